Source: an optimization exercise on an open RTL-to-GDS flow (aim: small area). Production flows keep margins and buffers that such runs may drop.
Only simulation tests tie the RTL to the original design; equivalence was not proved.
Order is by start time. A run may have started before the one above it ended, and the first run may already hold edits.
The series may have gaps, and a smaller design here may also do less where the tests do not look.

==> design.v <==
`timescale 1ns/1ps
module cpu (
	input  logic        clk,
	input  logic        rst_n,
	output logic [15:0] pc,
	input  logic [15:0] instr,
	output logic        hlt,
	output logic        dmem_valid,
	output logic        dmem_write,
	output logic [15:0] dmem_addr,
	output logic [15:0] dmem_wdata,
	input  logic        dmem_ready,
	input  logic [15:0] dmem_rdata
);
	localparam logic [2:0] S_EX0  = 3'd0;
	localparam logic [2:0] S_EX1  = 3'd1;
	localparam logic [2:0] S_EX2  = 3'd2;
	localparam logic [2:0] S_MEM  = 3'd3;
	localparam logic [2:0] S_MEMW = 3'd4;
	localparam logic [2:0] S_CLR  = 3'd5;
	localparam logic [2:0] S_HALT = 3'd6;
	logic [3:0]   cnt;
	logic [2:0]   st;
	logic [15:1]  pcr;
	logic [15:1]  a;
	logic [15:0]  t;
	logic [239:0] rf;
	logic         z, n, v, c;
	wire [3:0] op   = instr[15:12];
	wire [3:0] f_rd = instr[11:8];
	wire [3:0] f_rs = instr[7:4];
	wire [3:0] f_rt = instr[3:0];
	wire first = (cnt == 4'd0);
	wire last  = (cnt == 4'd15);
	wire ex0 = (st == S_EX0);
	wire ex1 = (st == S_EX1);
	wire ex2 = (st == S_EX2);
	wire mem = (st == S_MEM);
	wire clr = (st == S_CLR);
	wire is_addsub = (op[3:1] == 3'b000);
	wire is_sub    = (op == 4'h1);
	wire is_xor    = (op == 4'h2);
	wire is_sll    = (op == 4'h4);
	wire is_lw     = (op == 4'h8);
	wire is_sw     = (op == 4'h9);
	wire is_ldi    = (op[3:1] == 3'b101);
	wire is_br     = (op == 4'hC);
	wire is_hlt    = (op == 4'hF);
	logic cond;
	always_comb begin
		case (instr[11:9])
			3'd0: cond = ~z;
			3'd1: cond = z;
			3'd2: cond = ~z & ~n;
			3'd3: cond = n;
			3'd4: cond = z | ~n;
			3'd5: cond = z | n;
			3'd6: cond = v;
			default: cond = 1'b1;
		endcase
	end
	logic [3:0] ridx;
	always_comb begin
		if (ex0) begin
			if (op[3]) ridx = is_lw ? f_rs : f_rd;
			else       ridx = is_sll ? f_rs : f_rt;
		end else begin
			ridx = f_rs;
		end
	end
	logic rbit;
	always_comb begin
		rbit = 1'b0;
		for (int k = 1; k < 16; k++)
			if (ridx == k[3:0]) rbit = rf[16*(k-1)];
	end
	wire pass_p    = (ex0 & ~is_lw & ~is_sw) | (ex1 & is_lw) | (ex2 & is_sw);
	wire pass_addr = (ex0 & is_lw) | (ex1 & is_sw);
	wire end_ins   = (ex0 & ~is_addsub & ~is_xor & ~is_sll & ~is_lw & ~is_sw) |
		(ex1 & (is_xor | is_sll | is_lw)) | (ex2 & (is_addsub | is_sw));
	logic immbit;
	logic offbit;
	always_comb begin
		case (cnt)
			4'd1: immbit = instr[0];
			4'd2: immbit = instr[1];
			4'd3: immbit = instr[2];
			default: immbit = instr[3];
		endcase
		offbit = cnt[3] ? instr[8] : instr[cnt[2:0]];
	end
	logic pcbit;
	always_comb begin
		pcbit = 1'b0;
		for (int k = 1; k < 16; k++)
			if (cnt == 4'(k - 1)) pcbit = pcr[k];
	end
	logic add_a;
	logic add_b;
	always_comb begin
		if (pass_p) begin
			add_a = pcbit;
			add_b = is_br & cond & offbit;
		end else if (pass_addr) begin
			add_a = rbit;
			add_b = ~first & immbit;
		end else begin
			add_a = rbit;
			add_b = t[0] ^ is_sub;
		end
	end
	wire cin  = first ? (pass_p | (is_sub & ~pass_addr)) : c;
	wire sum  = add_a ^ add_b ^ cin;
	wire cout = (add_a & add_b) | (cin & (add_a ^ add_b));
	wire ovf  = (add_a == add_b) & (sum != add_a);
	wire ge  = (cnt >= f_rt);
	wire sat = last ? n : ~n;
	logic wbit;
	logic wen;
	always_comb begin
		wbit = 1'b0;
		wen  = 1'b0;
		if (clr) begin
			wen = 1'b1;
		end else if (ex0 & is_ldi) begin
			wen  = 1'b1;
			wbit = (cnt[3] ^ op[0]) ? instr[cnt[2:0]] : rbit;
		end else if (ex1 & is_xor) begin
			wen  = 1'b1;
			wbit = rbit ^ t[0];
		end else if (ex1 & is_sll) begin
			wen  = 1'b1;
			wbit = ge & t[0];
		end else if (ex1 & is_lw) begin
			wen  = 1'b1;
			wbit = t[0];
		end else if (ex2 & is_addsub) begin
			wen  = 1'b1;
			wbit = v ? sat : sum;
		end
	end
	wire zpass = (ex1 & (is_xor | is_sll)) | (ex2 & is_addsub);
	always_ff @(posedge clk) begin
		for (int k = 1; k < 16; k++) begin
			rf[16*(k-1) +: 16] <= {(wen & (clr | f_rd == k[3:0])) ? wbit : rf[16*(k-1)],
				rf[16*(k-1)+1 +: 15]};
		end
	end
	wire a_en = (pass_p & ~last) | (pass_addr & ~first) | clr;
	always_ff @(posedge clk) begin
		if (a_en) a <= {sum & ~clr, a[15:2]};
		if (last & (end_ins | clr)) pcr <= a;
	end
	wire t_ld = mem & dmem_ready;
	wire t_sh = ~mem & (st != S_MEMW) & ~(ex1 & is_sll & ~ge);
	always_ff @(posedge clk) begin
		if (t_ld)      t <= dmem_rdata;
		else if (t_sh) t <= {ex0 ? rbit : t[0], t[15:1]};
	end
	always_ff @(posedge clk) begin
		c <= cout;
		if (clr) begin
			z <= 1'b0;
			n <= 1'b0;
			v <= 1'b0;
		end else begin
			if (zpass) z <= (first | z) & ~wbit;
			if (ex1 & is_addsub & last) begin
				n <= add_a;
				v <= ovf;
			end
			if (ex2 & is_addsub & last) n <= wbit;
		end
	end
	logic [2:0] st_nx;
	always_comb begin
		st_nx = st;
		case (st)
			S_CLR:  if (last) st_nx = S_EX0;
			S_EX0:  if (is_hlt) st_nx = S_HALT;
				else if (last) st_nx = end_ins ? S_EX0 : is_lw ? S_MEM : S_EX1;
			S_EX1:  if (last) st_nx = end_ins ? S_EX0 : is_sw ? S_MEM : S_EX2;
			S_EX2:  if (last) st_nx = S_EX0;
			S_MEM:  if (dmem_ready) st_nx = !last ? S_MEMW : is_lw ? S_EX1 : S_EX2;
			S_MEMW: if (last) st_nx = is_lw ? S_EX1 : S_EX2;
			default: st_nx = st;
		endcase
	end
	always_ff @(posedge clk) begin
		if (!rst_n) begin
			st  <= S_CLR;
			cnt <= 4'd0;
		end else begin
			st  <= st_nx;
			cnt <= cnt + 4'd1;
		end
	end
	assign pc         = {pcr, 1'b0};
	assign hlt        = (st == S_HALT);
	assign dmem_valid = mem;
	assign dmem_write = op[0];
	assign dmem_addr  = {a, 1'b0};
	assign dmem_wdata = t;
endmodule
==> run.sh <==
#!/bin/bash
# synth_recipe.tcl (not shown) runs the flow's synth.tcl, then flattens the netlist and writes it again
# the make line also repeats each setting of config.mk as NAME=value (left out here)
make -C /OpenROAD-flow-scripts/flow DESIGN_CONFIG=/design/flow/config.mk WORK_HOME=/design/flow/orfs CLKGATE_MAP_FILE= SYNTH_SCRIPT=/design/flow/synth_recipe.tcl finish
==> config.mk <==
export PLATFORM = sky130hd
export DESIGN_NAME = cpu
export DESIGN_NICKNAME = cpu
export VERILOG_FILES = /design/flow/design.v
export SDC_FILE = /design/flow/constraint.sdc
export NUM_CORES = 4
export LEC_CHECK = 0
export CAP_MARGIN = 20
export CORE_MARGIN = 2
export CORE_UTILIZATION = 40
export SLEW_MARGIN = 20
==> constraint.sdc <==
create_clock -name core_clock -period 10.0 [get_ports {clk}]
set_input_delay 2.0000 -clock core_clock [delete_from_list [all_inputs] [get_ports {clk}]]
set_output_delay 2.0000 -clock core_clock [all_outputs]
set_load 0.01 [all_outputs]
==> flow_summary.json, run 1 <==
{
  "min_path_cells": 0,
  "register_area_um2": 6410,
  "grt_pass1_vias": 4967,
  "placed_area_um2": 9880,
  "synth_top_area_frac": 0.571,
  "setup_tns_ps": 0,
  "yosys-top-cells-count": "dfxtp_1, edfxtp_1, o21ai_0, a21oi_1, nand2_1",
  "rows": 54,
  "synth_area_leaders": "dfxtp_1, edfxtp_1, mux2_2, o21ai_0, a21oi_1",
  "syn_area_um2": 8800,
  "outcome": "finished clean",
  "r2r-end": "rf[63]",
  "finalMaxSlewViolations": 0,
  "antenna_cells": 0,
  "drc": 0,
  "grt_pass1_wl_um": 26200,
  "tightest_slew_ps": 772,
  "crit_path_end_kind": "flop",
  "dp.cells": 980,
  "fmax_mhz": 154,
  "area_delta_synth_final_pct": 23.9,
  "antenna_found_initial": 0,
  "die_area_um2": 23200,
  "ys_seq_area_frac": 0.728,
  "syn_area_per_cell_um2": 13.8,
  "setup.worst_path.class": "input port to flop",
  "cts_max_level": 1,
  "fin_nets": 775,
  "worstPathMaxFanout": 20,
  "drive_gt1_frac": 0.132,
  "hold_slack_ps": 319,
  "dp_hpwl_um": 11300,
  "synth_top_flop_cell": "dfxtp_1",
  "fin_skew_ps": 9.39,
  "yosys_warnings": 1,
  "insertion_delay_ps": 530,
  "fin_crit_ps": 6510,
  "cts_tree": "done",
  "async_flop_share": 0,
  "rsz0062_at_grt": "no",
  "drt_first_iter_violations": 315,
  "cts-resized-gates": 0,
  "die_x_um": 152,
  "cts_setup_buffers": 0,
  "coreArea_um2": 21700,
  "ant_nets": 0,
  "initial_core_util": 0.406,
  "path_clk_slew_ps": 60,
  "required_ps": 10410,
  "hp-class": "flop to flop",
  "slew_headroom": 0.484,
  "grt_max_degree": 21,
  "clockBufferDepth": 3,
  "rrSetupSlack_ps": 5230,
  "finalCritPeriodShare": 0.651,
  "via_count": 5112,
  "reg2reg_depth": 14,
  "synth.most_common_cell": "dfxtp_1",
  "routedWlPerCell_um": 15.9,
  "final-hold-violation-count": 0,
  "synth_cell_types": 69,
  "die_h_um": 152,
  "numClockSinks": 297,
  "drt-total-wl_um": 16300,
  "synth-edff-count": 46,
  "synthCells": 639,
  "drt_first_pass_iters": 6,
  "cap_violations": 0,
  "postLayoutCellArea_um2": 10900,
  "gp_congestion": 0.878,
  "start_kind": "input port",
  "hold_buffers": 0,
  "io_buffers": 83,
  "stdcell_count": 1030,
  "yosysTopAreaCell": "dfxtp_1",
  "finalSetupViolCount": 0,
  "multiInputGateArea_um2": 2220,
  "overflow": 0,
  "numCtsBuffers": 28,
  "grtUsageTotal": 0.137,
  "reg2reg_from": "st[1]",
  "ys_ff_latch": 297,
  "root_buffer": "clkbuf_16",
  "hold_path_end": "rf[152]",
  "min_from": "rf[153]",
  "fillers": 1838,
  "io_pins": 86,
  "crit_arrival_ps": 6920,
  "viasPerCell": 4.96
}
==> flip-flops by register name, indices dropped and copies added, names as in the netlist <==
| signal | flops |
|---|---|
| c | 1 |
| cnt | 4 |
| rf | 240 |
| st | 3 |
| v | 1 |
| z | 1 |
| a | 15 |
| pcr | 15 |
| n | 1 |
| t | 16 |
==> layout make-up <==
class                      count  area share
clock buffer                  37      0.0758
clock inverter                13      0.0168
sequential                   297       0.588
multi-input combinational    303       0.204
tap                          280      0.0322
inverter                      13     0.00448
timing repair buffer          87      0.0790
==> cell usage in the layout, fill, tap and decap left out, drive strengths merged, types with 5 or more instances in the layout <==
| cell | netlist | routed |
|---|---|---|
| o41ai | 7 | 7 |
| o21ai | 34 | 34 |
| nor2b | 11 | 11 |
| clkinv | 0 | 6 |
| a21oi | 27 | 27 |
| and2 | 6 | 6 |
| a31oi | 11 | 11 |
| edfxtp | 46 | 46 |
| clkbuf | 16 | 37 |
| dfxtp | 251 | 251 |
| ha | 9 | 9 |
| o211ai | 8 | 8 |
| and3 | 5 | 5 |
| nand2 | 27 | 27 |
| mux2 | 16 | 16 |
| clkdlybuf4s50 | 0 | 83 |
| nand2b | 9 | 9 |
| inv | 13 | 16 |
| mux2i | 5 | 5 |
| o31ai | 13 | 13 |
| a22oi | 6 | 6 |
| nor3b | 6 | 6 |
| nor3 | 13 | 13 |
| nor2 | 17 | 17 |
| a21o | 5 | 5 |
| nand3 | 12 | 12 |
==> critical path, stage by stage <==
cell and delay, ps:
clkdlybuf4s50_1 800, nor3b_1 550, o32a_1 320, o21a_1 230
mux4_2 500, nand2b_1 160, o2111a_2 190, a21o_1 240
fa_1 620, mux2i_1 100, nor2_1 90, a21oi_1 40
o21ai_0 430, o21bai_4 280, o41ai_1 340
==> per-stage QoR <==
step | utilization | setup slack [ps]
after floorplan | - | 4330
after global placement | 0.456 | 3270
after detailed placement | 0.456 | 2950
after CTS | 0.502 | 3480
after global routing | 0.502 | 3080
final | 0.502 | 3490
==> routing by layer <==
metal,vias up,wire length [um],GRT usage
li1,2466,-,-
met2,192,7430,0.220
met1,2411,7530,0.183
met3,43,919,0.0301
met4,0,459,0.0490
met5,-,0,0
==> worst max path at each step <==
stage / startpoint / end / slack [ps] / cells past startpoint
2_1_floorplan: instr[12] / rf[223] / 4330 / 16
3_5_place_dp: instr[12] / rf[63] / 2950 / 15
5_1_grt: instr[12] / rf[63] / 3080 / 15
3_3_place_gp: instr[12] / rf[47] / 3270 / 15
6_report: instr[12] / rf[63] / 3490 / 15
4_1_cts: instr[12] / rf[63] / 3480 / 15
==> logic make-up (layout without fill, tap and decap cells) <==
kind of cell    after synthesis  in the layout  synth area share
compound gates              137            137             0.114
xor+xnor                      7              7           0.00697
fa+ha+maj                    11             11            0.0162
buf+inv                      40            150            0.0210
flops                       297            297             0.728
mux                          25             25            0.0378
other cells                   1              2          0.000426
simple gates                121            121            0.0750
Power of run 1 is not shown: the default activity estimate is doubtful for this run.
==> run 2: changes to the inputs <==
--- a/design.v
+++ b/design.v
@@ -19,6 +19,7 @@
 	localparam logic [2:0] S_MEMW = 3'd4;
 	localparam logic [2:0] S_CLR  = 3'd5;
 	localparam logic [2:0] S_HALT = 3'd6;
+	localparam logic [2:0] S_PC   = 3'd7;
 	logic [3:0]   cnt;
 	logic [2:0]   st;
 	logic [15:1]  pcr;
@@ -26,6 +27,7 @@
 	logic [15:0]  t;
 	logic [239:0] rf;
 	logic         z, n, v, c;
+	logic         tk;
 	wire [3:0] op   = instr[15:12];
 	wire [3:0] f_rd = instr[11:8];
 	wire [3:0] f_rs = instr[7:4];
@@ -37,6 +39,7 @@
 	wire ex2 = (st == S_EX2);
 	wire mem = (st == S_MEM);
 	wire clr = (st == S_CLR);
+	wire ppc = (st == S_PC);
 	wire is_addsub = (op[3:1] == 3'b000);
 	wire is_sub    = (op == 4'h1);
 	wire is_xor    = (op == 4'h2);
@@ -74,10 +77,9 @@
 		for (int k = 1; k < 16; k++)
 			if (ridx == k[3:0]) rbit = rf[16*(k-1)];
 	end
-	wire pass_p    = (ex0 & ~is_lw & ~is_sw) | (ex1 & is_lw) | (ex2 & is_sw);
 	wire pass_addr = (ex0 & is_lw) | (ex1 & is_sw);
 	wire end_ins   = (ex0 & ~is_addsub & ~is_xor & ~is_sll & ~is_lw & ~is_sw) |
-		(ex1 & (is_xor | is_sll | is_lw)) | (ex2 & (is_addsub | is_sw));
+		(ex1 & (is_xor | is_sll | is_lw)) | (ex2 & is_addsub);
 	logic immbit;
 	logic offbit;
 	always_comb begin
@@ -89,18 +91,12 @@
 		endcase
 		offbit = cnt[3] ? instr[8] : instr[cnt[2:0]];
 	end
-	logic pcbit;
-	always_comb begin
-		pcbit = 1'b0;
-		for (int k = 1; k < 16; k++)
-			if (cnt == 4'(k - 1)) pcbit = pcr[k];
-	end
 	logic add_a;
 	logic add_b;
 	always_comb begin
-		if (pass_p) begin
-			add_a = pcbit;
-			add_b = is_br & cond & offbit;
+		if (ppc) begin
+			add_a = pcr[1];
+			add_b = tk & t[0];
 		end else if (pass_addr) begin
 			add_a = rbit;
 			add_b = ~first & immbit;
@@ -109,7 +105,7 @@
 			add_b = t[0] ^ is_sub;
 		end
 	end
-	wire cin  = first ? (pass_p | (is_sub & ~pass_addr)) : c;
+	wire cin  = first ? (ppc | (is_sub & ~pass_addr)) : c;
 	wire sum  = add_a ^ add_b ^ cin;
 	wire cout = (add_a & add_b) | (cin & (add_a ^ add_b));
 	wire ovf  = (add_a == add_b) & (sum != add_a);
@@ -146,19 +142,19 @@
 				rf[16*(k-1)+1 +: 15]};
 		end
 	end
-	wire a_en = (pass_p & ~last) | (pass_addr & ~first) | clr;
-	always_ff @(posedge clk) begin
-		if (a_en) a <= {sum & ~clr, a[15:2]};
-		if (last & (end_ins | clr)) pcr <= a;
+	always_ff @(posedge clk) begin
+		if (pass_addr & ~first) a <= {sum, a[15:2]};
+		if ((ppc | clr) & ~last) pcr <= {sum & ~clr, pcr[15:2]};
 	end
 	wire t_ld = mem & dmem_ready;
 	wire t_sh = ~mem & (st != S_MEMW) & ~(ex1 & is_sll & ~ge);
 	always_ff @(posedge clk) begin
 		if (t_ld)      t <= dmem_rdata;
-		else if (t_sh) t <= {ex0 ? rbit : t[0], t[15:1]};
+		else if (t_sh) t <= {ex0 ? (is_br ? offbit : rbit) : t[0], t[15:1]};
 	end
 	always_ff @(posedge clk) begin
 		c <= cout;
+		if (ex0) tk <= is_br & cond;
 		if (clr) begin
 			z <= 1'b0;
 			n <= 1'b0;
@@ -178,11 +174,12 @@
 		case (st)
 			S_CLR:  if (last) st_nx = S_EX0;
 			S_EX0:  if (is_hlt) st_nx = S_HALT;
-				else if (last) st_nx = end_ins ? S_EX0 : is_lw ? S_MEM : S_EX1;
-			S_EX1:  if (last) st_nx = end_ins ? S_EX0 : is_sw ? S_MEM : S_EX2;
-			S_EX2:  if (last) st_nx = S_EX0;
-			S_MEM:  if (dmem_ready) st_nx = !last ? S_MEMW : is_lw ? S_EX1 : S_EX2;
-			S_MEMW: if (last) st_nx = is_lw ? S_EX1 : S_EX2;
+				else if (last) st_nx = end_ins ? S_PC : is_lw ? S_MEM : S_EX1;
+			S_EX1:  if (last) st_nx = end_ins ? S_PC : is_sw ? S_MEM : S_EX2;
+			S_EX2:  if (last) st_nx = S_PC;
+			S_PC:   if (last) st_nx = S_EX0;
+			S_MEM:  if (dmem_ready) st_nx = !last ? S_MEMW : is_lw ? S_EX1 : S_PC;
+			S_MEMW: if (last) st_nx = is_lw ? S_EX1 : S_PC;
 			default: st_nx = st;
 		endcase
 	end
==> flow/run.sh (new file) <==
#!/bin/bash
# Standard layout with buf_1 port buffers and a clock tree without dummy loads.
export BUFFER_PORTS_ARGS="-buffer_cell sky130_fd_sc_hd__buf_1"
export CTS_ARGS="-sink_clustering_enable -repair_clock_nets -dont_use_dummy_load -buf_list sky130_fd_sc_hd__clkbuf_8 -sink_clustering_size 20 -sink_clustering_max_diameter 60"
bash standard.sh > standard.log 2>&1
==> standard.sh (new file) <==
#!/bin/bash
# synth_recipe.tcl (not shown) runs the flow's synth.tcl, then flattens the netlist and writes it again
# the make line also repeats each setting of config.mk as NAME=value (left out here)
make -C /OpenROAD-flow-scripts/flow DESIGN_CONFIG=/design/flow/config.mk WORK_HOME=/design/flow/orfs CLKGATE_MAP_FILE= SYNTH_SCRIPT=/design/flow/synth_recipe.tcl "${@:-finish}"
--- a/config.mk
+++ b/config.mk
@@ -5,6 +5,7 @@
 export SDC_FILE = /design/flow/constraint.sdc
 export NUM_CORES = 4
 export LEC_CHECK = 0
+export ABC_AREA = 1
 export CAP_MARGIN = 20
 export CORE_MARGIN = 2
 export CORE_UTILIZATION = 40
removed: run.sh
==> run 2 against run 1 <==
  * Global-route usage decreased by 1.2 points
  * First-iteration DRC count is 40% lower
  * Non-clock buffer count decreased by 3
  * Synthesized cell count is 12% higher
  * Die area down 2.7%
  * Clock-buffer cell count is 17 lower
  * Critical endpoint is now rf[239]
  * Maximum frequency increased by 22%
  * Register-to-register slack better by 900 ps
  * Sequential share of layout area rose by 9.6 points
  * Critical path type unchanged
  * Flip-flop and latch count rose by 1
==> flow_summary.json, run 2 <==
{
  "slowest_stage": "fa_1",
  "cp_num_buf_inv": 4,
  "numCtsBuffers": 20,
  "slew_headroom": 0.507,
  "die_area_um2": 22600,
  "critPathTopFamily": "simple AND/OR/NAND/NOR gates",
  "fin_nets": 855,
  "critPathMostFrequentCell": "nand2_1",
  "placed_area_um2": 9140,
  "synth-edff-count": 47,
  "die_x_um": 150,
  "tightest_slew_ps": 739,
  "grt_pass1_vias": 4561,
  "routedWlPerCell_um": 12.9,
  "yosysTopAreaCell": "dfxtp_1",
  "grtUsageTotal": 0.125,
  "drt_first_iter_violations": 190,
  "finalSetupViolCount": 0,
  "gp_congestion": 0.861,
  "initial_core_util": 0.407,
  "finalCritPeriodShare": 0.532,
  "cts-resized-gates": 0,
  "area_delta_synth_final_pct": 10.1,
  "fin_skew_ps": 72.8,
  "rows": 53,
  "yosys_warnings": 1,
  "via_count": 4788,
  "insertion_delay_ps": 540,
  "postLayoutCellArea_um2": 9420,
  "numClockSinks": 298,
  "grt_max_degree": 21,
  "yosys-top-cells-count": "dfxtp_1, nand2_1, inv_1, edfxtp_1, nor2_1",
  "synth_top_flop_cell": "dfxtp_1",
  "async_flop_share": 0,
  "antenna_cells": 0,
  "drt-total-wl_um": 14000,
  "ys_ff_latch": 298,
  "setup_tns_ps": 0,
  "reg_top3": "rf x240, t x16",
  "crit_path_end_kind": "flop",
  "final-hold-violation-count": 0,
  "finalMaxSlewViolations": 0,
  "ys_seq_area_frac": 0.753,
  "dp_hpwl_um": 9680,
  "synth.most_common_cell": "dfxtp_1",
  "rsz0062_at_grt": "no",
  "cts_setup_buffers": 0,
  "coreArea_um2": 21000,
  "largest_reg_flops": 240,
  "hp-class": "flop to flop",
  "viasPerCell": 4.42,
  "mostFrequentLayoutCells": "dfxtp_1, nand2_1, buf_1",
  "fin_crit_ps": 5320,
  "synth_top_area_frac": 0.588,
  "syn_area_um2": 8550,
  "drive_gt1_frac": 0.0730,
  "crit_arrival_ps": 5730,
  "ant_nets": 0,
  "required_ps": 10410,
  "die_h_um": 150,
  "fillers": 1990,
  "setup.worst_path.class": "input port to flop",
  "final_common_cell": "dfxtp_1",
  "drc": 0,
  "path_clk_slew_ps": 110,
  "overflow": 0,
  "syn_area_per_cell_um2": 12.0,
  "cts_tree": "done",
  "io_pins": 86,
  "slowest_delay_ps": 580,
  "outcome": "finished clean",
  "clockBufferDepth": 3,
  "worstPathMaxFanout": 16,
  "synth_area_leaders": "dfxtp_1, edfxtp_1, nand2_1, inv_1, nand3_1",
  "synth_cell_types": 41,
  "hold_buffers": 0,
  "root_buffer": "clkbuf_8",
  "grt_pass1_wl_um": 22300,
  "drt_first_pass_iters": 4,
  "multiInputGateArea_um2": 1790,
  "start_kind": "input port",
  "synthCells": 715,
  "io_buffers": 83,
  "fmax_mhz": 188,
  "register_area_um2": 6440,
  "regMostFlops": "rf",
  "cts_max_level": 1,
  "antenna_found_initial": 1,
  "cap_violations": 0
}
[run 2: kinds of logic (layout without fill, tap and decap cells)]
logic type | Yosys count | count (layout) | synth area share
XOR/XNOR | 2 | 2 | 0.00205
other | 1 | 2 | 0.000439
buffers and inverters | 78 | 170 | 0.0385
AO/OA/AOI/OAI | 74 | 74 | 0.0568
flip-flops | 298 | 298 | 0.753
adder cells (fa/ha/maj) | 10 | 10 | 0.0155
AND/OR/NAND/NOR | 252 | 252 | 0.134
[run 2: area by class of cell]
type                       count  share of cell area
timing repair buffer          84              0.0339
sequential                   298               0.684
tap                          275              0.0365
inverter                      66              0.0263
clock buffer                  20              0.0292
multi-input combinational    340               0.190
[run 2: worst paths after layout]
path | slack [ps] | end | cells after the start | from
setup reg to reg | 6130 | rf[239] | 15 | st[0]
hold / removal | 250 | rf[90] | 0 | rf[91]
setup / recovery | 4680 | rf[239] | 27 | instr[15]
hold reg to reg | 250 | rf[90] | 0 | rf[91]
[run 2: stage by stage]
| step | setup slack, ps | cells | util | hold slack, ps |
|---|---|---|---|---|
| global placement | 4060 | 1063 | 0.435 | 310 |
| floorplan | 4940 | 716 | - | 310 |
| finish | 4680 | 1083 | 0.448 | 250 |
| CTS | 4710 | 1083 | 0.448 | 248 |
| global route | 4190 | 1083 | 0.448 | 246 |
| detailed placement | 4160 | 1063 | 0.435 | 312 |
[run 2: layer usage]
metal  global-route usage  vias to the layer above  wire length [um]
met5                    0                        -                13
met4               0.0448                        2               397
met3               0.0273                       28               738
met1                0.173                     2178              6920
met2                0.193                      104              5890
li1                     -                     2476                 -
Power of run 2 is not shown: the default activity estimate is doubtful for this run.
==> run 3: changes to the inputs <==
==> flow/run.sh (replaced) <==
#!/bin/bash
# Standard layout with buf_1 port buffers and a clock tree without dummy loads.
export BUFFER_PORTS_ARGS="-buffer_cell sky130_fd_sc_hd__buf_1"
export CTS_ARGS="-sink_clustering_enable -repair_clock_nets -dont_use_dummy_load -buf_list sky130_fd_sc_hd__clkbuf_4 -sink_clustering_size 12 -sink_clustering_max_diameter 50"
bash standard.sh > standard.log 2>&1
==> run 3 against run 2 <==
  * Still clean
  * Clock skew up 8.2 ps
  * Utilization down 0.26 points
  * Non-clock buffer count unchanged
  * Maximum frequency up 2.2%
  * Hold slack better by 69 ps
  * Register-to-register slack about the same
  * First-iteration DRC count up 8.9%
  * Critical path type unchanged
  * Largest cell class unchanged
==> flow_summary.json, run 3 <==
{
  "outcome": "finished clean",
  "area_delta_synth_final_pct": 9.48,
  "hp-class": "flop to flop",
  "synth_top_area_frac": 0.588,
  "highest_layer": "met5",
  "required_ps": 10520,
  "finalCritPeriodShare": 0.521,
  "overflow": 0,
  "grtUsageTotal": 0.125,
  "synth-edff-count": 47,
  "gp_congestion": 0.861,
  "synth_cell_types": 41,
  "die_h_um": 150,
  "initial_core_util": 0.407,
  "grt_pass1_vias": 4647,
  "drt-total-wl_um": 14000,
  "cp_num_buf_inv": 4,
  "final_common_cell": "dfxtp_1",
  "ys_ff_latch": 298,
  "numCtsBuffers": 29,
  "worstPathMaxFanout": 16,
  "grt_max_degree": 19,
  "path_clk_slew_ps": 120,
  "slowest_delay_ps": 580,
  "reg2reg_from": "st[0]",
  "drt_first_pass_iters": 5,
  "die_area_um2": 22600,
  "setup.worst_path.class": "input port to flop",
  "cts_setup_buffers": 0,
  "start_kind": "input port",
  "setup_tns_ps": 0,
  "rsz0062_at_grt": "no",
  "io_buffers": 83,
  "synth.most_common_cell": "dfxtp_1",
  "largest_reg_flops": 240,
  "syn_area_um2": 8550,
  "grt_pass1_wl_um": 22500,
  "via_count": 4861,
  "dp_hpwl_um": 9680,
  "root_buffer": "clkbuf_4",
  "min_from": "rf[227]",
  "finalSetupViolCount": 0,
  "yosysTopAreaCell": "dfxtp_1",
  "crit_path_end_kind": "flop",
  "fin_skew_ps": 81.0,
  "die_x_um": 150,
  "syn_area_per_cell_um2": 12.0,
  "critPathTopFamily": "simple AND/OR/NAND/NOR gates",
  "yosys_warnings": 1,
  "drt_first_iter_violations": 207,
  "ant_nets": 0,
  "numClockSinks": 298,
  "routedWlPerCell_um": 12.8,
  "cts_max_level": 1,
  "final-hold-violation-count": 0,
  "synth_area_leaders": "dfxtp_1, edfxtp_1, nand2_1, inv_1, nand3_1",
  "cts_tree": "done",
  "io_pins": 86,
  "slew_headroom": 0.516,
  "critPathMostFrequentCell": "nand2_1",
  "coreArea_um2": 21000,
  "drt-met1-wl_um": 6850,
  "drc": 0,
  "min_path_cells": 0,
  "synth_top_flop_cell": "dfxtp_1",
  "crit_arrival_ps": 5730,
  "cts-resized-gates": 0,
  "rows": 53,
  "viasPerCell": 4.45,
  "slowest_stage": "fa_1",
  "drive_gt1_frac": 0.0832,
  "async_flop_share": 0,
  "wl_met3_um": 779,
  "r2r-end": "rf[239]",
  "rrSetupSlack_ps": 6130,
  "ys_seq_area_frac": 0.753,
  "antenna_found_initial": 2,
  "cap_violations": 0,
  "fin_crit_ps": 5210,
  "yosys-top-cells-count": "dfxtp_1, nand2_1, inv_1, edfxtp_1, nor2_1",
  "finalMaxSlewViolations": 0,
  "synthCells": 715,
  "wl_met2_um": 5970,
  "tightest_slew_ps": 725,
  "insertion_delay_ps": 650,
  "regMostFlops": "rf",
  "fin_nets": 864,
  "clockBufferDepth": 3,
  "fmax_mhz": 192,
  "hold_path_end": "rf[226]",
  "reg2reg_depth": 15,
  "hold_buffers": 0,
  "mostFrequentLayoutCells": "dfxtp_1, nand2_1, buf_1",
  "reg_top3": "rf x240, t x16"
}
run 3: cell counts after synthesis:
Identical to the previous run, type by type.
run 3: logic make-up (layout without fill, tap and decap cells):
family	after synthesis	count (layout)	synth area share
xor gates and xnor gates	2	2	0.00205
DFF	298	298	0.753
and+or+nand+nor	252	252	0.134
AOI/OAI and AO/OA	74	74	0.0568
buffers and inverters	78	179	0.0385
adders and majority gates	10	10	0.0155
other	1	3	0.000439
run 3: through the flow:
step	cells	hold WS [ps]	area, um^2	setup WS, ps	utilization
global route	1093	320	9360	4340	0.445
detailed placement	1063	312	9140	4160	0.435
CTS	1092	323	9360	4860	0.445
global placement	1063	310	9140	4060	0.435
floorplan	716	310	8550	4940	-
finish	1093	318	9360	4790	0.445
run 3: final cells by class:
cell class	instances	area, um^2
Fill cell	2003	11700
Sequential cell	298	6440
Antenna cell	1	2.50
Timing Repair Buffer	84	319
Clock buffer	29	218
Tap cell	275	344
Multi-Input combinational cell	340	1790
Inverter	66	248
run 3: worst register-to-register path: cells and delay by family (launching register included):
family / cells / cell delay (ps)
adders and majority gates: 1 / 530
DFF: 1 / 450
AOI/OAI and AO/OA: 6 / 940
buffers and inverters: 2 / 180
and+or+nand+nor: 6 / 1650
run 3: metal layers:
metal,vias to the layer above,track usage
li1,2505,-
met1,2206,0.172
met2,121,0.195
met3,27,0.0288
met4,2,0.0429
met5,-,0
run 3: worst max-delay path by stage:
stage | end | from | slack [ps] | depth (start not counted)
6_report | rf[239] | instr[15] | 4790 | 27
5_1_grt | rf[143] | instr[15] | 4340 | 27
4_1_cts | rf[239] | instr[15] | 4860 | 27
3_5_place_dp | rf[239] | instr[15] | 4160 | 27
3_3_place_gp | z | instr[15] | 4060 | 17
2_1_floorplan | rf[223] | instr[15] | 4940 | 16
Power of run 3 is not shown: the default activity estimate is doubtful for this run.
==> run 4: changes to the inputs <==
==> flow/run.sh (replaced) <==
#!/bin/bash
# Standard layout with buf_1 port buffers and a clock tree without dummy loads.
export BUFFER_PORTS_ARGS="-buffer_cell sky130_fd_sc_hd__buf_1"
export CTS_ARGS="-sink_clustering_enable -repair_clock_nets -dont_use_dummy_load -buf_list sky130_fd_sc_hd__clkbuf_4 -sink_clustering_size 12 -sink_clustering_max_diameter 50"
export RECOVER_POWER=100
bash standard.sh > standard.log 2>&1
==> run 4 against run 3 <==
  * Register-to-register slack got worse by 1100 ps
  * Cell area decreased by 0.67%
  * Largest cell class unchanged
  * Clock skew decreased by 3.5 ps
  * Hold slack about the same
  * Die area unchanged
  * Global-route usage unchanged
  * Maximum frequency decreased by 12%
==> flow_summary.json, run 4 <==
{
  "grt_pass1_vias": 4647,
  "die_area_um2": 22600,
  "slowest_stage": "fa_1",
  "worstPathMaxFanout": 16,
  "synth.most_common_cell": "dfxtp_1",
  "cts-resized-gates": 0,
  "outcome": "finished clean",
  "ant_nets": 0,
  "async_flop_share": 0,
  "die_h_um": 150,
  "setup_tns_ps": 0,
  "synth_area_leaders": "dfxtp_1, edfxtp_1, nand2_1, inv_1, nand3_1",
  "critPathTopFamily": "simple AND/OR/NAND/NOR gates",
  "crit_arrival_ps": 6420,
  "numCtsBuffers": 29,
  "largest_reg_flops": 240,
  "fin_nets": 864,
  "syn_area_per_cell_um2": 12.0,
  "cap_violations": 0,
  "grtUsageTotal": 0.125,
  "viasPerCell": 4.44,
  "finalMaxSlewViolations": 0,
  "postLayoutCellArea_um2": 9300,
  "io_pins": 86,
  "finalCritPeriodShare": 0.593,
  "worst-path-stages": 27,
  "clockBufferDepth": 3,
  "fin_skew_ps": 77.5,
  "drc": 0,
  "via_count": 4848,
  "hp-class": "flop to flop",
  "rsz0062_at_grt": "no",
  "die_x_um": 150,
  "syn_area_um2": 8550,
  "antenna_found_initial": 2,
  "dp_hpwl_um": 9680,
  "drt_first_iter_violations": 182,
  "initial_core_util": 0.407,
  "drt_first_pass_iters": 6,
  "cp_num_buf_inv": 4,
  "synth-edff-count": 47,
  "grt_pass1_wl_um": 22500,
  "coreArea_um2": 21000,
  "synth_top_flop_cell": "dfxtp_1",
  "reg2reg_depth": 25,
  "root_buffer": "clkbuf_4",
  "regMostFlops": "rf",
  "grt_max_degree": 19,
  "area_delta_synth_final_pct": 8.75,
  "numClockSinks": 298,
  "cts_max_level": 1,
  "yosys_warnings": 1,
  "fmax_mhz": 169,
  "insertion_delay_ps": 650,
  "synthCells": 715,
  "fillers": 2017,
  "path_clk_slew_ps": 120,
  "reg_top3": "rf x240, t x16",
  "fin_crit_ps": 5930,
  "yosys-top-cells-count": "dfxtp_1, nand2_1, inv_1, edfxtp_1, nor2_1",
  "synth_cell_types": 41,
  "slowest_delay_ps": 580,
  "drive_gt1_frac": 0.0661,
  "cts_setup_buffers": 0,
  "cts_tree": "done",
  "overflow": 0,
  "yosysTopAreaCell": "dfxtp_1",
  "tightest_slew_ps": 1180,
  "slew_headroom": 0.213,
  "synth_top_area_frac": 0.588,
  "ys_ff_latch": 298,
  "gp_congestion": 0.861,
  "ys_seq_area_frac": 0.753,
  "min_path_cells": 0,
  "required_ps": 10490,
  "final_common_cell": "dfxtp_1",
  "drt-total-wl_um": 14000,
  "final-hold-violation-count": 0,
  "io_buffers": 83,
  "crit_path_end_kind": "flop",
  "mostFrequentLayoutCells": "dfxtp_1, nand2_1, buf_1",
  "routedWlPerCell_um": 12.8,
  "finalSetupViolCount": 0,
  "start_kind": "input port",
  "setup.worst_path.class": "input port to flop",
  "hold_slack_ps": 318,
  "hold_buffers": 0,
  "critPathMostFrequentCell": "nand2_1",
  "placed_area_um2": 9140,
  "rows": 53
}
run 4: logic make-up (layout without fill, tap and decap cells):
| group | after synthesis | count (layout) | synth area share |
|---|---|---|---|
| fa+ha+maj | 10 | 10 | 0.0155 |
| buf+inv | 78 | 179 | 0.0385 |
| flops | 298 | 298 | 0.753 |
| simple gates | 252 | 252 | 0.134 |
| compound gates | 74 | 74 | 0.0568 |
| other cells | 1 | 3 | 0.000439 |
| xor+xnor | 2 | 2 | 0.00205 |
run 4: layout make-up:
type	instances	area [um^2]	share of cell area
multi-input cells	340	1730	0.186
flip-flops and latches	298	6440	0.692
well taps	275	344	0.0370
inverters	66	248	0.0266
diodes	1	2.50	0.000269
clock buffers	29	218	0.0234
repair buffers	84	319	0.0343
run 4: metrics by stage:
stage          utilization  instances  setup slack, ps
6_report             0.442       1093             4070
5_1_grt              0.442       1093             3520
4_1_cts              0.445       1092             4860
3_5_place_dp         0.435       1063             4160
3_3_place_gp         0.435       1063             4060
2_1_floorplan            -        716             4940
run 4: worst paths after layout:
path | from | to | slack, ps
setup reg to reg | st[1] | rf[239] | 5030
hold reg to reg | rf[227] | rf[226] | 320
hold / removal | rf[227] | rf[226] | 320
setup / recovery | instr[15] | rf[239] | 4070
run 4: metal layers:
metal	wire length, um	vias to the layer above	track usage
met3	747	23	0.0288
met4	308	2	0.0429
met1	6920	2200	0.172
met5	8	-	0
met2	6020	118	0.195
li1	-	2505	-
run 4: worst register-to-register path, stage by stage, from the launching register on:
cell,delay [ps]
dfxtp_1,370
inv_2,110
nand2_2,60
nor2_1,710
nand3_1,340
nand2_1,150
nand2_1,180
a21oi_1,180
nand2_1,60
nand3_1,80
nand2_1,50
nand2_1,50
nand2_1,50
nand2_1,60
nand2_1,60
nand2_1,110
inv_1,80
nand2_1,80
nand2_1,130
fa_1,580
o211ai_1,200
o221ai_1,130
a21oi_1,190
nand2_2,80
nand2_1,570
o21ai_0,170
Power of run 4 is not shown: the default activity estimate is doubtful for this run.
==> run 5: changes to the inputs <==
==> flow/run.sh (replaced) <==
#!/bin/bash
# The standard ORFS flow (standard.sh), with:
#  - an area-oriented ABC script for mapping the combinational logic
#    (registers are mapped before ABC runs, so they are the standard ones)
#  - buf_1 cells as the port buffers
#  - a clock tree of clkbuf_4 cells without dummy loads
#  - power recovery (downsizing cells with slack) after global routing
set -euo pipefail
rm -rf scripts_area
cp -r "$FLOW_HOME/scripts" scripts_area
cp flow/abc_area.script scripts_area/abc_area.script
export BUFFER_PORTS_ARGS="-buffer_cell sky130_fd_sc_hd__buf_1"
export CTS_ARGS="-sink_clustering_enable -repair_clock_nets -dont_use_dummy_load -buf_list sky130_fd_sc_hd__clkbuf_4 -sink_clustering_size 12 -sink_clustering_max_diameter 50"
export RECOVER_POWER=100
bash standard.sh SCRIPTS_DIR="$PWD/scripts_area" finish > standard.log 2>&1
==> flow/abc_area.script (new file) <==
strash
dc2
dc2
dc2
&get -n
&dch -f
&nf -a -R 1000
&put
==> run 5 against run 4 <==
  * Utilization increased by 1.3 points
  * Clock skew increased by 23 ps
  * Via count decreased by 6.8%
  * Wire length decreased by 2.6%
  * Clock-buffer cell count increased by 1
  * Highest routed layer unchanged
==> flow_summary.json, run 5 <==
{
  "crit_path_end_kind": "flop",
  "grt_pass1_vias": 4298,
  "synth_area_leaders": "dfxtp_1, edfxtp_1, mux2_1, a21oi_1, o21ai_0",
  "drt_first_iter_violations": 311,
  "drt_first_pass_iters": 7,
  "drc": 0,
  "routedWlPerCell_um": 14.6,
  "synthCells": 551,
  "hold_path_end": "rf[215]",
  "syn_area_um2": 8070,
  "min_path_cells": 0,
  "numClockSinks": 298,
  "syn_area_per_cell_um2": 14.7,
  "grtUsageTotal": 0.127,
  "ys_ff_latch": 298,
  "finalSetupViolCount": 0,
  "antenna_found_initial": 1,
  "largest_reg_flops": 240,
  "post-route-util": 0.455,
  "register_area_um2": 6440,
  "area_delta_synth_final_pct": 10.8,
  "worstPathMaxFanout": 11,
  "cap_violations": 0,
  "ys_seq_area_frac": 0.797,
  "mostFrequentLayoutCells": "dfxtp_1, buf_1, edfxtp_1",
  "outcome": "finished clean",
  "regMostFlops": "rf",
  "synth_cell_types": 40,
  "cts-resized-gates": 0,
  "rsz0062_at_grt": "no",
  "die_x_um": 146,
  "start_kind": "input port",
  "cts_setup_buffers": 0,
  "fin_skew_ps": 100,
  "rows": 51,
  "rrSetupSlack_ps": 4690,
  "cts_tree": "done",
  "cts_max_level": 1,
  "coreArea_um2": 19700,
  "crit_arrival_ps": 6930,
  "dp_hpwl_um": 9340,
  "hp-class": "flop to flop",
  "root_buffer": "clkbuf_4",
  "numCtsBuffers": 30,
  "drive_gt1_frac": 0.0495,
  "setup_tns_ps": 0,
  "initial_core_util": 0.411,
  "drt-total-wl_um": 13600,
  "synth_top_area_frac": 0.622,
  "insertion_delay_ps": 680,
  "required_ps": 10530,
  "final-hold-violation-count": 0,
  "hold_buffers": 0,
  "grt_pass1_wl_um": 22000,
  "async_flop_share": 0,
  "finalCritPeriodShare": 0.639,
  "fmax_mhz": 156,
  "overflow": 0,
  "finalMaxSlewViolations": 0,
  "yosysTopAreaCell": "dfxtp_1",
  "gp_congestion": 0.859,
  "reg2reg_from": "st[0]",
  "fillers": 1801,
  "die_h_um": 146,
  "reg_top3": "rf x240, t x16",
  "final_common_cell": "dfxtp_1",
  "min_from": "rf[216]",
  "ant_nets": 0,
  "path_clk_slew_ps": 110,
  "synth_top_flop_cell": "dfxtp_1",
  "clockBufferDepth": 3,
  "io_pins": 86,
  "viasPerCell": 4.84,
  "synth-edff-count": 47,
  "io_buffers": 83,
  "grt_max_degree": 20,
  "r2r-end": "rf[127]",
  "multiInputGateArea_um2": 1570,
  "yosys-top-cells-count": "dfxtp_1, edfxtp_1, a21oi_1, o21ai_0, nand2_1",
  "tightest_slew_ps": 943,
  "synth.most_common_cell": "dfxtp_1",
  "hold_slack_ps": 259,
  "setup.worst_path.class": "input port to flop",
  "reg2reg_depth": 18,
  "via_count": 4520,
  "yosys_warnings": 1,
  "fin_crit_ps": 6390,
  "die_area_um2": 21300,
  "slew_headroom": 0.370,
  "fin_nets": 714
}
run 5: worst max-delay path: stages:
cell	delay, ps
clkbuf_1	320
nor2b_1	290
nand2_1	160
nand2_1	130
o22ai_1	80
a22oi_1	600
mux2_1	390
a21oi_1	140
o21ai_0	100
a21oi_1	140
a21oi_1	110
mux2_1	410
fa_1	650
nor2_1	60
a211oi_1	200
mux2i_1	90
o21ai_0	160
o211ai_1	260
clkbuf_1	320
o41ai_1	340
run 5: per-layer routing:
layer	share of wire	routed length (um)	global-route usage	vias up
met5	0.00095	13	0	-
met2	0.42	5700	0.188	171
met3	0.072	980	0.0341	41
li1	-	-	-	2167
met1	0.48	6480	0.177	2139
met4	0.034	458	0.0495	2
run 5: metrics by stage:
step / worst slack (ps) / instance area (um^2) / std cells
5_1_grt: 3260 / 8940 / 932
3_3_place_gp: 3220 / 8730 / 901
4_1_cts: 3590 / 8950 / 931
3_5_place_dp: 2850 / 8730 / 901
2_1_floorplan: 3990 / 8080 / 552
6_report: 3610 / 8940 / 933
run 5: final cells by class:
type | instances | area share
diodes | 1 | 0.000280
inverters | 12 | 0.00504
flip-flops and latches | 298 | 0.720
repair buffers | 88 | 0.0369
multi-input cells | 239 | 0.176
clock buffers | 30 | 0.0252
well taps | 265 | 0.0371
run 5: worst max-delay path by stage:
stage                         start  slack, ps       to  cells past startpoint
after floorplan           instr[12]       3990        z                     18
after CTS                 instr[12]       3590  rf[111]                     19
after global placement    instr[15]       3220        z                     19
after global routing      instr[15]       3260   rf[63]                     20
after detailed placement  instr[12]       2850        z                     20
final                     instr[15]       3610  rf[127]                     20
run 5: cell families (layout without fill, tap and decap cells):
family                     count (synthesis)  in the layout  synth area share
DFF                                      298            298             0.797
AOI/OAI and AO/OA                        102            102            0.0775
and+or+nand+nor                           96             96            0.0575
muxes                                     24             24            0.0372
buffers and inverters                     15            130           0.00837
adders and majority gates                 10             10            0.0164
xor gates and xnor gates                   5              5           0.00542
other                                      1              3          0.000464
Power of run 5 is not shown: the default activity estimate is doubtful for this run.
==> run 6: changes to the inputs <==
--- a/design.v
+++ b/design.v
@@ -12,14 +12,14 @@
 	input  logic        dmem_ready,
 	input  logic [15:0] dmem_rdata
 );
-	localparam logic [2:0] S_EX0  = 3'd0;
-	localparam logic [2:0] S_EX1  = 3'd1;
-	localparam logic [2:0] S_EX2  = 3'd2;
-	localparam logic [2:0] S_MEM  = 3'd3;
-	localparam logic [2:0] S_MEMW = 3'd4;
-	localparam logic [2:0] S_CLR  = 3'd5;
-	localparam logic [2:0] S_HALT = 3'd6;
-	localparam logic [2:0] S_PC   = 3'd7;
+	localparam logic [2:0] S_EX0  = 3'd1;
+	localparam logic [2:0] S_EX1  = 3'd7;
+	localparam logic [2:0] S_EX2  = 3'd4;
+	localparam logic [2:0] S_MEM  = 3'd5;
+	localparam logic [2:0] S_MEMW = 3'd3;
+	localparam logic [2:0] S_CLR  = 3'd0;
+	localparam logic [2:0] S_HALT = 3'd2;
+	localparam logic [2:0] S_PC   = 3'd6;
 	logic [3:0]   cnt;
 	logic [2:0]   st;
 	logic [15:1]  pcr;
@@ -71,12 +71,15 @@
 			ridx = f_rs;
 		end
 	end
-	logic rbit;
-	always_comb begin
-		rbit = 1'b0;
-		for (int k = 1; k < 16; k++)
-			if (ridx == k[3:0]) rbit = rf[16*(k-1)];
-	end
+	logic [15:0] rlsb;
+	always_comb begin
+		rlsb[0] = 1'b0;
+		for (int k = 1; k < 16; k++) rlsb[k] = rf[16*(k-1)];
+	end
+	logic [3:0] rl1;
+	always_comb
+		for (int g = 0; g < 4; g++) rl1[g] = rlsb[{g[1:0], ridx[1:0]}];
+	wire rbit = rl1[ridx[3:2]];
 	wire pass_addr = (ex0 & is_lw) | (ex1 & is_sw);
 	wire end_ins   = (ex0 & ~is_addsub & ~is_xor & ~is_sll & ~is_lw & ~is_sw) |
 		(ex1 & (is_xor | is_sll | is_lw)) | (ex2 & is_addsub);
==> flow/run.sh (replaced) <==
#!/bin/bash
# The standard ORFS flow (standard.sh), with:
#  - an area-oriented ABC script for mapping the combinational logic
#    (registers are mapped before ABC runs, so they are the standard ones)
#  - no extraction of half/full adder cells before ABC (ABC maps them better)
#  - buf_1 cells as the port buffers
#  - a clock tree of clkbuf_4 cells without dummy loads
#  - power recovery (downsizing cells with slack) after global routing
set -euo pipefail
rm -rf scripts_area
cp -r "$FLOW_HOME/scripts" scripts_area
cp flow/abc_area.script scripts_area/abc_area.script
export BUFFER_PORTS_ARGS="-buffer_cell sky130_fd_sc_hd__buf_1"
export CTS_ARGS="-sink_clustering_enable -repair_clock_nets -dont_use_dummy_load -buf_list sky130_fd_sc_hd__clkbuf_4 -sink_clustering_size 12 -sink_clustering_max_diameter 50"
export RECOVER_POWER=100
bash standard.sh SCRIPTS_DIR="$PWD/scripts_area" ADDER_MAP_FILE= finish > standard.log 2>&1
==> run 6 against run 5 <==
  * Now fails the layout checks on max-capacitance violations, max-slew violations
  * Worst setup slack got worse by 520 ps
  * Flip-flop and latch count unchanged
  * Global-route usage grew 0.58 points
  * Cell area decreased by 1.2%
  * Critical path depth unchanged
  * Hold slack better by 7.8 ps
  * Critical path type unchanged
  * Final cell count increased by 0.32%
  * Critical endpoint is now rf[63]
  * Via count shrank 2.0%
==> flow_summary.json, run 6 <==
{
  "tightest_slew_ps": 1550,
  "grt_use_met1": 0.175,
  "reg_top3": "rf x240, t x16",
  "mostFrequentLayoutCells": "dfxtp_1, buf_1, edfxtp_1",
  "hp-class": "flop to flop",
  "start_kind": "input port",
  "yosysTopAreaCell": "dfxtp_1",
  "grt_pass1_vias": 4414,
  "drt_first_pass_iters": 4,
  "finalCritPeriodShare": 0.692,
  "worstPathMaxFanout": 17,
  "fin_skew_ps": 70.6,
  "die_h_um": 145,
  "slew_headroom": -0.0330,
  "rsz0062_at_grt": "no",
  "fin_nets": 707,
  "drt-total-wl_um": 14000,
  "fin_crit_ps": 6920,
  "cts_setup_buffers": 0,
  "yosys-top-cells-count": "dfxtp_1, edfxtp_1, o21ai_0, nand2_1, nor2_1",
  "routedWlPerCell_um": 14.9,
  "final_common_cell": "dfxtp_1",
  "viasPerCell": 4.73,
  "ys_ff_latch": 298,
  "busiest_layer": "met2",
  "io_pins": 86,
  "numClockSinks": 298,
  "grt_max_degree": 19,
  "synthXorXnorAreaFrac": 0.00330,
  "cap_violations": 1,
  "synth_area_leaders": "dfxtp_1, edfxtp_1, o21ai_0, mux2_1, nand2_1",
  "drt_first_iter_violations": 222,
  "synth_top_area_frac": 0.632,
  "cts_tree": "done",
  "grt_util_met3": 0.0321,
  "finalMaxSlewViolations": 17,
  "coreArea_um2": 19500,
  "final-hold-violation-count": 0,
  "grtUsageTotal": 0.132,
  "largest_reg_flops": 240,
  "setup.worst_path.class": "input port to flop",
  "initial_core_util": 0.409,
  "finalSetupViolCount": 0,
  "ys_seq_area_frac": 0.809,
  "syn_area_um2": 7960,
  "setup_tns_ps": 0,
  "cts-resized-gates": 0,
  "synth_top_flop_cell": "dfxtp_1",
  "drive_gt1_frac": 0.0493,
  "synth_simple_gate_area_share": 0.0723,
  "synth.most_common_cell": "dfxtp_1",
  "so_faults": "max-capacitance violations, max-slew violations",
  "async_flop_share": 0,
  "grtUsageMet2": 0.210,
  "rows": 51,
  "synth_comb_area_leader": "compound AO/OA/AOI/OAI gates",
  "synth_cell_types": 42,
  "synth-edff-count": 47,
  "synthCells": 554,
  "io_buffers": 83,
  "synth_compound_area_frac": 0.0745,
  "yosys_warnings": 1,
  "regMostFlops": "rf",
  "crit_arrival_ps": 7450,
  "cts_max_level": 1,
  "dp_hpwl_um": 9670,
  "muxShareOfSynthArea": 0.0292,
  "overflow": 0,
  "syn_area_per_cell_um2": 14.4,
  "via_count": 4428,
  "area_delta_synth_final_pct": 11.0,
  "die_x_um": 145,
  "fmax_mhz": 145,
  "grt_pass1_wl_um": 22500,
  "outcome": "complete, but fails checks",
  "clockBufferDepth": 3,
  "required_ps": 10530,
  "insertion_delay_ps": 660,
  "synth_fa_ha_area_frac": 0.00126,
  "antenna_found_initial": 1,
  "gp_congestion": 0.892,
  "path_clk_slew_ps": 110,
  "root_buffer": "clkbuf_4",
  "drc": 0,
  "numCtsBuffers": 30,
  "die_area_um2": 21000,
  "ant_nets": 0,
  "hold_buffers": 0,
  "crit_path_end_kind": "flop"
}
run 6: cell types whose count changed in the layout (fill, tap and decap cells not counted), moves of 7 or more:
cell | previous run | this run
ha_1 | 9 | 0
o211ai_1 | 9 | 0
o21ai_0 | 30 | 39
or3_1 | 0 | 7
a21oi_1 | 30 | 18
o32ai_1 | 1 | 9
run 6: worst paths after layout:
path	slack [ps]	from	endpoint	cells after the start
max reg2reg	4620	st[0]	rf[63]	19
min	270	rf[143]	rf[142]	0
min reg2reg	270	rf[143]	rf[142]	0
max	3080	instr[15]	rf[63]	20
run 6: worst max-delay path, stage by stage:
cell      delay (ps)
clkbuf_1         350
nor4b_1          920
nor2_1           210
nand2_1          160
o22ai_1           80
nor2_1           560
mux2i_1          220
o21ai_0          200
o21ai_0          100
o21ai_0          510
mux2i_1          240
nand3_1          150
nand2_1           80
xnor2_1          250
nor2_1            80
o311a_1          330
nor3_1           170
o31ai_1           90
clkbuf_1         330
o41ai_1          420
run 6: metal layers:
| metal | part of all wire | vias up |
|---|---|---|
| met1 | 0.47 | 2085 |
| li1 | - | 2176 |
| met5 | 0 | - |
| met4 | 0.031 | 0 |
| met3 | 0.051 | 33 |
| met2 | 0.45 | 134 |
run 6: cell families (layout without fill, tap and decap cells):
| logic type | Yosys count | after routing |
|---|---|---|
| mux | 20 | 20 |
| other cells | 1 | 3 |
| buf+inv | 18 | 133 |
| simple gates | 116 | 116 |
| flops | 298 | 298 |
| xor+xnor | 3 | 3 |
| compound gates | 97 | 97 |
| fa+ha+maj | 1 | 1 |
run 6: area by class of cell:
cell class | instances | area [um^2]
Fill cell | 1798 | 10600
Antenna cell | 1 | 2.50
Clock buffer | 30 | 225
Multi-Input combinational cell | 239 | 1450
Inverter | 15 | 56.3
Timing Repair Buffer | 88 | 338
Tap cell | 265 | 332
Sequential cell | 298 | 6440
run 6: per-stage QoR:
| step | cell area (um^2) | hold slack [ps] | util | setup WS [ps] | instances |
|---|---|---|---|---|---|
| after floorplan | 7960 | 310 | - | 3590 | 555 |
| after global placement | 8620 | 310 | 0.443 | 3090 | 905 |
| after detailed placement | 8620 | 312 | 0.443 | 2790 | 905 |
| after CTS | 8850 | 269 | 0.455 | 3460 | 935 |
| after global routing | 8830 | 272 | 0.454 | 2570 | 936 |
| final | 8830 | 266 | 0.454 | 3080 | 936 |
Power of run 6 is not shown: the default activity estimate is doubtful for this run.
==> run 7: changes to the inputs <==
--- a/flow/run.sh
+++ b/flow/run.sh
@@ -5,12 +5,10 @@
 #  - no extraction of half/full adder cells before ABC (ABC maps them better)
 #  - buf_1 cells as the port buffers
 #  - a clock tree of clkbuf_4 cells without dummy loads
-#  - power recovery (downsizing cells with slack) after global routing
 set -euo pipefail
 rm -rf scripts_area
 cp -r "$FLOW_HOME/scripts" scripts_area
 cp flow/abc_area.script scripts_area/abc_area.script
 export BUFFER_PORTS_ARGS="-buffer_cell sky130_fd_sc_hd__buf_1"
 export CTS_ARGS="-sink_clustering_enable -repair_clock_nets -dont_use_dummy_load -buf_list sky130_fd_sc_hd__clkbuf_4 -sink_clustering_size 12 -sink_clustering_max_diameter 50"
-export RECOVER_POWER=100
 bash standard.sh SCRIPTS_DIR="$PWD/scripts_area" ADDER_MAP_FILE= finish > standard.log 2>&1
==> run 7 against run 6 <==
  * Now clean on timing, DRC and antenna
  * Global-route usage is the same
  * Final cell count is the same
  * Utilization grew 0.077 points
  * Via count shrank 0.14%
  * Clock-buffer cell count is the same
  * Synthesized cell count is the same
  * Synthesized area is the same
  * Worst setup slack gained 210 ps
  * Sequential share of layout area shrank 0.12 points
  * Clock skew grew 2.1 ps
  * Flip-flop and latch count is the same
  * Non-clock buffer count is the same
  * Critical path type unchanged
  * Critical endpoint unchanged
  * Largest cell class unchanged
  * Highest routed layer unchanged
==> flow_summary.json, run 7 <==
{
  "viasPerCell": 4.72,
  "finalSetupViolCount": 0,
  "dp_hpwl_um": 9670,
  "tightest_slew_ps": 1050,
  "overflow": 0,
  "slew_headroom": 0.291,
  "min_path_cells": 0,
  "cts_max_level": 1,
  "fin_skew_ps": 72.7,
  "finalCritPeriodShare": 0.671,
  "outcome": "finished clean",
  "slowest_stage": "nor4b_1",
  "rows": 51,
  "r2r-end": "rf[63]",
  "synth.most_common_cell": "dfxtp_1",
  "setup_ws_ps": 3290,
  "hold_path_end": "rf[142]",
  "synth_top_flop_cell": "dfxtp_1",
  "die_h_um": 145,
  "grtUsageTotal": 0.132,
  "dp.cells": 905,
  "setup_tns_ps": 0,
  "synth_area_leaders": "dfxtp_1, edfxtp_1, o21ai_0, mux2_1, nand2_1",
  "cts-resized-gates": 0,
  "hold_buffers": 0,
  "crit_arrival_ps": 7240,
  "rsz0062_at_grt": "no",
  "root_buffer": "clkbuf_4",
  "die_area_um2": 21000,
  "hp-class": "flop to flop",
  "rrSetupSlack_ps": 4810,
  "grt_pass1_wl_um": 22500,
  "clockBufferDepth": 3,
  "path_clk_slew_ps": 110,
  "initial_core_util": 0.409,
  "setup.worst_path.class": "input port to flop",
  "cp_num_buf_inv": 2,
  "fin_nets": 707,
  "largest_reg_flops": 240,
  "drt_first_iter_violations": 227,
  "fmax_mhz": 149,
  "grt_pass1_vias": 4414,
  "ys_seq_area_frac": 0.809,
  "drive_gt1_frac": 0.0552,
  "cts_setup_buffers": 0,
  "yosys_warnings": 1,
  "area_delta_synth_final_pct": 11.2,
  "routedWlPerCell_um": 15.0,
  "numClockSinks": 298,
  "numCtsBuffers": 30,
  "dpl_worst_slack_ps": 2790,
  "reg2reg_from": "st[0]",
  "crit_path_end_kind": "flop",
  "via_count": 4422,
  "mostFrequentLayoutCells": "dfxtp_1, buf_1, edfxtp_1",
  "drt_first_pass_iters": 4,
  "syn_area_um2": 7960,
  "synth_cell_types": 42,
  "synthCells": 554,
  "cts_tree": "done",
  "regMostFlops": "rf",
  "io_pins": 86,
  "ant_nets": 0,
  "drc": 0,
  "insertion_delay_ps": 660,
  "yosysTopAreaCell": "dfxtp_1",
  "drt-total-wl_um": 14000,
  "reg_top3": "rf x240, t x16",
  "worstPathMaxFanout": 17,
  "final-hold-violation-count": 0,
  "crit_chain": "buf_1 > nor4b_1 > nor2_1 > nand2_1 > o22ai_1 > nor2_1 > mux2i_1 > o21ai_0 > o21ai_0 > o21ai_0 > mux2i_1 > nand3_1 > nand2_1 > xnor2_1 > nor2_1 > o311a_1 > nor3_1 > o31ai_1 > buf_4 > o41ai_1",
  "reg2reg_depth": 19,
  "antenna_found_initial": 1,
  "io_buffers": 83,
  "required_ps": 10530,
  "yosys-top-cells-count": "dfxtp_1, edfxtp_1, o21ai_0, nand2_1, nor2_1",
  "stdcell_count": 936,
  "min_from": "rf[143]",
  "grt_max_degree": 19,
  "ys_ff_latch": 298,
  "syn_area_per_cell_um2": 14.4,
  "final_common_cell": "dfxtp_1",
  "finalMaxSlewViolations": 0,
  "start_kind": "input port",
  "cap_violations": 0,
  "async_flop_share": 0,
  "synth_top_area_frac": 0.632,
  "die_x_um": 145,
  "slowest_delay_ps": 900,
  "critPathTopFamily": "simple AND/OR/NAND/NOR gates",
  "fin_crit_ps": 6710,
  "gp_congestion": 0.892,
  "synth-edff-count": 47,
  "coreArea_um2": 19500
}
==> run 7: metrics by stage <==
stage          instance area (um^2)   util  hold WS [ps]
6_report                       8850  0.455           268
2_1_floorplan                  7960      -           310
5_1_grt                        8850  0.455           272
3_5_place_dp                   8620  0.443           312
4_1_cts                        8850  0.455           269
3_3_place_gp                   8620  0.443           310
==> run 7: cell type report <==
type / count / area, um^2
multi-input cells: 239 / 1450
fillers: 1796 / 10600
well taps: 265 / 332
flip-flops and latches: 298 / 6440
diodes: 1 / 2.50
inverters: 15 / 56.3
clock buffers: 30 / 225
repair buffers: 88 / 349
==> run 7: logic make-up (layout without fill, tap and decap cells) <==
| group | Yosys count | after routing | share of synthesized area |
|---|---|---|---|
| other | 1 | 3 | 0.000471 |
| and+or+nand+nor | 116 | 116 | 0.0723 |
| AOI/OAI and AO/OA | 97 | 97 | 0.0745 |
| xor gates and xnor gates | 3 | 3 | 0.00330 |
| buffers and inverters | 18 | 133 | 0.00991 |
| adders and majority gates | 1 | 1 | 0.00126 |
| muxes | 20 | 20 | 0.0292 |
| DFF | 298 | 298 | 0.809 |
==> run 7: how the worst max path moves through the flow <==
stage                   start  endpoint  cells past startpoint
global placement    instr[15]   rf[127]                     21
floorplan           instr[12]   rf[111]                     19
detailed placement  instr[15]    rf[63]                     20
CTS                 instr[15]    rf[63]                     21
finish              instr[15]    rf[63]                     20
global route        instr[15]    rf[63]                     21
==> run 7: per-layer routing <==
| layer | part of all wire | track usage | vias up | wire [um] |
|---|---|---|---|---|
| met5 | 0 | 0 | - | 0 |
| met4 | 0.031 | 0.0540 | 0 | 435 |
| met3 | 0.056 | 0.0321 | 32 | 777 |
| met2 | 0.45 | 0.210 | 145 | 6300 |
| met1 | 0.46 | 0.175 | 2066 | 6480 |
| li1 | - | - | 2179 | - |
Power of run 7 is not shown: the default activity estimate is doubtful for this run.
==> run 8: changes to the inputs <==
--- a/flow/run.sh
+++ b/flow/run.sh
@@ -10,5 +10,5 @@
 cp -r "$FLOW_HOME/scripts" scripts_area
 cp flow/abc_area.script scripts_area/abc_area.script
 export BUFFER_PORTS_ARGS="-buffer_cell sky130_fd_sc_hd__buf_1"
-export CTS_ARGS="-sink_clustering_enable -repair_clock_nets -dont_use_dummy_load -buf_list sky130_fd_sc_hd__clkbuf_4 -sink_clustering_size 12 -sink_clustering_max_diameter 50"
+export CTS_ARGS="-sink_clustering_enable -repair_clock_nets -dont_use_dummy_load -buf_list sky130_fd_sc_hd__clkbuf_8 -sink_clustering_size 22 -sink_clustering_max_diameter 60"
 bash standard.sh SCRIPTS_DIR="$PWD/scripts_area" ADDER_MAP_FILE= finish > standard.log 2>&1
==> run 8 against run 7 <==
  * Still clean
  * First-iteration DRC count shrank 3.5%
  * Maximum frequency down 1.2%
  * Synthesized area unchanged
  * Worst setup slack worse by 80 ps
  * Via count shrank 1.6%
  * Sequential share of layout area shrank 0.28 points
  * Flip-flop and latch count unchanged
  * Die area unchanged
  * Critical path depth unchanged
  * Critical endpoint unchanged
  * Highest routed layer unchanged
==> flow_summary.json, run 8 <==
{
  "grt_pass1_vias": 4299,
  "cts_setup_buffers": 0,
  "register_area_um2": 6440,
  "reg_top3": "rf x240, t x16",
  "antenna_cells": 0,
  "final-hold-violation-count": 0,
  "via_count": 4353,
  "outcome": "finished clean",
  "cap_violations": 0,
  "rows": 51,
  "regMostFlops": "rf",
  "slowest_stage": "nor4b_1",
  "die_x_um": 145,
  "tightest_slew_ps": 1040,
  "slowest_delay_ps": 890,
  "ant_nets": 0,
  "numClockSinks": 298,
  "numCtsBuffers": 19,
  "slew_headroom": 0.299,
  "cp-startpoint": "instr[15]",
  "gp_congestion": 0.892,
  "fin_crit_ps": 6790,
  "crit_arrival_ps": 7180,
  "syn_area_per_cell_um2": 14.4,
  "antenna_found_initial": 0,
  "yosys-top-cells-count": "dfxtp_1, edfxtp_1, o21ai_0, nand2_1, nor2_1",
  "required_ps": 10400,
  "largest_reg_flops": 240,
  "fin_skew_ps": 33.0,
  "drive_gt1_frac": 0.0395,
  "clockBufferDepth": 3,
  "die_area_um2": 21000,
  "drt-total-wl_um": 13800,
  "mostFrequentLayoutCells": "dfxtp_1, buf_1, edfxtp_1",
  "drc": 0,
  "final_common_cell": "dfxtp_1",
  "path_clk_slew_ps": 110,
  "synth_top_area_frac": 0.632,
  "cts_tree": "done",
  "ys_ff_latch": 298,
  "reg2reg_from": "st[0]",
  "grtUsageTotal": 0.131,
  "fmax_mhz": 147,
  "dp_hpwl_um": 9670,
  "initial_core_util": 0.409,
  "hp-class": "flop to flop",
  "area_delta_synth_final_pct": 11.7,
  "synth-edff-count": 47,
  "rsz0062_at_grt": "no",
  "synthCells": 554,
  "fin_nets": 696,
  "viasPerCell": 4.71,
  "routedWlPerCell_um": 14.9,
  "root_buffer": "clkbuf_8",
  "ys_seq_area_frac": 0.809,
  "synth.most_common_cell": "dfxtp_1",
  "drt_first_iter_violations": 219,
  "grt_pass1_wl_um": 22300,
  "syn_area_um2": 7960,
  "start_kind": "input port",
  "crit_chain": "buf_1 > nor4b_1 > nor2_1 > nand2_1 > o22ai_1 > nor2_1 > mux2i_1 > o21ai_0 > o21ai_0 > o21ai_0 > mux2i_1 > nand3_1 > nand2_1 > xnor2_1 > nor2_1 > o311a_1 > nor3_1 > o31ai_1 > buf_4 > o41ai_1",
  "cts_max_level": 1,
  "synth_area_leaders": "dfxtp_1, edfxtp_1, o21ai_0, mux2_1, nand2_1",
  "grt_max_degree": 23,
  "yosys_warnings": 1,
  "fillers": 1796,
  "crit_path_end_kind": "flop",
  "finalSetupViolCount": 0,
  "coreArea_um2": 19500,
  "yosysTopAreaCell": "dfxtp_1",
  "cts-resized-gates": 0,
  "io_pins": 86,
  "overflow": 0,
  "async_flop_share": 0,
  "multiInputGateArea_um2": 1450,
  "synth_cell_types": 42,
  "worstPathMaxFanout": 17,
  "hold_buffers": 0,
  "synth_top_flop_cell": "dfxtp_1",
  "min_from": "rf[5]",
  "finalCritPeriodShare": 0.679,
  "die_h_um": 145,
  "io_buffers": 83,
  "setup_tns_ps": 0,
  "setup.worst_path.class": "input port to flop",
  "insertion_delay_ps": 520,
  "finalMaxSlewViolations": 0,
  "drt_first_pass_iters": 8
}
run 8: critical path, delay by kind of cell:
kind	cells	cell delay (ps)
simple gates	8	2270
compound gates	7	1640
mux	2	450
buf+inv	2	550
xor+xnor	1	250
run 8: final cells by class:
class,instances,share of cell area
multi-input cells,239,0.163
flip-flops and latches,298,0.725
repair buffers,88,0.0393
well taps,265,0.0373
inverters,15,0.00634
clock buffers,19,0.0294
run 8: cell families (layout without fill, tap and decap cells):
kind of cell	after synthesis	after routing	share of synthesized area
and+or+nand+nor	116	116	0.0723
xor gates and xnor gates	3	3	0.00330
muxes	20	20	0.0292
DFF	298	298	0.809
buffers and inverters	18	122	0.00991
other	1	2	0.000471
AOI/OAI and AO/OA	97	97	0.0745
adders and majority gates	1	1	0.00126
run 8: layer usage:
layer  global-route usage  vias to the layer above  share of wire
met5                    0                        -              0
met4               0.0520                        0          0.033
met3               0.0286                       37          0.052
met2                0.209                      132           0.45
met1                0.173                     2043           0.47
li1                     -                     2141              -
run 8: metrics by stage:
step / setup slack, ps / util / hold WS [ps] / instance area (um^2) / std cells
3_5_place_dp: 2790 / 0.443 / 312 / 8620 / 905
3_3_place_gp: 3090 / 0.443 / 310 / 8620 / 905
4_1_cts: 3280 / 0.456 / 293 / 8880 / 924
2_1_floorplan: 3590 / - / 310 / 7960 / 555
5_1_grt: 2700 / 0.456 / 303 / 8880 / 924
6_report: 3210 / 0.456 / 293 / 8880 / 924
run 8: final timing paths:
check / to / slack, ps / cells past startpoint
hold reg to reg: rf[4] / 290 / 0
hold / removal: rf[4] / 290 / 0
setup reg to reg: rf[63] / 4860 / 19
setup / recovery: rf[63] / 3210 / 20
Power of run 8 is not shown: the default activity estimate is doubtful for this run.
==> run 9: changes to the inputs <==
--- a/design.v
+++ b/design.v
@@ -146,7 +146,7 @@
 		end
 	end
 	always_ff @(posedge clk) begin
-		if (pass_addr & ~first) a <= {sum, a[15:2]};
+		if (pass_addr) a <= {sum, a[15:2]};
 		if ((ppc | clr) & ~last) pcr <= {sum & ~clr, pcr[15:2]};
 	end
 	wire t_ld = mem & dmem_ready;
--- a/flow/run.sh
+++ b/flow/run.sh
@@ -10,5 +10,5 @@
 cp -r "$FLOW_HOME/scripts" scripts_area
 cp flow/abc_area.script scripts_area/abc_area.script
 export BUFFER_PORTS_ARGS="-buffer_cell sky130_fd_sc_hd__buf_1"
-export CTS_ARGS="-sink_clustering_enable -repair_clock_nets -dont_use_dummy_load -buf_list sky130_fd_sc_hd__clkbuf_8 -sink_clustering_size 22 -sink_clustering_max_diameter 60"
+export CTS_ARGS="-sink_clustering_enable -repair_clock_nets -dont_use_dummy_load -buf_list sky130_fd_sc_hd__clkbuf_4 -sink_clustering_size 12 -sink_clustering_max_diameter 50"
 bash standard.sh SCRIPTS_DIR="$PWD/scripts_area" ADDER_MAP_FILE= finish > standard.log 2>&1
==> run 9 against run 8 <==
  * Flip-flop and latch count unchanged
  * Still clean on timing, DRC and antenna
  * Hold slack worse by 37 ps
  * Utilization down 0.30 points
  * Non-clock buffer count unchanged
==> flow_summary.json, run 9 <==
{
  "routedWlPerCell_um": 14.8,
  "insertion_delay_ps": 680,
  "gp_congestion": 0.860,
  "synth_area_leaders": "dfxtp_1, edfxtp_1, o21ai_0, mux2_1, nor2_1",
  "synth_cell_types": 43,
  "min_from": "rf[231]",
  "rows": 51,
  "grtUsageTotal": 0.132,
  "drive_gt1_frac": 0.0594,
  "tightest_slew_ps": 830,
  "synth_top_area_frac": 0.633,
  "root_buffer": "clkbuf_4",
  "ys_seq_area_frac": 0.811,
  "die_area_um2": 21000,
  "finalMaxSlewViolations": 0,
  "yosysTopAreaCell": "dfxtp_1",
  "regMostFlops": "rf",
  "numClockSinks": 298,
  "drc": 0,
  "fin_crit_ps": 5840,
  "area_delta_synth_final_pct": 11.2,
  "start_kind": "input port",
  "reg2reg_depth": 19,
  "cts-resized-gates": 0,
  "outcome": "finished clean",
  "antenna_found_initial": 1,
  "cts_max_level": 1,
  "cts_setup_buffers": 0,
  "numCtsBuffers": 30,
  "register_area_um2": 6440,
  "setup_tns_ps": 0,
  "cp-startpoint": "instr[15]",
  "final_common_cell": "dfxtp_1",
  "clockBufferDepth": 3,
  "grt_max_degree": 18,
  "coreArea_um2": 19500,
  "dp_hpwl_um": 9370,
  "worstPathMaxFanout": 17,
  "drt_first_pass_iters": 5,
  "fmax_mhz": 171,
  "viasPerCell": 4.65,
  "largest_reg_flops": 240,
  "finalCritPeriodShare": 0.584,
  "slew_headroom": 0.441,
  "path_clk_slew_ps": 110,
  "ant_nets": 0,
  "yosys_warnings": 1,
  "hp-class": "flop to flop",
  "yosys-top-cells-count": "dfxtp_1, edfxtp_1, o21ai_0, nor2_1, nand2_1",
  "reg_top3": "rf x240, t x16",
  "synth-edff-count": 47,
  "drt-total-wl_um": 13700,
  "fin_skew_ps": 88.5,
  "initial_core_util": 0.408,
  "die_x_um": 145,
  "reg2reg_from": "st[2]",
  "ys_ff_latch": 298,
  "io_pins": 86,
  "grt_pass1_wl_um": 21400,
  "setup.worst_path.class": "input port to flop",
  "hold_buffers": 0,
  "synth.most_common_cell": "dfxtp_1",
  "fillers": 1762,
  "via_count": 4295,
  "synth_top_flop_cell": "dfxtp_1",
  "multiInputGateArea_um2": 1450,
  "grt_pass1_vias": 4114,
  "synthCells": 541,
  "min_path_cells": 0,
  "cts_tree": "done",
  "crit_path_end_kind": "flop",
  "final-hold-violation-count": 0,
  "fin_nets": 694,
  "cap_violations": 0,
  "overflow": 0,
  "syn_area_per_cell_um2": 14.7,
  "io_buffers": 83,
  "required_ps": 10570,
  "mostFrequentLayoutCells": "dfxtp_1, buf_1, edfxtp_1",
  "finalSetupViolCount": 0,
  "rsz0062_at_grt": "no",
  "async_flop_share": 0,
  "syn_area_um2": 7930,
  "crit_arrival_ps": 6410,
  "die_h_um": 145,
  "drt_first_iter_violations": 199,
  "rrSetupSlack_ps": 5350
}
run 9: cell types whose count changed after synthesis, sizes merged, moves of 4 or more:
cell / change
nor2: +9
clkinv: -8
nand2b: +6
nor2b: -6
a21oi: +5
o21ai: -5
or3: -5
a31oi: -4
nand2: -4
run 9: cell families (layout without fill, tap and decap cells):
logic type      count (synthesis)  count (layout)  synth area share
compound gates                 91              91            0.0700
buf+inv                        10             125           0.00615
mux                            22              22            0.0364
simple gates                  114             114            0.0699
flops                         298             298             0.811
xor+xnor                        4               4           0.00442
other cells                     1               4          0.000473
fa+ha+maj                       1               1           0.00126
run 9: path summary, 6_finish.rpt:
path,to
setup / recovery,rf[63]
hold / removal,rf[230]
setup reg to reg,rf[63]
hold reg to reg,rf[230]
run 9: per-stage QoR:
| stage | area, um^2 | worst slack [ps] | std cells | hold slack [ps] | util |
|---|---|---|---|---|---|
| after floorplan | 7940 | 3800 | 542 | 310 | - |
| after global placement | 8590 | 3710 | 892 | 311 | 0.442 |
| after detailed placement | 8590 | 3480 | 892 | 312 | 0.442 |
| after CTS | 8820 | 4230 | 922 | 248 | 0.453 |
| after global routing | 8820 | 3490 | 924 | 229 | 0.453 |
| final | 8820 | 4160 | 924 | 256 | 0.453 |
run 9: area by class of cell:
class	count	share of cell area
antenna	2	0.000567
multi-input combinational	234	0.164
inverter	7	0.00298
clock buffer	30	0.0255
timing repair buffer	88	0.0396
sequential	298	0.729
tap	265	0.0376
run 9: layer usage:
metal | wire length (um) | global-route usage | up-vias | part of all wire
met5 | 0 | 0 | - | 0
met4 | 456 | 0.0521 | 0 | 0.033
met3 | 847 | 0.0299 | 33 | 0.062
met2 | 6070 | 0.212 | 143 | 0.44
met1 | 6320 | 0.173 | 1991 | 0.46
li1 | - | - | 2128 | -
run 9: worst max-delay path: stages:
cell	delay (ps)
buf_1	280
nor2b_1	250
and2_0	270
nor2_1	130
o21ai_0	670
mux4_2	590
or2_0	220
a21oi_1	120
a21oi_1	110
mux2i_1	300
xnor2_1	120
xnor2_1	250
nor2_1	70
nor3_1	180
a21oi_1	60
o21ai_0	140
o21ai_0	90
buf_4	200
o41ai_1	340
Power of run 9 is not shown: the default activity estimate is doubtful for this run.
==> run 10: changes to the inputs <==
--- a/config.mk
+++ b/config.mk
@@ -6,7 +6,7 @@
 export NUM_CORES = 4
 export LEC_CHECK = 0
 export ABC_AREA = 1
-export CAP_MARGIN = 20
+export CAP_MARGIN = 0
 export CORE_MARGIN = 2
 export CORE_UTILIZATION = 40
-export SLEW_MARGIN = 20
+export SLEW_MARGIN = 0
==> run 10 against run 9 <==
  * Still clean on timing, DRC and antenna
  * Global-route usage unchanged
  * First-iteration DRC count did not move
  * Clock-buffer cell count unchanged
  * Register-to-register slack about the same
  * Worst setup slack did not move
  * Final cell count unchanged
  * Clock skew unchanged
  * Critical endpoint unchanged
==> flow_summary.json, run 10 <==
{
  "outcome": "finished clean",
  "routedWlPerCell_um": 14.8,
  "cts_tree": "done",
  "async_flop_share": 0,
  "synth_cell_types": 43,
  "drt_first_iter_violations": 199,
  "finalCritPeriodShare": 0.584,
  "gp_congestion": 0.860,
  "grt_pass1_wl_um": 21400,
  "required_ps": 10570,
  "numCtsBuffers": 30,
  "rsz0062_at_grt": "no",
  "ant_nets": 0,
  "start_kind": "input port",
  "largest_reg_flops": 240,
  "ys_seq_area_frac": 0.811,
  "register_area_um2": 6440,
  "die_x_um": 145,
  "reg2reg_from": "st[2]",
  "yosys-top-cells-count": "dfxtp_1, edfxtp_1, o21ai_0, nor2_1, nand2_1",
  "cts_setup_buffers": 0,
  "crit_path_end_kind": "flop",
  "antenna_found_initial": 1,
  "final-hold-violation-count": 0,
  "numClockSinks": 298,
  "synth_area_leaders": "dfxtp_1, edfxtp_1, o21ai_0, mux2_1, nor2_1",
  "rrSetupSlack_ps": 5350,
  "mostFrequentLayoutCells": "dfxtp_1, buf_1, edfxtp_1",
  "area_delta_synth_final_pct": 11.2,
  "r2r-end": "rf[63]",
  "regMostFlops": "rf",
  "syn_area_per_cell_um2": 14.7,
  "grt_max_degree": 18,
  "hp-class": "flop to flop",
  "worstPathMaxFanout": 17,
  "via_count": 4295,
  "drt_first_pass_iters": 5,
  "synth-edff-count": 47,
  "initial_core_util": 0.408,
  "setup_tns_ps": 0,
  "synth_top_area_frac": 0.633,
  "setup.worst_path.class": "input port to flop",
  "cap_violations": 0,
  "syn_area_um2": 7930,
  "finalMaxSlewViolations": 0,
  "synth_top_flop_cell": "dfxtp_1",
  "hold_path_end": "rf[230]",
  "drt-total-wl_um": 13700,
  "hold_buffers": 0,
  "root_buffer": "clkbuf_4",
  "synthCells": 541,
  "die_area_um2": 21000,
  "yosysTopAreaCell": "dfxtp_1",
  "stdcell_count": 924,
  "yosys_warnings": 1,
  "cts-resized-gates": 0,
  "min_from": "rf[231]",
  "grtUsageTotal": 0.132,
  "fin_crit_ps": 5840,
  "fin_skew_ps": 88.5,
  "final_common_cell": "dfxtp_1",
  "reg_top3": "rf x240, t x16",
  "die_h_um": 145,
  "coreArea_um2": 19500,
  "fillers": 1762,
  "reg2reg_depth": 19,
  "synth.most_common_cell": "dfxtp_1",
  "finalSetupViolCount": 0,
  "viasPerCell": 4.65,
  "fmax_mhz": 171,
  "fin_nets": 694,
  "path_clk_slew_ps": 110,
  "rows": 51,
  "clockBufferDepth": 3,
  "overflow": 0,
  "grt_pass1_vias": 4114,
  "tightest_slew_ps": 830,
  "insertion_delay_ps": 680,
  "hold_slack_ps": 256,
  "crit_arrival_ps": 6410,
  "io_buffers": 83,
  "slew_headroom": 0.441,
  "cts_max_level": 1,
  "drive_gt1_frac": 0.0594,
  "drc": 0,
  "post-route-util": 0.453,
  "ys_ff_latch": 298,
  "multiInputGateArea_um2": 1450,
  "dp_hpwl_um": 9370,
  "dp.cells": 892,
  "io_pins": 86,
  "min_path_cells": 0
}
run 10: cell counts in the layout (fill, tap and decap cells not counted):
No cell type changed its count.
run 10: worst max-delay path by stage:
stage | cells past startpoint | to | start | slack [ps]
2_1_floorplan | 19 | rf[239] | instr[12] | 3800
3_3_place_gp | 19 | rf[127] | instr[15] | 3710
3_5_place_dp | 19 | rf[63] | instr[15] | 3480
4_1_cts | 19 | rf[63] | instr[15] | 4230
5_1_grt | 20 | rf[127] | instr[12] | 3490
6_report | 19 | rf[63] | instr[15] | 4160
run 10: final cells by class:
| class | count | share of cell area |
|---|---|---|
| Clock buffer | 30 | 0.0255 |
| Multi-Input combinational cell | 234 | 0.164 |
| Antenna cell | 2 | 0.000567 |
| Timing Repair Buffer | 88 | 0.0396 |
| Tap cell | 265 | 0.0376 |
| Inverter | 7 | 0.00298 |
| Sequential cell | 298 | 0.729 |
run 10: worst max-delay path: stages:
cell and delay, ps:
buf_1 280, nor2b_1 250, and2_0 270, nor2_1 130, o21ai_0 670, mux4_2 590, or2_0 220, a21oi_1 120
a21oi_1 110, mux2i_1 300, xnor2_1 120, xnor2_1 250, nor2_1 70, nor3_1 180, a21oi_1 60, o21ai_0 140
o21ai_0 90, buf_4 200, o41ai_1 340
run 10: kinds of logic after synthesis:
family	share of synthesized area
xor gates and xnor gates	0.00442
DFF	0.811
buffers and inverters	0.00615
muxes	0.0364
adders and majority gates	0.00126
and+or+nand+nor	0.0699
AOI/OAI and AO/OA	0.0700
other	0.000473
run 10: through the flow:
stage / cell area [um^2] / worst slack [ps]
floorplan: 7940 / 3800
global placement: 8590 / 3710
detailed placement: 8590 / 3480
CTS: 8820 / 4230
global route: 8820 / 3490
finish: 8820 / 4160
run 10: metal layers:
layer | vias up | track usage | share of wire
li1 | 2128 | - | -
met1 | 1991 | 0.173 | 0.46
met2 | 143 | 0.212 | 0.44
met3 | 33 | 0.0299 | 0.062
met4 | 0 | 0.0521 | 0.033
met5 | - | 0 | 0
Power of run 10 is not shown: the default activity estimate is doubtful for this run.
==> run 11: changes to the inputs <==
--- a/flow/run.sh
+++ b/flow/run.sh
@@ -9,6 +9,20 @@
 rm -rf scripts_area
 cp -r "$FLOW_HOME/scripts" scripts_area
 cp flow/abc_area.script scripts_area/abc_area.script
+# after power recovery, repair any slew or capacitance it broke and legalize
+python3 - <<'PY'
+p = "scripts_area/util.tcl"
+s = open(p).read()
+a = """  log_cmd repair_timing {*}$additional_args
+  report_tns"""
+assert a in s
+s = s.replace(a, """  log_cmd repair_timing {*}$additional_args
+  repair_design_helper
+  log_cmd detailed_placement
+  report_tns""", 1)
+open(p, "w").write(s)
+PY
+export RECOVER_POWER=100
 export BUFFER_PORTS_ARGS="-buffer_cell sky130_fd_sc_hd__buf_1"
 export CTS_ARGS="-sink_clustering_enable -repair_clock_nets -dont_use_dummy_load -buf_list sky130_fd_sc_hd__clkbuf_4 -sink_clustering_size 12 -sink_clustering_max_diameter 50"
 bash standard.sh SCRIPTS_DIR="$PWD/scripts_area" ADDER_MAP_FILE= finish > standard.log 2>&1
--- a/config.mk
+++ b/config.mk
@@ -6,7 +6,7 @@
 export NUM_CORES = 4
 export LEC_CHECK = 0
 export ABC_AREA = 1
-export CAP_MARGIN = 0
+export CAP_MARGIN = 20
 export CORE_MARGIN = 2
 export CORE_UTILIZATION = 40
-export SLEW_MARGIN = 0
+export SLEW_MARGIN = 20
==> run 11 against run 10 <==
  * Synthesized cell count unchanged
  * Maximum frequency down 4.7%
  * Wire length up 0.30%
  * Clock skew up 0.92 ps
  * Non-clock buffer count unchanged
  * Register-to-register slack worse by 480 ps
  * Synthesized area unchanged
  * Critical path depth up 1
  * First-iteration DRC count down 8.5%
  * Final cell count unchanged
  * Critical path type unchanged
==> flow_summary.json, run 11 <==
{
  "outcome": "finished clean",
  "antenna_found_initial": 1,
  "area_delta_synth_final_pct": 11.1,
  "crit_path_end_kind": "flop",
  "drt_first_pass_iters": 4,
  "io_buffers": 83,
  "io_pins": 86,
  "numClockSinks": 298,
  "synth_top_area_frac": 0.633,
  "reg_top3": "rf x240, t x16",
  "yosysTopAreaCell": "dfxtp_1",
  "drt-total-wl_um": 13700,
  "multiInputGateArea_um2": 1450,
  "via_count": 4270,
  "yosys-top-cells-count": "dfxtp_1, edfxtp_1, o21ai_0, nor2_1, nand2_1",
  "slew_headroom": 0.428,
  "slowest_stage": "o21ai_0",
  "fin_crit_ps": 6130,
  "synth.most_common_cell": "dfxtp_1",
  "regMostFlops": "rf",
  "ant_nets": 0,
  "synth_cell_types": 43,
  "die_x_um": 145,
  "fmax_mhz": 163,
  "coreArea_um2": 19500,
  "fin_skew_ps": 89.4,
  "syn_area_per_cell_um2": 14.7,
  "crit_chain": "clkbuf_1 > nor2b_1 > and2_0 > nor2_1 > o21ai_0 > mux4_2 > or2_0 > a21oi_1 > a21oi_1 > mux2i_1 > xnor2_1 > xnor2_1 > nor2_1 > nor3_1 > a21oi_1 > o21ai_0 > o21ai_0 > clkbuf_1 > a21oi_1 > a31o_1",
  "initial_core_util": 0.408,
  "setup.worst_path.class": "input port to flop",
  "cts_setup_buffers": 0,
  "critPathMostFrequentCell": "a21oi_1",
  "rsz0062_at_grt": "no",
  "fillers": 1767,
  "largest_reg_flops": 240,
  "finalMaxSlewViolations": 0,
  "path_clk_slew_ps": 110,
  "hold_buffers": 0,
  "required_ps": 10560,
  "die_h_um": 145,
  "final-hold-violation-count": 0,
  "viasPerCell": 4.62,
  "drt_first_iter_violations": 182,
  "fin_nets": 694,
  "drive_gt1_frac": 0.0533,
  "numCtsBuffers": 30,
  "ys_ff_latch": 298,
  "ys_seq_area_frac": 0.811,
  "mostFrequentLayoutCells": "dfxtp_1, buf_1, edfxtp_1",
  "rows": 51,
  "overflow": 0,
  "synth-edff-count": 47,
  "synth_area_leaders": "dfxtp_1, edfxtp_1, o21ai_0, mux2_1, nor2_1",
  "insertion_delay_ps": 680,
  "worstPathMaxFanout": 17,
  "async_flop_share": 0,
  "register_area_um2": 6440,
  "yosys_warnings": 1,
  "setup_tns_ps": 0,
  "finalSetupViolCount": 0,
  "start_kind": "input port",
  "cts_tree": "done",
  "root_buffer": "clkbuf_4",
  "slowest_delay_ps": 690,
  "tightest_slew_ps": 849,
  "synth_top_flop_cell": "dfxtp_1",
  "cap_violations": 0,
  "grt_pass1_vias": 4114,
  "syn_area_um2": 7930,
  "routedWlPerCell_um": 14.9,
  "crit_arrival_ps": 6680,
  "clockBufferDepth": 3,
  "grt_max_degree": 18,
  "finalCritPeriodShare": 0.613,
  "hp-class": "flop to flop",
  "grt_pass1_wl_um": 21400,
  "grtUsageTotal": 0.132,
  "die_area_um2": 21000,
  "synthCells": 541,
  "dp_hpwl_um": 9370,
  "final_common_cell": "dfxtp_1",
  "cts_max_level": 1,
  "gp_congestion": 0.860,
  "drc": 0,
  "cts-resized-gates": 0
}
[run 11: cell counts after synthesis]
Identical to the previous run, type by type.
[run 11: final timing paths]
path	start	to	slack (ps)	cells past startpoint
setup reg to reg	st[2]	rf[239]	4870	20
setup / recovery	instr[15]	rf[239]	3870	20
hold / removal	rf[231]	rf[230]	250	0
hold reg to reg	rf[231]	rf[230]	250	0
[run 11: cell type report]
class | count | area share
repair buffers | 88 | 0.0379
multi-input cells | 234 | 0.165
inverters | 7 | 0.00298
clock buffers | 30 | 0.0256
well taps | 265 | 0.0376
flip-flops and latches | 298 | 0.731
diodes | 2 | 0.000568
[run 11: kinds of logic after synthesis]
kind of cell	after synthesis	synth area share
xor gates and xnor gates	4	0.00442
DFF	298	0.811
and+or+nand+nor	114	0.0699
AOI/OAI and AO/OA	91	0.0700
muxes	22	0.0364
buffers and inverters	10	0.00615
adders and majority gates	1	0.00126
other	1	0.000473
[run 11: critical path, delay by kind of cell]
kind                   cells  cell delay, ps
AO/OA/AOI/OAI              8            1590
multiplexers               2             890
buffers and inverters      2             890
AND/OR/NAND/NOR            6            1010
XOR/XNOR                   2             310
[run 11: per-layer routing]
metal	wire length (um)	part of all wire	GRT usage
met1	6380	0.46	0.173
met2	6140	0.45	0.212
met3	837	0.061	0.0299
met4	368	0.027	0.0521
met5	0	0	0
[run 11: stage by stage]
step	util	std cells	hold WS [ps]	instance area, um^2	setup WS, ps
after floorplan	-	542	310	7940	3800
after global placement	0.442	892	311	8590	3710
after detailed placement	0.442	892	312	8590	3480
after CTS	0.453	922	248	8820	4230
after global routing	0.453	924	229	8810	3190
final	0.453	924	254	8810	3870
Power of run 11 is not shown: the default activity estimate is doubtful for this run.
==> run 12: changes to the inputs <==
--- a/flow/run.sh
+++ b/flow/run.sh
@@ -5,6 +5,8 @@
 #  - no extraction of half/full adder cells before ABC (ABC maps them better)
 #  - buf_1 cells as the port buffers
 #  - a clock tree of clkbuf_4 cells without dummy loads
+#  - power recovery (downsizing cells with slack) after global routing,
+#    followed by a design repair pass for any slew it breaks
 set -euo pipefail
 rm -rf scripts_area
 cp -r "$FLOW_HOME/scripts" scripts_area
==> run 12 against run 11 <==
  * Synthesized area is the same
  * Maximum frequency is the same
  * Synthesized cell count is the same
  * Cell area is the same
  * Worst setup slack is the same
  * Critical path depth is the same
  * Utilization is the same
  * Wire length is the same
  * First-iteration DRC count is the same
  * Non-clock buffer count is the same
  * Sequential share of layout area is the same
  * Highest routed layer unchanged
==> flow_summary.json, run 12 <==
{
  "overflow": 0,
  "finalSetupViolCount": 0,
  "synth_cell_types": 43,
  "mostFrequentLayoutCells": "dfxtp_1, buf_1, edfxtp_1",
  "die_area_um2": 21000,
  "final_common_cell": "dfxtp_1",
  "synth_area_leaders": "dfxtp_1, edfxtp_1, o21ai_0, mux2_1, nor2_1",
  "yosysTopAreaCell": "dfxtp_1",
  "synth_simple_gate_area_share": 0.0699,
  "hold_buffers": 0,
  "fmax_mhz": 163,
  "dp_hpwl_um": 9370,
  "io_pins": 86,
  "grt_max_degree": 18,
  "worstPathMaxFanout": 17,
  "ys_seq_area_frac": 0.811,
  "postLayoutCellArea_um2": 8810,
  "grt_pass1_wl_um": 21400,
  "yosys-top-cells-count": "dfxtp_1, edfxtp_1, o21ai_0, nor2_1, nand2_1",
  "yosys_warnings": 1,
  "insertion_delay_ps": 680,
  "ys_ff_latch": 298,
  "cts_tree": "done",
  "clockBufferDepth": 3,
  "die_h_um": 145,
  "tightest_slew_ps": 849,
  "rows": 51,
  "largest_reg_flops": 240,
  "placed_area_um2": 8590,
  "die_x_um": 145,
  "synth_top_flop_cell": "dfxtp_1",
  "viasPerCell": 4.62,
  "setup_tns_ps": 0,
  "hold_slack_ps": 254,
  "required_ps": 10560,
  "outcome": "finished clean",
  "synth_top_area_frac": 0.633,
  "ant_nets": 0,
  "via_count": 4270,
  "cts_setup_buffers": 0,
  "finalMaxSlewViolations": 0,
  "initial_core_util": 0.408,
  "crit_arrival_ps": 6680,
  "routedWlPerCell_um": 14.9,
  "slew_headroom": 0.428,
  "synth-edff-count": 47,
  "coreArea_um2": 19500,
  "finalCritPeriodShare": 0.613,
  "cap_violations": 0,
  "grtUsageTotal": 0.132,
  "drt_first_pass_iters": 4,
  "numClockSinks": 298,
  "drt_first_iter_violations": 182,
  "syn_area_um2": 7930,
  "drive_gt1_frac": 0.0533,
  "grt_pass1_vias": 4114,
  "fin_crit_ps": 6130,
  "synth_comb_area_leader": "compound AO/OA/AOI/OAI gates",
  "synth.most_common_cell": "dfxtp_1",
  "gp_congestion": 0.860,
  "antenna_found_initial": 1,
  "synth_compound_area_frac": 0.0700,
  "regMostFlops": "rf",
  "synthCells": 541,
  "fillers": 1767,
  "crit_path_end_kind": "flop",
  "root_buffer": "clkbuf_4",
  "drc": 0,
  "numCtsBuffers": 30,
  "muxShareOfSynthArea": 0.0364,
  "setup.worst_path.class": "input port to flop",
  "cts_max_level": 1,
  "async_flop_share": 0,
  "reg_top3": "rf x240, t x16",
  "syn_area_per_cell_um2": 14.7,
  "fin_skew_ps": 89.4,
  "final-hold-violation-count": 0,
  "drt-total-wl_um": 13700,
  "hp-class": "flop to flop",
  "area_delta_synth_final_pct": 11.1,
  "start_kind": "input port",
  "rsz0062_at_grt": "no",
  "fin_nets": 694,
  "path_clk_slew_ps": 110,
  "synthXorXnorAreaFrac": 0.00442,
  "io_buffers": 83,
  "synth_fa_ha_area_frac": 0.00126,
  "cts-resized-gates": 0
}
[run 12: cell counts after synthesis]
No cell type changed its count.
[run 12: routing by layer]
layer  global-route usage  vias up  share of wire
met5                    0        -              0
met1                0.173     1979           0.46
li1                     -     2126              -
met4               0.0521        0          0.027
met3               0.0299       29          0.061
met2                0.212      136           0.45
[run 12: kinds of logic after synthesis]
| logic type | after synthesis |
|---|---|
| other cells | 1 |
| simple gates | 114 |
| compound gates | 91 |
| mux | 22 |
| fa+ha+maj | 1 |
| buf+inv | 10 |
| flops | 298 |
| xor+xnor | 4 |
[run 12: layout make-up]
type	instances	area (um^2)	area share
antenna	2	5.00	0.000568
timing repair buffer	88	334	0.0379
clock buffer	30	225	0.0256
tap	265	332	0.0376
inverter	7	26.3	0.00298
multi-input combinational	234	1450	0.165
sequential	298	6440	0.731
[run 12: path summary, 6_finish.rpt]
kind	startpoint	to	slack, ps	cells past startpoint
min	rf[231]	rf[230]	250	0
max	instr[15]	rf[239]	3870	20
min reg2reg	rf[231]	rf[230]	250	0
max reg2reg	st[2]	rf[239]	4870	20
[run 12: stage by stage]
stage,util,setup WS (ps),cells
after global routing,0.453,3190,924
final,0.453,3870,924
after floorplan,-,3800,542
after detailed placement,0.442,3480,892
after global placement,0.442,3710,892
after CTS,0.453,4230,922
[run 12: worst max-delay path, stage by stage]
cell and delay, ps:
clkbuf_1 300, nor2b_1 240, and2_0 260, nor2_1 120, o21ai_0 690, mux4_2 590
or2_0 210, a21oi_1 120, a21oi_1 110, mux2i_1 300, xnor2_1 180, xnor2_1 130
nor2_1 120, nor3_1 60, a21oi_1 120, o21ai_0 80, o21ai_0 160, clkbuf_1 590
a21oi_1 90, a31o_1 220
Power of run 12 is not shown: the default activity estimate is doubtful for this run.
==> run 13: changes to the inputs <==
--- a/design.v
+++ b/design.v
@@ -49,6 +49,11 @@
 	wire is_ldi    = (op[3:1] == 3'b101);
 	wire is_br     = (op == 4'hC);
 	wire is_hlt    = (op == 4'hF);
+	wire x_addsub  = ~op[3] & ~op[2] & ~op[1];
+	wire x_xor     = op[1];
+	wire x_sll     = op[2];
+	wire x_lw      = op[3] & ~op[0];
+	wire x_sw      = op[3] & op[0];
 	logic cond;
 	always_comb begin
 		case (instr[11:9])
@@ -65,8 +70,8 @@
 	logic [3:0] ridx;
 	always_comb begin
 		if (ex0) begin
-			if (op[3]) ridx = is_lw ? f_rs : f_rd;
-			else       ridx = is_sll ? f_rs : f_rt;
+			if (op[3]) ridx = (op[1] | op[0]) ? f_rd : f_rs;
+			else       ridx = op[2] ? f_rs : f_rt;
 		end else begin
 			ridx = f_rs;
 		end
@@ -80,9 +85,9 @@
 	always_comb
 		for (int g = 0; g < 4; g++) rl1[g] = rlsb[{g[1:0], ridx[1:0]}];
 	wire rbit = rl1[ridx[3:2]];
-	wire pass_addr = (ex0 & is_lw) | (ex1 & is_sw);
-	wire end_ins   = (ex0 & ~is_addsub & ~is_xor & ~is_sll & ~is_lw & ~is_sw) |
-		(ex1 & (is_xor | is_sll | is_lw)) | (ex2 & is_addsub);
+	wire pass_addr = (ex0 & is_lw) | (ex1 & x_sw);
+	wire end0      = ~is_addsub & ~is_xor & ~is_sll & ~is_lw & ~is_sw;
+	wire end1      = x_xor | x_sll | x_lw;
 	logic immbit;
 	logic offbit;
 	always_comb begin
@@ -105,10 +110,10 @@
 			add_b = ~first & immbit;
 		end else begin
 			add_a = rbit;
-			add_b = t[0] ^ is_sub;
-		end
-	end
-	wire cin  = first ? (ppc | (is_sub & ~pass_addr)) : c;
+			add_b = t[0] ^ op[0];
+		end
+	end
+	wire cin  = first ? (ppc | (op[0] & ~pass_addr)) : c;
 	wire sum  = add_a ^ add_b ^ cin;
 	wire cout = (add_a & add_b) | (cin & (add_a ^ add_b));
 	wire ovf  = (add_a == add_b) & (sum != add_a);
@@ -124,21 +129,15 @@
 		end else if (ex0 & is_ldi) begin
 			wen  = 1'b1;
 			wbit = (cnt[3] ^ op[0]) ? instr[cnt[2:0]] : rbit;
-		end else if (ex1 & is_xor) begin
-			wen  = 1'b1;
-			wbit = rbit ^ t[0];
-		end else if (ex1 & is_sll) begin
-			wen  = 1'b1;
-			wbit = ge & t[0];
-		end else if (ex1 & is_lw) begin
-			wen  = 1'b1;
-			wbit = t[0];
-		end else if (ex2 & is_addsub) begin
+		end else if (ex1) begin
+			wen  = end1;
+			wbit = x_xor ? rbit ^ t[0] : x_sll ? ge & t[0] : t[0];
+		end else if (ex2) begin
 			wen  = 1'b1;
 			wbit = v ? sat : sum;
 		end
 	end
-	wire zpass = (ex1 & (is_xor | is_sll)) | (ex2 & is_addsub);
+	wire zpass = (ex1 & (x_xor | x_sll)) | ex2;
 	always_ff @(posedge clk) begin
 		for (int k = 1; k < 16; k++) begin
 			rf[16*(k-1) +: 16] <= {(wen & (clr | f_rd == k[3:0])) ? wbit : rf[16*(k-1)],
@@ -150,10 +149,10 @@
 		if ((ppc | clr) & ~last) pcr <= {sum & ~clr, pcr[15:2]};
 	end
 	wire t_ld = mem & dmem_ready;
-	wire t_sh = ~mem & (st != S_MEMW) & ~(ex1 & is_sll & ~ge);
+	wire t_sh = ~mem & (st != S_MEMW) & ~(ex1 & x_sll & ~ge);
 	always_ff @(posedge clk) begin
 		if (t_ld)      t <= dmem_rdata;
-		else if (t_sh) t <= {ex0 ? (is_br ? offbit : rbit) : t[0], t[15:1]};
+		else if (t_sh) t <= {ex0 ? ((op[3] & op[2]) ? offbit : rbit) : t[0], t[15:1]};
 	end
 	always_ff @(posedge clk) begin
 		c <= cout;
@@ -164,11 +163,11 @@
 			v <= 1'b0;
 		end else begin
 			if (zpass) z <= (first | z) & ~wbit;
-			if (ex1 & is_addsub & last) begin
+			if (ex1 & x_addsub & last) begin
 				n <= add_a;
 				v <= ovf;
 			end
-			if (ex2 & is_addsub & last) n <= wbit;
+			if (ex2 & last) n <= wbit;
 		end
 	end
 	logic [2:0] st_nx;
@@ -176,13 +175,12 @@
 		st_nx = st;
 		case (st)
 			S_CLR:  if (last) st_nx = S_EX0;
-			S_EX0:  if (is_hlt) st_nx = S_HALT;
-				else if (last) st_nx = end_ins ? S_PC : is_lw ? S_MEM : S_EX1;
-			S_EX1:  if (last) st_nx = end_ins ? S_PC : is_sw ? S_MEM : S_EX2;
+			S_EX0:  if (last) st_nx = is_hlt ? S_HALT : end0 ? S_PC : is_lw ? S_MEM : S_EX1;
+			S_EX1:  if (last) st_nx = end1 ? S_PC : x_sw ? S_MEM : S_EX2;
 			S_EX2:  if (last) st_nx = S_PC;
 			S_PC:   if (last) st_nx = S_EX0;
-			S_MEM:  if (dmem_ready) st_nx = !last ? S_MEMW : is_lw ? S_EX1 : S_PC;
-			S_MEMW: if (last) st_nx = is_lw ? S_EX1 : S_PC;
+			S_MEM:  if (dmem_ready) st_nx = !last ? S_MEMW : op[0] ? S_PC : S_EX1;
+			S_MEMW: if (last) st_nx = op[0] ? S_PC : S_EX1;
 			default: st_nx = st;
 		endcase
 	end
--- a/flow/run.sh
+++ b/flow/run.sh
@@ -26,5 +26,5 @@
 PY
 export RECOVER_POWER=100
 export BUFFER_PORTS_ARGS="-buffer_cell sky130_fd_sc_hd__buf_1"
-export CTS_ARGS="-sink_clustering_enable -repair_clock_nets -dont_use_dummy_load -buf_list sky130_fd_sc_hd__clkbuf_4 -sink_clustering_size 12 -sink_clustering_max_diameter 50"
+export CTS_ARGS="-sink_clustering_enable -repair_clock_nets -dont_use_dummy_load -buf_list sky130_fd_sc_hd__clkbuf_4 -sink_clustering_size 10 -sink_clustering_max_diameter 50"
 bash standard.sh SCRIPTS_DIR="$PWD/scripts_area" ADDER_MAP_FILE= finish > standard.log 2>&1
==> run 13 against run 12 <==
  * Cell area about the same
  * Synthesized area down 0.49%
  * Flip-flop and latch count unchanged
  * Largest cell class unchanged
  * Synthesized cell count up 0.74%
  * Utilization up 0.11 points
  * Hold slack better by 43 ps
  * Clock skew down 7.5 ps
  * Wire length down 2.6%
  * First-iteration DRC count up 32%
==> flow_summary.json, run 13 <==
{
  "root_buffer": "clkbuf_4",
  "synth.most_common_cell": "dfxtp_1",
  "io_pins": 86,
  "fmax_mhz": 159,
  "finalCritPeriodShare": 0.627,
  "cts_tree": "done",
  "slowest_delay_ps": 620,
  "yosys-top-cells-count": "dfxtp_1, edfxtp_1, a21oi_1, o21ai_0, nor2_1",
  "area_delta_synth_final_pct": 11.5,
  "numCtsBuffers": 37,
  "reg_top3": "rf x240, t x16",
  "rows": 51,
  "ys_ff_latch": 298,
  "viasPerCell": 4.63,
  "io_buffers": 83,
  "finalMaxSlewViolations": 0,
  "slowest_stage": "o21ai_0",
  "outcome": "finished clean",
  "clockBufferDepth": 3,
  "fillers": 1789,
  "ant_nets": 0,
  "cap_violations": 0,
  "grt_pass1_wl_um": 21300,
  "drt-total-wl_um": 13400,
  "start_kind": "input port",
  "drc": 0,
  "min_path_cells": 0,
  "postLayoutCellArea_um2": 8800,
  "grt_pass1_vias": 4256,
  "antenna_found_initial": 1,
  "async_flop_share": 0,
  "drt_first_iter_violations": 241,
  "slew_headroom": 0.421,
  "min_from": "rf[55]",
  "required_ps": 10500,
  "dp_hpwl_um": 9200,
  "register_area_um2": 6440,
  "reg2reg_from": "st[1]",
  "multiInputGateArea_um2": 1410,
  "largest_reg_flops": 240,
  "mostFrequentLayoutCells": "dfxtp_1, buf_1, edfxtp_1",
  "ys_seq_area_frac": 0.815,
  "yosys_warnings": 1,
  "synthCells": 545,
  "drive_gt1_frac": 0.0602,
  "synth_top_area_frac": 0.637,
  "synth_area_leaders": "dfxtp_1, edfxtp_1, a21oi_1, o21ai_0, mux2_1",
  "grt_max_degree": 18,
  "rsz0062_at_grt": "no",
  "syn_area_um2": 7890,
  "die_x_um": 144,
  "hold_buffers": 0,
  "fin_crit_ps": 6270,
  "setup_ws_ps": 3730,
  "dpl_worst_slack_ps": 3170,
  "synth_top_flop_cell": "dfxtp_1",
  "critPathMostFrequentCell": "o21ai_0",
  "gp_congestion": 0.834,
  "hp-class": "flop to flop",
  "routedWlPerCell_um": 14.4,
  "final-hold-violation-count": 0,
  "overflow": 0,
  "worstPathMaxFanout": 14,
  "numClockSinks": 298,
  "crit_arrival_ps": 6770,
  "grtUsageTotal": 0.131,
  "die_h_um": 144,
  "hold_path_end": "rf[54]",
  "tightest_slew_ps": 860,
  "crit_chain": "clkbuf_1 > o21ai_0 > a21oi_1 > o21ai_0 > mux4_2 > mux2i_1 > a21oi_1 > mux2i_1 > or2_0 > nand2_1 > xnor2_1 > o21ai_0 > a21boi_0 > clkinv_1 > o32ai_1",
  "cts_setup_buffers": 0,
  "coreArea_um2": 19400,
  "initial_core_util": 0.407,
  "cts-resized-gates": 0,
  "finalSetupViolCount": 0,
  "crit_path_end_kind": "flop",
  "rrSetupSlack_ps": 5130,
  "regMostFlops": "rf",
  "setup.worst_path.class": "input port to flop",
  "cts_max_level": 2,
  "r2r-end": "rf[15]",
  "reg2reg_depth": 15,
  "insertion_delay_ps": 620,
  "syn_area_per_cell_um2": 14.5,
  "die_area_um2": 20900,
  "final_common_cell": "dfxtp_1",
  "drt_first_pass_iters": 4,
  "fin_nets": 701,
  "placed_area_um2": 8530,
  "path_clk_slew_ps": 100,
  "synth_cell_types": 44,
  "setup_tns_ps": 0,
  "fin_skew_ps": 81.9,
  "synth-edff-count": 47,
  "via_count": 4305,
  "yosysTopAreaCell": "dfxtp_1"
}
-- run 13: cell types whose count changed after synthesis, sizes merged, moves of 3 or more --
| cell | change |
|---|---|
| o32ai | -6 |
| nand3 | -6 |
| nor3b | -3 |
| a21oi | +12 |
| nand2 | +4 |
-- run 13: logic make-up after synthesis --
| kind of cell | Yosys count | synth area share |
|---|---|---|
| simple gates | 109 | 0.0656 |
| buf+inv | 12 | 0.00713 |
| compound gates | 99 | 0.0718 |
| mux | 22 | 0.0350 |
| fa+ha+maj | 1 | 0.00127 |
| flops | 298 | 0.815 |
| other cells | 1 | 0.000475 |
| xor+xnor | 3 | 0.00333 |
-- run 13: through the flow --
step / std cells / utilization / hold WS, ps
floorplan: 546 / - / 310
detailed placement: 892 / 0.439 / 312
global route: 930 / 0.454 / 299
global placement: 892 / 0.439 / 310
finish: 930 / 0.454 / 297
CTS: 929 / 0.454 / 296
-- run 13: metal layers --
| metal | global-route usage | wire length (um) | up-vias | share of wire |
|---|---|---|---|---|
| li1 | - | - | 2123 | - |
| met2 | 0.194 | 5630 | 142 | 0.42 |
| met4 | 0.0613 | 308 | 0 | 0.023 |
| met1 | 0.176 | 6520 | 2014 | 0.49 |
| met3 | 0.0401 | 911 | 26 | 0.068 |
| met5 | 0 | 0 | - | 0 |
-- run 13: critical path, delay by kind of cell --
kind	cells	cell delay, ps
compound gates	7	2500
mux	3	1000
buf+inv	2	700
simple gates	2	300
xor+xnor	1	260
-- run 13: worst max-delay path by stage --
| stage | startpoint | end |
|---|---|---|
| after floorplan | instr[12] | rf[15] |
| after global placement | instr[12] | rf[15] |
| after detailed placement | instr[12] | rf[207] |
| after CTS | instr[12] | rf[15] |
| after global routing | instr[12] | rf[15] |
| final | instr[12] | rf[15] |
-- run 13: final cells by class --
class                   instances  area share
repair buffers                 84      0.0358
clock buffers                  37      0.0316
flip-flops and latches        298       0.731
multi-input cells             236       0.160
inverters                       9     0.00384
diodes                          1    0.000284
well taps                     265      0.0377
Power of run 13 is not shown: the default activity estimate is doubtful for this run.
==> run 14: changes to the inputs <==
--- a/flow/run.sh
+++ b/flow/run.sh
@@ -26,5 +26,5 @@
 PY
 export RECOVER_POWER=100
 export BUFFER_PORTS_ARGS="-buffer_cell sky130_fd_sc_hd__buf_1"
-export CTS_ARGS="-sink_clustering_enable -repair_clock_nets -dont_use_dummy_load -buf_list sky130_fd_sc_hd__clkbuf_4 -sink_clustering_size 10 -sink_clustering_max_diameter 50"
+export CTS_ARGS="-sink_clustering_enable -repair_clock_nets -dont_use_dummy_load -buf_list sky130_fd_sc_hd__clkbuf_4 -sink_clustering_size 11 -sink_clustering_max_diameter 50"
 bash standard.sh SCRIPTS_DIR="$PWD/scripts_area" ADDER_MAP_FILE= finish > standard.log 2>&1
==> run 14 against run 13 <==
  * Wire length decreased by 0.20%
  * Hold slack got worse by 13 ps
  * Maximum frequency increased by 0.41%
  * Die area unchanged
  * Synthesized area unchanged
  * Highest routed layer unchanged
  * Critical endpoint unchanged
  * Critical path depth unchanged
==> flow_summary.json, run 14 <==
{
  "outcome": "finished clean",
  "hold_path_end": "rf[64]",
  "area_delta_synth_final_pct": 11.2,
  "fillers": 1797,
  "dp_hpwl_um": 9200,
  "synth_comb_area_leader": "compound AO/OA/AOI/OAI gates",
  "drt-total-wl_um": 13300,
  "reg2reg_depth": 15,
  "crit_chain": "clkbuf_1 > o21ai_0 > a21oi_1 > o21ai_0 > mux4_2 > mux2i_1 > a21oi_1 > mux2i_1 > or2_0 > nand2_1 > xnor2_1 > o21ai_0 > a21boi_0 > clkinv_1 > o32ai_1",
  "insertion_delay_ps": 620,
  "viasPerCell": 4.62,
  "worstPathMaxFanout": 14,
  "drt_first_iter_violations": 240,
  "yosysTopAreaCell": "dfxtp_1",
  "syn_area_um2": 7890,
  "finalMaxSlewViolations": 0,
  "synth.most_common_cell": "dfxtp_1",
  "start_kind": "input port",
  "setup.worst_path.class": "input port to flop",
  "async_flop_share": 0,
  "drt_first_pass_iters": 4,
  "yosys-top-cells-count": "dfxtp_1, edfxtp_1, a21oi_1, o21ai_0, nor2_1",
  "slew_headroom": 0.418,
  "io_buffers": 83,
  "cts-resized-gates": 0,
  "ys_seq_area_frac": 0.815,
  "multiInputGateArea_um2": 1410,
  "cts_tree": "done",
  "hold_buffers": 0,
  "tightest_slew_ps": 865,
  "finalCritPeriodShare": 0.625,
  "reg_top3": "rf x240, t x16",
  "die_x_um": 144,
  "routedWlPerCell_um": 14.4,
  "antenna_found_initial": 1,
  "fmax_mhz": 160,
  "slowest_stage": "o21ai_0",
  "rrSetupSlack_ps": 5150,
  "synth_fa_ha_area_frac": 0.00127,
  "reg2reg_from": "st[1]",
  "grt_pass1_vias": 4263,
  "grtUsageTotal": 0.132,
  "synth_simple_gate_area_share": 0.0656,
  "yosys_warnings": 1,
  "fin_skew_ps": 86.0,
  "die_h_um": 144,
  "synth-edff-count": 47,
  "synth_compound_area_frac": 0.0718,
  "synth_cell_types": 44,
  "hp-class": "flop to flop",
  "rows": 51,
  "drc": 0,
  "coreArea_um2": 19400,
  "synth_top_flop_cell": "dfxtp_1",
  "synth_area_leaders": "dfxtp_1, edfxtp_1, a21oi_1, o21ai_0, mux2_1",
  "clockBufferDepth": 3,
  "numCtsBuffers": 34,
  "muxShareOfSynthArea": 0.0350,
  "drive_gt1_frac": 0.0560,
  "setup_tns_ps": 0,
  "path_clk_slew_ps": 100,
  "fin_crit_ps": 6250,
  "mostFrequentLayoutCells": "dfxtp_1, buf_1, edfxtp_1",
  "slowest_delay_ps": 610,
  "largest_reg_flops": 240,
  "regMostFlops": "rf",
  "grt_max_degree": 18,
  "synthXorXnorAreaFrac": 0.00333,
  "ant_nets": 0,
  "finalSetupViolCount": 0,
  "cts_max_level": 2,
  "rsz0062_at_grt": "no",
  "die_area_um2": 20900,
  "syn_area_per_cell_um2": 14.5,
  "cap_violations": 0,
  "fin_nets": 698,
  "final_common_cell": "dfxtp_1",
  "cts_setup_buffers": 0,
  "via_count": 4287,
  "overflow": 0,
  "synth_top_area_frac": 0.637,
  "grt_pass1_wl_um": 21400,
  "r2r-end": "rf[15]",
  "crit_arrival_ps": 6720,
  "gp_congestion": 0.834,
  "register_area_um2": 6440,
  "min_path_cells": 0,
  "ys_ff_latch": 298,
  "io_pins": 86,
  "root_buffer": "clkbuf_4",
  "synthCells": 545,
  "min_from": "rf[65]",
  "numClockSinks": 298,
  "critPathMostFrequentCell": "o21ai_0",
  "required_ps": 10470,
  "crit_path_end_kind": "flop",
  "final-hold-violation-count": 0,
  "initial_core_util": 0.407
}
-- run 14: cell counts after synthesis --
No cell type changed its count.
-- run 14: final cells by class --
class                      count  share of cell area
inverter                       9             0.00385
multi-input combinational    236               0.160
timing repair buffer          84              0.0359
sequential                   298               0.733
antenna                        1            0.000285
clock buffer                  34              0.0291
tap                          265              0.0378
-- run 14: logic make-up after synthesis --
kind of cell / after synthesis
xor+xnor: 3
other cells: 1
mux: 22
fa+ha+maj: 1
buf+inv: 12
flops: 298
compound gates: 99
simple gates: 109
-- run 14: worst max-delay path by stage --
| stage | from | to | slack (ps) | cells after the start |
|---|---|---|---|---|
| floorplan | instr[12] | rf[15] | 4370 | 14 |
| global placement | instr[12] | rf[15] | 3590 | 15 |
| detailed placement | instr[12] | rf[207] | 3170 | 15 |
| CTS | instr[12] | rf[15] | 3780 | 15 |
| global route | instr[12] | rf[15] | 3170 | 15 |
| finish | instr[12] | rf[15] | 3750 | 15 |
-- run 14: critical path: cells and delay by family --
family | cells | cell delay (ps)
xor+xnor | 1 | 260
compound gates | 7 | 2460
mux | 3 | 1000
buf+inv | 2 | 690
simple gates | 2 | 300
-- run 14: metal layers --
layer  wire, um  track usage  part of all wire  up-vias
met5          0            0                 0        -
li1           -            -                 -     2115
met4        383       0.0629             0.029        0
met3        888       0.0391             0.067       35
met2       5600        0.195              0.42      135
met1       6470        0.177              0.48     2002
-- run 14: through the flow --
step | instance area [um^2] | std cells | setup slack (ps) | util | hold WS [ps]
after floorplan | 7900 | 546 | 4370 | - | 310
after global placement | 8530 | 892 | 3590 | 0.439 | 310
after global routing | 8780 | 927 | 3170 | 0.453 | 284
after CTS | 8780 | 926 | 3780 | 0.453 | 280
final | 8780 | 927 | 3750 | 0.453 | 284
after detailed placement | 8530 | 892 | 3170 | 0.439 | 312
Power of run 14 is not shown: the default activity estimate is doubtful for this run.
==> run 15: changes to the inputs <==
==> flow/abc_area.script (replaced) <==
strash
dc2
&get -n
&deepsyn -T 60
&dch -f
&nf -a -R 1000
&put
==> run 15 against run 14 <==
  * Still clean
  * Clock-buffer cell count down 3
  * Register-to-register slack worse by 140 ps
  * Clock skew down 51 ps
  * Worst setup slack better by 640 ps
  * Die area down 0.49%
  * Via count down 2.1%
  * First-iteration DRC count down 38%
==> flow_summary.json, run 15 <==
{
  "outcome": "finished clean",
  "ys_ff_latch": 298,
  "required_ps": 10600,
  "synthCells": 527,
  "final-hold-violation-count": 0,
  "area_delta_synth_final_pct": 11.1,
  "largest_reg_flops": 240,
  "io_buffers": 83,
  "reg_top3": "rf x240, t x16",
  "routedWlPerCell_um": 15.4,
  "insertion_delay_ps": 660,
  "crit_path_end_kind": "flop",
  "synth_top_area_frac": 0.640,
  "critPathTopFamily": "compound AO/OA/AOI/OAI gates",
  "crit_chain": "clkbuf_1 > o211ai_1 > nand2_1 > nor2_1 > nor2_1 > nor3_1 > a22oi_1 > nand3_1 > o21ai_0 > o21ai_0 > mux2i_1 > and2_0 > nor2_1 > xor2_1 > o21ai_0 > o311ai_0 > clkbuf_1 > mux2_1",
  "drt_first_iter_violations": 150,
  "numClockSinks": 298,
  "fin_skew_ps": 35.0,
  "drc": 0,
  "cts_max_level": 1,
  "slowest_delay_ps": 540,
  "rsz0062_at_grt": "no",
  "root_buffer": "clkbuf_4",
  "via_count": 4198,
  "mostFrequentLayoutCells": "dfxtp_1, buf_1, edfxtp_1",
  "worstPathMaxFanout": 17,
  "min_path_cells": 0,
  "fmax_mhz": 178,
  "syn_area_um2": 7850,
  "tightest_slew_ps": 846,
  "grt_pass1_vias": 4099,
  "initial_core_util": 0.406,
  "path_clk_slew_ps": 110,
  "crit_end": "rf[143]",
  "rrSetupSlack_ps": 5010,
  "r2r-end": "rf[143]",
  "reg2reg_from": "st[1]",
  "finalCritPeriodShare": 0.560,
  "yosys_warnings": 1,
  "fin_nets": 679,
  "numCtsBuffers": 31,
  "grt_max_degree": 20,
  "reg2reg_depth": 20,
  "coreArea_um2": 19300,
  "ys_seq_area_frac": 0.819,
  "cts-resized-gates": 0,
  "antenna_found_initial": 2,
  "ant_nets": 0,
  "yosysTopAreaCell": "dfxtp_1",
  "synth.most_common_cell": "dfxtp_1",
  "start_kind": "input port",
  "finalMaxSlewViolations": 0,
  "synth_top_flop_cell": "dfxtp_1",
  "drt-total-wl_um": 13900,
  "cts_tree": "done",
  "crit_arrival_ps": 6200,
  "hp-class": "flop to flop",
  "multiInputGateArea_um2": 1370,
  "register_area_um2": 6440,
  "synth_cell_types": 44,
  "die_area_um2": 20800,
  "worst-path-stages": 18,
  "rows": 51,
  "fin_crit_ps": 5600,
  "overflow": 0,
  "regMostFlops": "rf",
  "fillers": 1788,
  "hold_buffers": 0,
  "die_x_um": 144,
  "cp_num_buf_inv": 2,
  "gp_congestion": 0.849,
  "grtUsageTotal": 0.134,
  "synth-edff-count": 47,
  "slew_headroom": 0.431,
  "setup_tns_ps": 0,
  "viasPerCell": 4.63,
  "drive_gt1_frac": 0.0498,
  "setup.worst_path.class": "input port to flop",
  "final_common_cell": "dfxtp_1",
  "yosys-top-cells-count": "dfxtp_1, edfxtp_1, nor2_1, mux2_1, nand2_1",
  "synth_area_leaders": "dfxtp_1, edfxtp_1, mux2_1, nor2_1, nand2_1",
  "syn_area_per_cell_um2": 14.9,
  "antenna_cells": 0,
  "io_pins": 86,
  "dp_hpwl_um": 9750,
  "async_flop_share": 0,
  "cap_violations": 0,
  "finalSetupViolCount": 0,
  "die_h_um": 144,
  "cp-startpoint": "instr[12]",
  "grt_pass1_wl_um": 21500,
  "slowest_stage": "o211ai_1",
  "drt_first_pass_iters": 6,
  "cts_setup_buffers": 0,
  "clockBufferDepth": 3
}
run 15: changes by cell type after synthesis, sizes merged, moves of 3 or more:
| cell | before | now |
|---|---|---|
| nand2 | 31 | 25 |
| o21ai | 35 | 14 |
| nand3 | 7 | 13 |
| o211ai | 2 | 5 |
| nand3b | 4 | 1 |
| o22ai | 6 | 9 |
| nand2b | 9 | 5 |
| nor2 | 33 | 41 |
| a21oi | 35 | 17 |
| mux2i | 4 | 1 |
| a31oi | 3 | 7 |
| mux2 | 15 | 29 |
run 15: layout make-up:
type | count | area share
Clock buffer | 31 | 0.0267
Tap cell | 265 | 0.0380
Inverter | 8 | 0.00344
Multi-Input combinational cell | 219 | 0.157
Sequential cell | 298 | 0.738
Timing Repair Buffer | 86 | 0.0370
run 15: routing by layer:
metal | vias to the layer above | part of all wire | GRT usage
met4 | 2 | 0.026 | 0.0413
met2 | 135 | 0.46 | 0.226
met5 | - | 0.00065 | 0
li1 | 2061 | - | -
met1 | 1968 | 0.44 | 0.168
met3 | 32 | 0.069 | 0.0377
run 15: worst min path at each step:
stage          slack (ps)      end  startpoint
6_report              290  rf[105]     rf[106]
5_1_grt               300  rf[102]     rf[103]
4_1_cts               290   rf[70]      rf[71]
3_5_place_dp          310   rf[69]      rf[70]
3_3_place_gp          310  rf[165]     rf[166]
2_1_floorplan         310    rf[0]       rf[1]
run 15: cells by family after synthesis:
logic type / count (synthesis) / share of synthesized area
AOI/OAI and AO/OA: 72 / 0.0586
xor gates and xnor gates: 4 / 0.00446
buffers and inverters: 11 / 0.00669
DFF: 298 / 0.819
muxes: 31 / 0.0457
other: 1 / 0.000477
and+or+nand+nor: 110 / 0.0645
run 15: worst register-to-register path: stages (launching register included):
cell      delay, ps
dfxtp_1         700
nor2_1          160
nand2_1         170
clkinv_1        150
o211ai_1        280
nand2_1         200
nor2_1          150
nor2_1          100
nor3_1          360
a22oi_1         160
nand3_1          80
o21ai_0          70
o21ai_0         440
mux2i_1         220
and2_0          250
nor2_1          160
xor2_1          230
o21ai_0         120
o311ai_0        110
clkbuf_1        540
mux2_1          270
run 15: metrics by stage:
step                      utilization  std cells  area (um^2)  hold WS (ps)  worst slack [ps]
after floorplan                     -        528         7860           310              4480
after global placement          0.440        876         8500           310              4240
after detailed placement        0.440        876         8500           312              3980
after CTS                       0.452        907         8730           286              4700
after global routing            0.451        907         8720           299              3860
final                           0.451        907         8720           289              4400
Power of run 15 is not shown: the default activity estimate is doubtful for this run.
==> run 16: changes to the inputs <==
--- a/flow/run.sh
+++ b/flow/run.sh
@@ -26,5 +26,5 @@
 PY
 export RECOVER_POWER=100
 export BUFFER_PORTS_ARGS="-buffer_cell sky130_fd_sc_hd__buf_1"
-export CTS_ARGS="-sink_clustering_enable -repair_clock_nets -dont_use_dummy_load -buf_list sky130_fd_sc_hd__clkbuf_4 -sink_clustering_size 11 -sink_clustering_max_diameter 50"
+export CTS_ARGS="-sink_clustering_enable -repair_clock_nets -dont_use_dummy_load -buf_list sky130_fd_sc_hd__clkbuf_4 -sink_clustering_size 11 -sink_clustering_max_diameter 65"
 bash standard.sh SCRIPTS_DIR="$PWD/scripts_area" ADDER_MAP_FILE= finish > standard.log 2>&1
==> run 16 against run 15 <==
  * Still clean
  * Cell area unchanged
  * Die area is the same
  * Final cell count unchanged
  * Clock skew rose by 17 ps
  * Register-to-register slack gained 20 ps
  * Flip-flop and latch count unchanged
  * Wire length is 0.23% lower
  * Utilization stayed put
  * Critical path depth unchanged
  * Hold slack got worse by 21 ps
  * Sequential share of layout area is the same
  * Maximum frequency rose by 0.36%
  * Highest routed layer unchanged
==> flow_summary.json, run 16 <==
{
  "outcome": "finished clean",
  "cts_setup_buffers": 0,
  "viasPerCell": 4.62,
  "syn_area_um2": 7850,
  "via_count": 4186,
  "grtUsageTotal": 0.134,
  "fmax_mhz": 179,
  "fin_nets": 679,
  "hold_path_end": "rf[118]",
  "numClockSinks": 298,
  "ant_nets": 0,
  "cap_violations": 0,
  "die_x_um": 144,
  "rows": 51,
  "coreArea_um2": 19300,
  "mostFrequentLayoutCells": "dfxtp_1, buf_1, edfxtp_1",
  "overflow": 0,
  "yosys_warnings": 1,
  "required_ps": 10600,
  "start_kind": "input port",
  "grt_pass1_wl_um": 21400,
  "async_flop_share": 0,
  "synth.most_common_cell": "dfxtp_1",
  "crit_arrival_ps": 6180,
  "yosysTopAreaCell": "dfxtp_1",
  "crit_path_end_kind": "flop",
  "synth-edff-count": 47,
  "drc": 0,
  "synth_cell_types": 44,
  "largest_reg_flops": 240,
  "min_path_cells": 0,
  "final_common_cell": "dfxtp_1",
  "regMostFlops": "rf",
  "drive_gt1_frac": 0.0498,
  "reg_top3": "rf x240, t x16",
  "initial_core_util": 0.406,
  "root_buffer": "clkbuf_4",
  "grt_pass1_vias": 4080,
  "worstPathMaxFanout": 17,
  "yosys-top-cells-count": "dfxtp_1, edfxtp_1, nor2_1, mux2_1, nand2_1",
  "synth_top_area_frac": 0.640,
  "path_clk_slew_ps": 110,
  "ys_ff_latch": 298,
  "synth_top_flop_cell": "dfxtp_1",
  "clockBufferDepth": 3,
  "rrSetupSlack_ps": 5030,
  "ys_seq_area_frac": 0.819,
  "reg2reg_from": "st[1]",
  "numCtsBuffers": 31,
  "antenna_found_initial": 2,
  "setup.worst_path.class": "input port to flop",
  "fin_crit_ps": 5580,
  "finalMaxSlewViolations": 0,
  "cts_tree": "done",
  "min_from": "rf[119]",
  "antenna_cells": 0,
  "synth_area_leaders": "dfxtp_1, edfxtp_1, mux2_1, nor2_1, nand2_1",
  "finalCritPeriodShare": 0.558,
  "routedWlPerCell_um": 15.3,
  "setup_tns_ps": 0,
  "dp_hpwl_um": 9750,
  "final-hold-violation-count": 0,
  "die_h_um": 144,
  "gp_congestion": 0.849,
  "slew_headroom": 0.449,
  "fillers": 1788,
  "hp-class": "flop to flop",
  "cts-resized-gates": 0,
  "rsz0062_at_grt": "no",
  "tightest_slew_ps": 820,
  "reg2reg_depth": 20,
  "grt_max_degree": 20,
  "syn_area_per_cell_um2": 14.9,
  "area_delta_synth_final_pct": 11.1,
  "finalSetupViolCount": 0,
  "drt_first_pass_iters": 4,
  "hold_buffers": 0,
  "synthCells": 527,
  "insertion_delay_ps": 650,
  "drt-total-wl_um": 13900,
  "cts_max_level": 1,
  "io_pins": 86,
  "io_buffers": 83,
  "fin_skew_ps": 51.6,
  "r2r-end": "rf[143]",
  "die_area_um2": 20800,
  "drt_first_iter_violations": 129
}
## run 16: cell counts in the layout (fill, tap and decap cells not counted)
No cell type changed its count.
## run 16: final cells by class
| class | instances | area [um^2] | area share |
|---|---|---|---|
| Multi-Input combinational cell | 219 | 1370 | 0.157 |
| Timing Repair Buffer | 86 | 323 | 0.0370 |
| Tap cell | 265 | 332 | 0.0380 |
| Sequential cell | 298 | 6440 | 0.738 |
| Clock buffer | 31 | 233 | 0.0267 |
| Inverter | 8 | 30.0 | 0.00344 |
## run 16: worst max-delay path by stage
stage / start / to / slack [ps]
3_3_place_gp: instr[15] / rf[239] / 4240
6_report: instr[12] / rf[143] / 4420
3_5_place_dp: instr[12] / rf[143] / 3980
2_1_floorplan: instr[14] / rf[111] / 4480
5_1_grt: instr[12] / rf[143] / 3900
4_1_cts: instr[12] / rf[143] / 4710
## run 16: cell families after synthesis
kind of cell | after synthesis | synth area share
compound gates | 72 | 0.0586
flops | 298 | 0.819
buf+inv | 11 | 0.00669
xor+xnor | 4 | 0.00446
other cells | 1 | 0.000477
simple gates | 110 | 0.0645
mux | 31 | 0.0457
## run 16: through the flow
step	hold WS, ps	util	instances	worst slack (ps)	area [um^2]
2_1_floorplan	310	-	528	4480	7860
3_3_place_gp	310	0.440	876	4240	8500
3_5_place_dp	312	0.440	876	3980	8500
4_1_cts	268	0.452	907	4710	8730
5_1_grt	262	0.451	907	3900	8720
6_report	268	0.451	907	4420	8720
## run 16: layer usage
metal	vias up	wire, um	track usage
li1	2058	-	-
met1	1975	6230	0.167
met2	126	6460	0.226
met3	25	928	0.0397
met4	2	291	0.0382
met5	-	9	0
## run 16: critical path, cell delays in order
cell,delay [ps]
clkbuf_1,210
o211ai_1,530
nand2_1,190
nor2_1,150
nor2_1,100
nor3_1,360
a22oi_1,160
nand3_1,80
o21ai_0,70
o21ai_0,450
mux2i_1,220
and2_0,250
nor2_1,160
xor2_1,230
o21ai_0,110
o311ai_0,100
clkbuf_1,540
mux2_1,260
Power of run 16 is not shown: the default activity estimate is doubtful for this run.

==> afterwards: timing with drivers on the ports <==
No port has a modelled driver above. Below, the same layouts with a new extraction and two added sets of constraints. Step 1, drivers: a clkbuf_16 drives clk and a buf_2 each remaining input, both assumed. Step 2 times the ports against the registers' clock, not the clock port: input delays grow and output delays shrink by t, the midpoint of the rising clock arrivals with the driver on. Three values: ideal ports, drivers, drivers and shift; two values: the first two.
| run | t, ns | setup WS [ns] | worst setup path after step 2 | pins driven straight from the clock port |
|---|---|---|---|---|
| run 1 | 0.566 | 3.491 / 3.510 / 2.944 | input to register | 1 |
| run 2 | 0.545 | 4.678 / 4.678 / 4.133 | input to register | 1 |
| run 3 | 0.651 | 4.791 / 4.794 / 4.143 | input to register | 1 |
| run 4 | 0.647 | 4.070 / 4.069 / 3.422 | input to register | 1 |
| run 5 | 0.665 | 3.608 / 3.598 / 2.933 | input to register | 1 |
| run 6 | 0.658 | 3.084 / 3.073 / 2.415 | input to register | 1 |
| run 7 | 0.657 | 3.294 / 3.282 / 2.624 | input to register | 1 |
| run 8 | 0.543 | 3.214 / 3.201 / 2.658 | input to register | 1 |
| run 9 | 0.665 | 4.162 / 4.153 / 3.487 | input to register | 1 |
| run 10 | 0.665 | 4.162 / 4.153 / 3.487 | input to register | 1 |
| run 11 | 0.667 | 3.875 / 3.867 / 3.200 | input to register | 1 |
| run 12 | 0.667 | 3.875 / 3.867 / 3.200 | input to register | 1 |
| run 13 | 0.619 | 3.727 / 3.737 / 3.118 | input to register | 1 |
| run 14 | 0.609 | 3.752 / 3.762 / 3.153 | input to register | 1 |
| run 15 | 0.675 | 4.396 / 4.408 / 3.732 | input to register | 1 |
| run 16 | 0.665 | 4.416 / 4.428 / 3.763 | input to register | 1 |
